What follows belongs to an exercise in optimizing a design on an open flow for small area and a short achievable clock period; a production flow would make more cautious choices. At most, simulation tests tie the RTL to the original design; equivalence was not proved. The runs stand in the order in which they began. Some may have run side by side, so a run need not build on the results above it, and the first need not be the original design. Some runs may be left out. An edit can pass the tests and still lose a function that they never use. For runs 2 to 4, only the layout was checked, not whether the RTL still works. The clock cells of runs 6 to 16 come from the design's own scripts or RTL, not from TritonCTS. No driver is modelled on the clock port, so clock power and skew are understated where the tree is cut down; a real chip needs a root buffer or a tree. Power figures rest on the tool's default switching activity, not on a simulated workload.

[config.mk]
export PLATFORM = sky130hd
export DESIGN_NAME = apb_cordic_regfile
export DESIGN_NICKNAME = apb_cordic_regfile
export VERILOG_FILES = /design/flow/design.v
export SDC_FILE = /design/flow/constraint.sdc
export NUM_CORES = 4
export LEC_CHECK = 0
export CAP_MARGIN = 20
export CORE_AREA = 5 5 555 555
export DIE_AREA = 0 0 560 560
export SLEW_MARGIN = 20
[constraint.sdc]
create_clock -name core_clock -period 5.0 [get_ports {clk}]
set_input_delay 1.0000 -clock core_clock [delete_from_list [all_inputs] [get_ports {clk}]]
set_output_delay 1.0000 -clock core_clock [all_outputs]
set_load 0.01 [all_outputs]
[design.v]
module apb_cordic_regfile #(
    parameter logic [4:0]  RST_XYFRACBASE    = 5'd16,
    parameter logic [4:0]  RST_PHASEFRACBASE = 5'd16,
    parameter logic [31:0] RST_XYBASEONE     = 32'h0001_0000,
    parameter logic [31:0] RST_SCALE_FACTOR  = 32'h0000_9B75
) (
    input  logic          clk,
    input  logic          rst_n,
    input  logic          psel,
    input  logic          penable,
    input  logic          pwrite,
    input  logic [7:0]    paddr,
    input  logic [31:0]   pwdata,
    output logic [31:0]   prdata,
    output logic          pready,
    output logic          pslverr,
    output logic          cordic_start,
    output logic [2:0]    cordic_func,
    output logic [31:0]   a,
    output logic [31:0]   b,
    output logic [31:0]   c,
    output logic [31:0]   d,
    output logic [4:0]    xyfracbase,
    output logic [4:0]    phasefracbase,
    output logic [31:0]   scale_factor,
    output logic [31:0]   xybaseone,
    output logic [1023:0] invtan_flat,
    input  logic [191:0]  res_flat,
    input  logic          write_op,
    output logic          irq
);
    logic [31:0] invtan [32];
    logic [31:0] outr [6];
    logic        busy, done, err, irq_en;
    logic [5:0]  idx;
    logic [2:0]  oi;
    logic [31:0] rd;
    logic        acc, unmapped, is_out, locked, bad_start, bad, we, start_ok, unused_ok;
    assign idx       = paddr[7:2];
    assign oi        = idx[2:0] - 3'd2;
    assign acc       = psel & penable;
    assign unmapped  = idx > 6'd16 && !idx[5];
    assign is_out    = idx >= 6'd10 && idx <= 6'd15;
    assign locked    = idx == 6'd0 || (idx >= 6'd2 && idx <= 6'd9) || idx[5];
    assign bad_start = idx == 6'd0 && pwdata[0] && pwdata[6:4] > 3'd4;
    assign bad       = unmapped | (pwrite & (is_out | (busy & locked) | bad_start));
    assign pslverr   = acc & bad;
    assign we        = acc & pwrite & ~bad;
    assign start_ok  = we && idx == 6'd0 && pwdata[0];
    assign pready    = 1'b1;
    assign unused_ok = &{1'b0, paddr[1:0]};
    genvar k;
    generate
        for (k = 0; k < 32; k++) begin : g_inv
            assign invtan_flat[32*k +: 32] = invtan[k];
        end
    endgenerate
    always_ff @(posedge clk) begin
        if (!rst_n) begin
            {a, b, c, d} <= '0;
            cordic_func   <= '0;
            xyfracbase    <= RST_XYFRACBASE;
            phasefracbase <= RST_PHASEFRACBASE;
            scale_factor  <= RST_SCALE_FACTOR;
            xybaseone     <= RST_XYBASEONE;
            cordic_start  <= 1'b0;
            busy          <= 1'b0;
            done          <= 1'b0;
            err           <= 1'b0;
            for (int i = 0; i < 32; i++) invtan[i] <= '0;
            for (int i = 0; i < 6; i++) outr[i] <= '0;
        end else begin
            if (we) begin
                case (idx)
                    6'd0: cordic_func <= pwdata[6:4];
                    6'd2: a <= pwdata;
                    6'd3: b <= pwdata;
                    6'd4: c <= pwdata;
                    6'd5: d <= pwdata;
                    6'd6: xyfracbase <= pwdata[4:0];
                    6'd7: phasefracbase <= pwdata[4:0];
                    6'd8: scale_factor <= pwdata;
                    6'd9: xybaseone <= pwdata;
                    default: if (idx[5]) invtan[idx[4:0]] <= pwdata;
                endcase
            end
            if (write_op)
                for (int i = 0; i < 6; i++) outr[i] <= res_flat[32*i +: 32];
            cordic_start <= start_ok;
            busy <= start_ok ? 1'b1 : write_op ? 1'b0 : busy;
            done <= write_op ? 1'b1 : start_ok ? 1'b0 : done & ~(we && idx == 6'd1 && pwdata[1]);
            err  <= pslverr | (err & ~(we && idx == 6'd1 && pwdata[2]));
        end
    end
    always_ff @(posedge clk) begin
        if (!rst_n) begin
            irq_en <= 1'b0;
            irq    <= 1'b0;
        end else begin
            if (we && idx == 6'd16) irq_en <= pwdata[0];
            irq <= irq_en & (done | err);
        end
    end
    always_comb begin
        rd = '0;
        case (idx)
            6'd0:  rd = {25'd0, cordic_func, 4'd0};
            6'd1:  rd = {29'd0, err, done, busy};
            6'd2:  rd = a;
            6'd3:  rd = b;
            6'd4:  rd = c;
            6'd5:  rd = d;
            6'd6:  rd = {27'd0, xyfracbase};
            6'd7:  rd = {27'd0, phasefracbase};
            6'd8:  rd = scale_factor;
            6'd9:  rd = xybaseone;
            6'd16: rd = {31'd0, irq_en};
            default: rd = is_out ? outr[oi] : idx[5] ? invtan[idx[4:0]] : 32'd0;
        endcase
        prdata = (psel & ~pwrite) ? rd : 32'd0;
    end
endmodule
[run.sh]
#!/bin/bash
# synth_recipe.tcl (not shown) runs the flow's synth.tcl, then flattens the netlist and writes it again
# the make line also repeats each setting of config.mk as NAME=value (left out here)
make -C /OpenROAD-flow-scripts/flow DESIGN_CONFIG=/design/flow/config.mk WORK_HOME=/design/flow/orfs CLKGATE_MAP_FILE= SYNTH_SCRIPT=/design/flow/synth_recipe.tcl finish
==> results.yml, run 1 <==
placement:
  post_dp_cell_area_sq_mm: 0.0869
  port_buffers: 1499
  preCtsSetupSlack_ps: -1290
  place_congestion: 0.942
  dp_hpwl_mm: 334
synth:
  ys_ff_latch: 1427
  postSynth.asyncResetShare_pct: 0
  syn_nets: 5062
  synth_area_leaders: "edfxtp_1, dfxtp_1, and2_1, mux4_2, mux2i_1"
  synth_area_sq_mm: 0.0633
  synth_flop_cell: "edfxtp_1"
  synth_comb_area_leader: "simple AND/OR/NAND/NOR gates"
  syn_avg_cell_area_sq_um: 13.1
  synth_edf_count: 1024
  synth.top_cell.area_share_pct: 48.6
  synth_xor_area_share_pct: 0
  yosys.area.top_type: "edfxtp_1"
  ys_warn_count: 2
  synthAdderAreaFrac_pct: 0.0593
  synth-simple-area-share_pct: 15.2
  synth_cell_types: 65
  yosysSeqAreaShare_pct: 61.3
  muxShareOfSynthArea_pct: 13.7
  syn_inst: 4821
  synth-compound-area-share_pct: 6.50
pwr:
  leakage_nw: 34.4
  seqPwrFrac_pct: 44.6
  ir_worst_vdd_mv: 0.400
  clkPwrFrac_pct: 43.1
  combPwrFrac_pct: 12.3
  net-switching-power_mw: 8.06
  powerDensity_mw_per_mm2: 321
  p_int_mw: 21.9
  switching_share_pct: 26.9
clock_network:
  cts_buffer_depth: 4
  cts.sinks: 1427
  worstSkewPairLatency_ps: 820
  htreeDepth: 4
  cts_hold_buf: 0
  clockRootBuffer: "clkbuf_16"
  cts.clk_slew.worst_paths_ps: 60
  cts_tree: "built"
  numCtsBuffers: 172
route:
  drtPass1Iterations: 7
  vias_per_cell: 4.97
  vias: 52966
  topRoutingLayerUsed: "met5"
  avgRoutedWirePerCell_microns: 40.2
  finalWirelength_mm: 429
  drt_iter0_drc: 7653
  drc: 0
  met1Wirelength_mm: 163
  ant_nets: 0
  dr_wl_met3_mm: 44.6
  met2_length_mm: 202
cells_and_area:
  fillCellCount: 30155
  areaGrowthSynthToFinish_pct: 47.1
  drive_gt1_share_pct: 18.6
  final_area_sq_mm: 0.0931
  fin_nets: 6773
worst_hold_path:
  hold_depth: 2
  hp-class: "flop to flop"
critical_path:
  start_kind: "input port"
  crit_type: "input port to output pin"
  regToRegEndpoint: "invtan[1][30]$_SDFFCE_PN0P_"
  crit_start: "paddr[2]"
  reg2reg_slack_ps: 1620
  cp.arrival_ps: 3940
  reg2regPathDepth: 6
  required_ps: 4000
  critPathMaxFanout: 7
  reg2reg_from: "busy$_SDFFE_PN0P_"
  crit_end: "prdata[17]"
  cp-end-kind: "output pin"
floorplanning:
  die_y_microns: 560
  ios: 1503
  die-area_sq_mm: 0.314
  rows: 202
  die_x_microns: 560
  initial_core_util_pct: 21.0
  coreArea_sq_mm: 0.302
sta:
  finalMaxSlewViolations: 0
  finClkSkew_ps: 35.1
  tightest_slew_ps: 1150
  slew_headroom_pct: 23.6
  hold_violations: 0
  rsz0062_at_grt: "no"
  setup_violations: 0
  min_period_ps: 4940
  setup_ws_ps: 56.0
  final.period_utilization_pct: 98.9
  fmax_mhz: 202
global_route:
  grt_max_degree: 129
  grt_pass1_wl_mm: 546
  antenna_found_initial: 77
  first_global_vias: 51665
  track_usage_pct: 26.1
  grt_remaining_overflow: 0
status:
  status: "no timing/DRC/antenna violations"
job:
  cap_violations: 0
[critical path, stage by stage]
cell and delay (ps):
buf_16 180, buf_6 200, buf_4 190, mux4_2 640, a22oi_1 210, a21oi_1 150
buf_12 170, or4_1 520, clkdlybuf4s50_1 550
[kinds of logic after synthesis]
logic type               Yosys count
AO/OA/AOI/OAI                    634
other                              1
flip-flops                      1427
multiplexers                     556
AND/OR/NAND/NOR                 1719
adder cells (fa/ha/maj)            3
buffers and inverters            481
[repair_timing]
action | CTS | global route
pin swaps | 1 | 3
gates cloned | 3 | 0
setup endpoints to repair | 30 | 19
setup buffers | 3 | 0
gates resized for setup | 59 | 25
[power groups by stage]
stage	Clock (mW)	Combinational (mW)	Sequential [mW]
detailed placement	0	3.66	13.6
CTS	13.1	3.72	13.3
finish	12.9	3.69	13.3
global route	13.5	3.81	13.4
floorplan	0	1.11	13.6
global placement	0	3.66	13.6
[synthesized netlist by cell type, drive strengths merged, types with 3 or more instances]
cell type	n
a31oi	21
a21oi	86
nand3	200
and2	892
nor2b	7
o22ai	19
mux4	247
a22o	4
a211o	3
o221ai	19
dfxtp	403
or2	3
o211ai	15
nand2b	28
a211oi	14
inv	8
mux2i	302
nor4	19
a221oi	51
a41o	5
clkbuf	334
nor2	263
o21ai	233
nand2	128
a22oi	129
mux2	7
ha	3
a31o	6
buf	138
edfxtp	1024
a222oi	12
nor3	23
o21a	3
or4	15
and3	136
[how the worst min path moves through the flow]
stage                                    from                 end  slack (ps)
after detailed placement  irq_en$_SDFFE_PN0P_      irq$_SDFF_PN0_         480
after global placement     c[31]$_SDFFE_PN0P_  c[31]$_SDFFE_PN0P_         470
after global routing       a[10]$_SDFFE_PN0P_  a[10]$_SDFFE_PN0P_         520
after floorplan           irq_en$_SDFFE_PN0P_      irq$_SDFF_PN0_         440
final                       a[9]$_SDFFE_PN0P_   a[9]$_SDFFE_PN0P_         490
after CTS                 irq_en$_SDFFE_PN0P_      irq$_SDFF_PN0_         490
[routing by layer]
metal / vias up / GRT usage (%)
li1: 21351 / -
met1: 27401 / 31.7
met2: 3647 / 43.2
met3: 561 / 8.42
met4: 6 / 9.66
met5: - / 0
[layout by cell type, fill, tap and decap left out, types with 17 or more instances in the layout]
master and instances:
a21oi_1 78, a221oi_1 45, a22oi_1 120, a31oi_1 19, and2_1 890, and3_1 132, buf_12 116, buf_2 33
buf_4 397, clkbuf_1 36, clkbuf_16 174, clkbuf_8 17, clkdlybuf4s50_1 1437, clkinv_1 17, clkinv_2 21, dfxtp_1 403
diode_2 21, edfxtp_1 1024, mux2i_1 297, mux4_2 247, nand2_1 119, nand3_1 199, nor2_1 244, nor2_4 18
nor3_1 20, o21ai_0 214, o221ai_1 18
[area by class of cell]
class                   instances  area, sq um  share of cell area (%)
repair buffers               2009        20300                    21.8
well taps                    3978         4980                    5.34
inverters                       9         43.8                  0.0470
flip-flops and latches       1427        38800                    41.7
clock buffers                 229         4740                    5.09
clock inverters                79          893                   0.959
diodes                         21         52.6                  0.0564
multi-input cells            2913        23300                    25.0
[registers in the layout (all words and copies together), names as in the netlist]
name           flops
a                 32
c                 32
b                 32
outr             192
irq_en             1
xybaseone         32
cordic_func        3
xyfracbase         5
phasefracbase      5
irq                1
err                1
scale_factor      32
done               1
d                 32
busy               1
invtan          1024
cordic_start       1
[through the flow]
step | TNS (ps) | hold WS (ps) | std cells | power [mW] | util [%]
finish | 0 | 494 | 10665 | 29.9 | 30.8
global route | 0 | 519 | 10651 | 30.7 | 30.8
CTS | -19.2 | 486 | 10644 | 30.1 | 30.8
detailed placement | -9810 | 477 | 10331 | 17.2 | 28.8
global placement | -13100 | 468 | 10331 | 17.2 | 28.8
floorplan | 0 | 438 | 4821 | 14.7 | -
==> run 2, diff against run 1 <==
==> design.v (replaced) <==
module apb_cordic_regfile #(
    parameter logic [4:0]  RST_XYFRACBASE    = 5'd16,
    parameter logic [4:0]  RST_PHASEFRACBASE = 5'd16,
    parameter logic [31:0] RST_XYBASEONE     = 32'h0001_0000,
    parameter logic [31:0] RST_SCALE_FACTOR  = 32'h0000_9B75
) (
    input  logic          clk,
    input  logic          rst_n,
    input  logic          psel,
    input  logic          penable,
    input  logic          pwrite,
    input  logic [7:0]    paddr,
    input  logic [31:0]   pwdata,
    output logic [31:0]   prdata,
    output logic          pready,
    output logic          pslverr,
    output logic          cordic_start,
    output logic [2:0]    cordic_func,
    output logic [31:0]   a,
    output logic [31:0]   b,
    output logic [31:0]   c,
    output logic [31:0]   d,
    output logic [4:0]    xyfracbase,
    output logic [4:0]    phasefracbase,
    output logic [31:0]   scale_factor,
    output logic [31:0]   xybaseone,
    output logic [1023:0] invtan_flat,
    input  logic [191:0]  res_flat,
    input  logic          write_op,
    output logic          irq
);
    logic [31:0] invtan [32];
    logic [31:0] outr [6];
    logic        out_vld;
    logic        busy, done, err, irq_en;
    logic [5:0]  idx;
    logic        acc, we, start_ok, unused_ok;
    logic        unmapped, is_out, locked, bad_start, bad, busy_nx;
    logic [31:0] rd, out_nx, res_sel, out_sel;
    logic [31:0] rd_q;
    logic        err_q;
    assign idx       = paddr[7:2];
    assign acc       = psel & penable;
    assign pready    = 1'b1;
    assign unused_ok = &{1'b0, paddr[1:0]};
    assign busy_nx   = busy & ~write_op;
    assign unmapped  = idx > 6'd16 && !idx[5];
    assign is_out    = idx >= 6'd10 && idx <= 6'd15;
    assign locked    = idx == 6'd0 || (idx >= 6'd2 && idx <= 6'd9) || idx[5];
    assign bad_start = idx == 6'd0 && pwdata[0] && pwdata[6:4] > 3'd4;
    assign bad       = unmapped | (pwrite & (is_out | (busy_nx & locked) | bad_start));
    always_comb begin
        out_sel = 32'd0;
        res_sel = 32'd0;
        case (idx[2:0])
            3'd2: begin out_sel = outr[0]; res_sel = res_flat[31:0];    end
            3'd3: begin out_sel = outr[1]; res_sel = res_flat[63:32];   end
            3'd4: begin out_sel = outr[2]; res_sel = res_flat[95:64];   end
            3'd5: begin out_sel = outr[3]; res_sel = res_flat[127:96];  end
            3'd6: begin out_sel = outr[4]; res_sel = res_flat[159:128]; end
            3'd7: begin out_sel = outr[5]; res_sel = res_flat[191:160]; end
            default: ;
        endcase
        out_nx = write_op ? res_sel : (out_vld ? out_sel : 32'd0);
    end
    always_comb begin
        rd = '0;
        case (idx)
            6'd0:  rd = {25'd0, cordic_func, 4'd0};
            6'd1:  rd = {29'd0, err, done | write_op, busy_nx};
            6'd2:  rd = a;
            6'd3:  rd = b;
            6'd4:  rd = c;
            6'd5:  rd = d;
            6'd6:  rd = {27'd0, xyfracbase};
            6'd7:  rd = {27'd0, phasefracbase};
            6'd8:  rd = scale_factor;
            6'd9:  rd = xybaseone;
            6'd16: rd = {31'd0, irq_en};
            default: rd = is_out ? out_nx : idx[5] ? invtan[idx[4:0]] : 32'd0;
        endcase
    end
    always_ff @(posedge clk) begin
        rd_q  <= rd;
        err_q <= bad;
    end
    assign prdata  = rd_q;
    assign pslverr = err_q;
    assign we       = acc & pwrite & ~err_q;
    assign start_ok = we && idx == 6'd0 && pwdata[0];
    logic [31:0] wd, wd_sf, wd_xb;
    logic [4:0]  wd_fb;
    assign wd    = pwdata & {32{rst_n}};
    assign wd_sf = wd | (RST_SCALE_FACTOR & {32{~rst_n}});
    assign wd_xb = wd | (RST_XYBASEONE & {32{~rst_n}});
    assign wd_fb = wd[4:0] | (RST_XYFRACBASE & {5{~rst_n}});
    always_ff @(posedge clk) begin
        if (~rst_n | (we && idx == 6'd0)) cordic_func   <= wd[6:4];
        if (~rst_n | (we && idx == 6'd2)) a             <= wd;
        if (~rst_n | (we && idx == 6'd3)) b             <= wd;
        if (~rst_n | (we && idx == 6'd4)) c             <= wd;
        if (~rst_n | (we && idx == 6'd5)) d             <= wd;
        if (~rst_n | (we && idx == 6'd6)) xyfracbase    <= wd_fb;
        if (~rst_n | (we && idx == 6'd7)) phasefracbase <= wd[4:0] | (RST_PHASEFRACBASE & {5{~rst_n}});
        if (~rst_n | (we && idx == 6'd8)) scale_factor  <= wd_sf;
        if (~rst_n | (we && idx == 6'd9)) xybaseone     <= wd_xb;
    end
    genvar k;
    generate
        for (k = 0; k < 32; k++) begin : g_inv
            logic en;
            assign en = ~rst_n | (we && idx == 6'(32 + k));
            always_ff @(posedge clk) if (en) invtan[k] <= wd;
            assign invtan_flat[32*k +: 32] = invtan[k];
        end
    endgenerate
    always_ff @(posedge clk) begin
        if (!rst_n) begin
            cordic_start  <= 1'b0;
            busy          <= 1'b0;
            done          <= 1'b0;
            err           <= 1'b0;
            out_vld       <= 1'b0;
        end else begin
            if (write_op) out_vld <= 1'b1;
            cordic_start <= start_ok;
            busy <= start_ok ? 1'b1 : write_op ? 1'b0 : busy;
            done <= write_op ? 1'b1 : start_ok ? 1'b0 : done & ~(we && idx == 6'd1 && pwdata[1]);
            err  <= (acc & err_q) | (err & ~(we && idx == 6'd1 && pwdata[2]));
        end
    end
    always_ff @(posedge clk) begin
        if (write_op)
            for (int i = 0; i < 6; i++) outr[i] <= res_flat[32*i +: 32];
    end
    always_ff @(posedge clk) begin
        if (!rst_n) begin
            irq_en <= 1'b0;
            irq    <= 1'b0;
        end else begin
            if (we && idx == 6'd16) irq_en <= pwdata[0];
            irq <= irq_en & (done | err);
        end
    end
endmodule
==> results.yml, run 2 <==
status:
  status: "no timing/DRC/antenna violations"
synth:
  synth_edf_count: 1421
  synth_area_leaders: "edfxtp_1, a22oi_1, dfxtp_1, mux2i_1, mux2_2"
  syn_avg_cell_area_sq_um: 16.9
  postSynth.asyncResetShare_pct: 0
  synth_flop_cell: "edfxtp_1"
  yosys.area.top_type: "edfxtp_1"
  synth_area_sq_mm: 0.0559
  syn_inst: 3315
  synth.top_cell.area_share_pct: 76.4
  synth_cell_types: 66
  yosysSeqAreaShare_pct: 77.8
  ys_ff_latch: 1461
  syn_nets: 3553
  synth.top_cells.by_count: "edfxtp_1, a22oi_1, nor2_1, nand2_1, buf_2"
  ys_warn_count: 3
  synth_most_common_cell: "edfxtp_1"
cells_and_area:
  layout_common_cells: "clkdlybuf4s50_1, edfxtp_1, a22oi_1"
  drive_gt1_share_pct: 16.3
  multi_input_area_sq_mm: 0.0121
  fillCellCount: 30327
  areaGrowthSynthToFinish_pct: 52.0
  fin_nets: 5379
  reg_top3: "invtan (1024), outr (192)"
  seq_area_sq_mm: 0.0435
  final_util_pct: 28.1
  final_common_cell: "clkdlybuf4s50_1"
  largest_reg_flops: 1024
  regMostFlops: "invtan"
route:
  avgRoutedWirePerCell_microns: 52.6
  vias: 48917
  vias_per_cell: 5.26
  drt_iter0_drc: 10638
  finalWirelength_mm: 490
  drtPass1Iterations: 7
  ant_nets: 0
  drc: 0
critical_path:
  reg2reg_slack_ps: 1600
  regToRegEndpoint: "rd_q[14]$_DFF_P_"
  slowest_stage: "nor3_1"
  cp.arrival_ps: 5200
  cpPeakStageDelay_ps: 820
  reg2regPathDepth: 7
  reg2reg_from: "invtan[15][14]$_DFFE_PP_"
  required_ps: 5710
  cp_cell_sequence: "buf_4 -> buf_4 -> buf_4 -> nor2b_1 -> o21ai_0 -> a22oi_1 -> and4_1 -> nand4_1 -> nor3_1 -> buf_4 -> o21ai_0"
  critPathMaxFanout: 21
  cp-end-kind: "flop"
  crit_type: "input port to flop"
  start_kind: "input port"
  crit_end: "rd_q[6]$_DFF_P_"
  path_common_cell: "buf_4"
  crit_start: "paddr[6]"
floorplanning:
  rows: 202
  die_x_microns: 560
  die-area_sq_mm: 0.314
  ios: 1503
  coreArea_sq_mm: 0.302
  die_y_microns: 560
  initial_core_util_pct: 18.5
global_route:
  antenna_found_initial: 134
  grt_remaining_overflow: 0
  track_usage_pct: 29.7
  first_global_vias: 45821
  grt_max_degree: 116
  grt_pass1_wl_mm: 592
clock_network:
  cts_hold_buf: 0
  cts.clk_slew.worst_paths_ps: 60
  numCtsBuffers: 177
  post_cts_resized: 0
  worstSkewPairLatency_ps: 880
  cts_buffer_depth: 4
  postCtsSetupRepairBufs: 0
  cts_tree: "built"
  htreeDepth: 4
  cts.sinks: 1461
  clockRootBuffer: "clkbuf_16"
sta:
  whs_ps: 493
  slew_headroom_pct: 5.82
  hold_violations: 0
  rsz0062_at_grt: "no"
  finClkSkew_ps: 88.7
  setup_tns_ps: 0
  setup_ws_ps: 509
  finalMaxSlewViolations: 0
  tightest_slew_ps: 1400
  fmax_mhz: 223
  final.period_utilization_pct: 89.8
  setup_violations: 0
  min_period_ps: 4490
pwr:
  leakage_nw: 28.6
  ir_worst_vdd_mv: 0.319
  total_power_mw: 34.5
  powerDensity_mw_per_mm2: 406
placement:
  preCtsSetupSlack_ps: -102
  port_buffers: 1499
  dp_hpwl_mm: 379
  place_congestion: 0.941
worst_hold_path:
  hp-class: "flop to flop"
job:
  cap_violations: 0
## run 2: cell type report
cell class                 count  area share (%)
antenna                       42           0.124
clock buffer                 203            5.42
clock inverter               121            1.51
inverter                       6          0.0265
multi-input combinational   1629            14.2
sequential                  1461            51.2
tap                         3978            5.86
timing repair buffer        1866            21.6
## run 2: how the worst min path moves through the flow
stage	start	to	cells past startpoint
finish	out_vld$_SDFFE_PN0P_	out_vld$_SDFFE_PN0P_	2
detailed placement	out_vld$_SDFFE_PN0P_	out_vld$_SDFFE_PN0P_	2
global route	out_vld$_SDFFE_PN0P_	out_vld$_SDFFE_PN0P_	2
CTS	out_vld$_SDFFE_PN0P_	out_vld$_SDFFE_PN0P_	2
floorplan	out_vld$_SDFFE_PN0P_	out_vld$_SDFFE_PN0P_	2
global placement	out_vld$_SDFFE_PN0P_	out_vld$_SDFFE_PN0P_	2
## run 2: through the flow
stage,area [sq um],instances
after floorplan,55900,3315
after global placement,78900,8937
after detailed placement,78900,8938
after CTS,84800,9262
after global routing,84800,9267
final,84900,9306
## run 2: critical path: cells and delay by family
family | cells | cell delay, ps
AND/OR/NAND/NOR | 4 | 1560
AO/OA/AOI/OAI | 3 | 1010
buffers and inverters | 4 | 1480
## run 2: logic make-up after synthesis
group / after synthesis / share of synthesized area [%]
buffers and inverters: 225 / 1.96
DFF: 1461 / 77.8
other: 1 / 0.00671
AOI/OAI and AO/OA: 905 / 11.9
muxes: 146 / 3.11
and+or+nand+nor: 577 / 5.20
## run 2: metal layers
layer  vias to the layer above  GRT usage, %  wire, microns
met5                         -             0            303
met4                        46          14.3          31700
met3                      1216          12.2          64300
met2                      5225          45.6         211000
met1                     24987          36.1         182000
li1                      17443             -              -
## run 2: where the power goes
part	switching [mW]	total [mW]	internal, mW
sequential	0.941	15.5	14.6
combinational	3.41	5.46	2.04
clock	5.93	13.5	7.55
total	10.3	34.5	24.2
==> run 3, diff against run 2 <==
--- a/design.v
+++ b/design.v
@@ -36,7 +36,7 @@
     logic [5:0]  idx;
     logic        acc, we, start_ok, unused_ok;
     logic        unmapped, is_out, locked, bad_start, bad, busy_nx;
-    logic [31:0] rd, out_nx, res_sel, out_sel;
+    logic [31:0] rd;
     logic [31:0] rd_q;
     logic        err_q;
     assign idx       = paddr[7:2];
@@ -49,36 +49,29 @@
     assign locked    = idx == 6'd0 || (idx >= 6'd2 && idx <= 6'd9) || idx[5];
     assign bad_start = idx == 6'd0 && pwdata[0] && pwdata[6:4] > 3'd4;
     assign bad       = unmapped | (pwrite & (is_out | (busy_nx & locked) | bad_start));
+    logic [63:0] hit;
     always_comb begin
-        out_sel = 32'd0;
-        res_sel = 32'd0;
-        case (idx[2:0])
-            3'd2: begin out_sel = outr[0]; res_sel = res_flat[31:0];    end
-            3'd3: begin out_sel = outr[1]; res_sel = res_flat[63:32];   end
-            3'd4: begin out_sel = outr[2]; res_sel = res_flat[95:64];   end
-            3'd5: begin out_sel = outr[3]; res_sel = res_flat[127:96];  end
-            3'd6: begin out_sel = outr[4]; res_sel = res_flat[159:128]; end
-            3'd7: begin out_sel = outr[5]; res_sel = res_flat[191:160]; end
-            default: ;
-        endcase
-        out_nx = write_op ? res_sel : (out_vld ? out_sel : 32'd0);
+        hit = '0;
+        hit[idx] = 1'b1;
     end
     always_comb begin
         rd = '0;
-        case (idx)
-            6'd0:  rd = {25'd0, cordic_func, 4'd0};
-            6'd1:  rd = {29'd0, err, done | write_op, busy_nx};
-            6'd2:  rd = a;
-            6'd3:  rd = b;
-            6'd4:  rd = c;
-            6'd5:  rd = d;
-            6'd6:  rd = {27'd0, xyfracbase};
-            6'd7:  rd = {27'd0, phasefracbase};
-            6'd8:  rd = scale_factor;
-            6'd9:  rd = xybaseone;
-            6'd16: rd = {31'd0, irq_en};
-            default: rd = is_out ? out_nx : idx[5] ? invtan[idx[4:0]] : 32'd0;
-        endcase
+        rd[6:4] |= cordic_func & {3{hit[0]}};
+        rd[2:0] |= {err, done | write_op, busy_nx} & {3{hit[1]}};
+        rd |= a & {32{hit[2]}};
+        rd |= b & {32{hit[3]}};
+        rd |= c & {32{hit[4]}};
+        rd |= d & {32{hit[5]}};
+        rd[4:0] |= xyfracbase & {5{hit[6]}};
+        rd[4:0] |= phasefracbase & {5{hit[7]}};
+        rd |= scale_factor & {32{hit[8]}};
+        rd |= xybaseone & {32{hit[9]}};
+        for (int i = 0; i < 6; i++) begin
+            rd |= res_flat[32*i +: 32] & {32{hit[10+i] & write_op}};
+            rd |= outr[i] & {32{hit[10+i] & ~write_op & out_vld}};
+        end
+        rd[0] |= irq_en & hit[16];
+        for (int i = 0; i < 32; i++) rd |= invtan[i] & {32{hit[32+i]}};
     end
     always_ff @(posedge clk) begin
         rd_q  <= rd;
==> flow/run.sh (new file) <==
#!/bin/bash
# Standard ORFS layout, except that the port buffers are the smallest plain buffer
# (buf_1) instead of the delay buffer buffer_ports picks by default.
set -euo pipefail
bash standard.sh synth > synth.log 2>&1
bash standard.sh "BUFFER_PORTS_ARGS=-buffer_cell sky130_fd_sc_hd__buf_1" finish > layout.log 2>&1
==> standard.sh (new file) <==
#!/bin/bash
# synth_recipe.tcl (not shown) runs the flow's synth.tcl, then flattens the netlist and writes it again
# the make line also repeats each setting of config.mk as NAME=value (left out here)
make -C /OpenROAD-flow-scripts/flow DESIGN_CONFIG=/design/flow/config.mk WORK_HOME=/design/flow/orfs CLKGATE_MAP_FILE= SYNTH_SCRIPT=/design/flow/synth_recipe.tcl "${@:-finish}"
removed: run.sh
==> results.yml, run 3 <==
placement:
  place_congestion: 1.00
  dp_hpwl_mm: 413
  port_buffers: 1499
  place_inst: 9202
floorplanning:
  ios: 1503
  initial_core_util_pct: 18.6
  die_y_microns: 560
  die_x_microns: 560
  coreArea_sq_mm: 0.302
  die-area_sq_mm: 0.314
  rows: 202
pwr:
  combPwrFrac_pct: 13.7
  net-switching-power_mw: 10.5
  clkPwrFrac_pct: 39.4
  p_int_mw: 23.1
  leakage_nw: 25.7
  switching_share_pct: 31.2
  powerDensity_mw_per_mm2: 426
  ir_worst_vdd_mv: 0.311
  total_power_mw: 33.5
  seqPwrFrac_pct: 46.9
critical_path:
  reg2regPathDepth: 7
  cp_cell_sequence: "buf_1 -> inv_1 -> ha_4 -> buf_12 -> nor2b_1 -> buf_4 -> a31oi_2 -> o2bb2ai_1 -> a22o_1 -> a221oi_1 -> nand4_1 -> buf_4 -> or3_1"
  slowest_stage: "a221oi_1"
  critPathTopFamily: "compound AO/OA/AOI/OAI gates"
  crit_end: "rd_q[15]$_DFF_P_"
  cp-end-kind: "flop"
  crit_type: "input port to flop"
  cpPeakStageDelay_ps: 690
  start_kind: "input port"
  cp.buffers_inverters: 5
  path_common_cell: "buf_4"
  path_depth: 13
  crit_start: "paddr[2]"
  regToRegEndpoint: "rd_q[15]$_DFF_P_"
  required_ps: 5740
  reg2reg_slack_ps: 1640
  reg2reg_from: "invtan[22][15]$_DFFE_PP_"
  cp.arrival_ps: 5560
  critPathMaxFanout: 42
clock_network:
  postCtsSetupRepairBufs: 0
  clockRootBuffer: "clkbuf_16"
  post_cts_resized: 0
  htreeDepth: 4
  cts_buffer_depth: 4
  worstSkewPairLatency_ps: 890
  cts_hold_buf: 0
  cts.sinks: 1461
  cts.clk_slew.worst_paths_ps: 70
  cts_tree: "built"
  numCtsBuffers: 179
sta:
  min_period_ps: 4810
  rsz0062_at_grt: "no"
  finClkSkew_ps: 91.3
  finalMaxSlewViolations: 0
  hold_violations: 0
  fmax_mhz: 208
  setup_violations: 0
  tightest_slew_ps: 1300
  slew_headroom_pct: 12.2
  final.period_utilization_pct: 96.3
route:
  vias: 52556
  drt_iter0_drc: 10641
  ant_nets: 0
  finalWirelength_mm: 528
  drtPass1Iterations: 8
  drc: 0
  vias_per_cell: 5.48
  avgRoutedWirePerCell_microns: 55.1
cells_and_area:
  final_common_cell: "buf_1"
  reg_top3: "invtan (1024), outr (192)"
  fin_nets: 5649
  areaGrowthSynthToFinish_pct: 40.0
  layout_common_cells: "buf_1, edfxtp_1, buf_4"
  stdcell_count: 9588
  largest_reg_flops: 1024
  drive_gt1_share_pct: 18.7
  regMostFlops: "invtan"
worst_hold_path:
  hp-class: "input port to flop"
job:
  cap_violations: 0
synth:
  postSynth.asyncResetShare_pct: 0
  ys_ff_latch: 1461
  syn_nets: 3591
  synth_flop_cell: "edfxtp_1"
  yosys.area.top_type: "edfxtp_1"
  syn_avg_cell_area_sq_um: 16.8
  synth_most_common_cell: "edfxtp_1"
  synth.top_cells.by_count: "edfxtp_1, a22oi_1, nand2_1, clkbuf_1, a22o_1"
  ys_warn_count: 3
  synth_edf_count: 1421
  yosysSeqAreaShare_pct: 77.3
  synth_area_sq_mm: 0.0562
  synth_area_leaders: "edfxtp_1, a22oi_1, a22o_1, dfxtp_1, a221oi_1"
  syn_inst: 3348
  synth_cell_types: 84
  synth.top_cell.area_share_pct: 75.9
global_route:
  grt_max_degree: 68
  grt_pass1_wl_mm: 636
  first_global_vias: 48635
  track_usage_pct: 32.0
  grt_remaining_overflow: 0
  antenna_found_initial: 177
status:
  status: "no timing/DRC/antenna violations"
run 3: worst min path at each step:
| stage | start | to | slack (ps) | depth (start not counted) |
|---|---|---|---|---|
| after floorplan | outr[0][24]$_DFFE_PP_ | rd_q[24]$_DFF_P_ | 450 | 2 |
| after global placement | out_vld$_SDFFE_PN0P_ | out_vld$_SDFFE_PN0P_ | 470 | 1 |
| after detailed placement | outr[5][4]$_DFFE_PP_ | rd_q[4]$_DFF_P_ | 470 | 2 |
| after CTS | res_flat[81] | outr[2][17]$_DFFE_PP_ | 250 | 1 |
| after global routing | res_flat[81] | outr[2][17]$_DFFE_PP_ | 300 | 1 |
| final | res_flat[4] | outr[0][4]$_DFFE_PP_ | 330 | 1 |
run 3: power by group through the flow:
stage / logic [mW] / clock network [mW] / registers (mW)
6_report: 4.58 / 13.2 / 15.7
5_1_grt: 4.61 / 13.8 / 15.7
4_1_cts: 4.51 / 13.4 / 15.7
3_5_place_dp: 4.50 / 0 / 15.9
3_3_place_gp: 4.50 / 0 / 15.9
2_1_floorplan: 0.807 / 0 / 15.7
run 3: cell families after synthesis:
logic type	count (synthesis)	synth area share (%)
and+or+nand+nor	575	5.54
AOI/OAI and AO/OA	1012	14.2
xor gates and xnor gates	3	0.0467
other	1	0.00667
adders and majority gates	5	0.111
buffers and inverters	223	1.59
DFF	1461	77.3
muxes	68	1.24
run 3: routing by layer:
| layer | up-vias | track usage [%] | routed length [microns] |
|---|---|---|---|
| li1 | 18452 | - | - |
| met1 | 27363 | 38.9 | 197000 |
| met2 | 5525 | 49.0 | 229000 |
| met3 | 1172 | 12.1 | 67000 |
| met4 | 44 | 17.5 | 35500 |
| met5 | - | 0 | 293 |
run 3: metrics by stage:
stage | TNS, ps | cell area [sq um] | setup slack, ps | hold WS [ps] | utilization [%]
global placement | -8110 | 72600 | -708 | 471 | 24.0
floorplan | -67120 | 56300 | -793 | 449 | -
finish | 0 | 78700 | 186 | 325 | 26.1
global route | 0 | 78600 | 160 | 303 | 26.0
CTS | 0 | 78500 | 241 | 253 | 26.0
detailed placement | -5740 | 72800 | -701 | 474 | 24.1
run 3: worst reg2reg max path, delay by kind of cell, from the launching register on:
family / cells / cell delay [ps]
DFF: 1 / 430
AOI/OAI and AO/OA: 4 / 1760
and+or+nand+nor: 2 / 730
buffers and inverters: 1 / 310
run 3: final cells by class:
cell class,instances,area (sq um)
Fill cell,31360,223000
Sequential cell,1461,43500
Multi-Input combinational cell,1664,13000
Timing Repair Buffer,2088,11300
Tap cell,3978,4980
Clock buffer,216,4670
Clock inverter,107,1050
Antenna cell,62,155
Inverter,12,45.0
==> run 4, diff against run 3 <==
--- a/config.mk
+++ b/config.mk
@@ -6,6 +6,7 @@
 export NUM_CORES = 4
 export LEC_CHECK = 0
 export CAP_MARGIN = 20
-export CORE_AREA = 5 5 555 555
-export DIE_AREA = 0 0 560 560
+export CORE_AREA = 5 5 415 415
+export DIE_AREA = 0 0 420 420
+export SETUP_SLACK_MARGIN = 2.5
 export SLEW_MARGIN = 20
==> results.yml, run 4 <==
status:
  status: "no timing/DRC/antenna violations"
clock_network:
  cts_tree: "built"
  worstSkewPairLatency_ps: 840
  clockRootBuffer: "clkbuf_16"
  htreeDepth: 4
  cts_buffer_depth: 3
  numCtsBuffers: 161
  cts_hold_buf: 0
  cts.sinks: 1461
  cts.clk_slew.worst_paths_ps: 70
synth:
  synth.top_cells.by_count: "edfxtp_1, a22oi_1, nand2_1, clkbuf_1, a22o_1"
  synth_edf_count: 1421
  syn_nets: 3591
  synth_area_leaders: "edfxtp_1, a22oi_1, a22o_1, dfxtp_1, a221oi_1"
  yosys.area.top_type: "edfxtp_1"
  synth.top_cell.area_share_pct: 75.9
  syn_inst: 3348
  ys_warn_count: 3
  synth_cell_types: 84
  syn_avg_cell_area_sq_um: 16.8
  yosysSeqAreaShare_pct: 77.3
  postSynth.asyncResetShare_pct: 0
  synth_flop_cell: "edfxtp_1"
  synth_most_common_cell: "edfxtp_1"
  synth_area_sq_mm: 0.0562
  ys_ff_latch: 1461
floorplanning:
  die_y_microns: 420
  ios: 1503
  initial_core_util_pct: 33.6
  die_x_microns: 420
  rows: 150
  die-area_sq_mm: 0.176
  coreArea_sq_mm: 0.167
global_route:
  first_global_vias: 48379
  grt_max_degree: 119
  track_usage_pct: 48.5
  grt_pass1_wl_mm: 544
  grt_remaining_overflow: 0
  antenna_found_initial: 78
route:
  vias_per_cell: 6.75
  finalWirelength_mm: 449
  drc: 0
  vias: 54364
  drt_iter0_drc: 11742
  drtPass1Iterations: 8
  ant_nets: 0
  avgRoutedWirePerCell_microns: 55.7
sta:
  finClkSkew_ps: 32.7
  min_period_ps: 3650
  finalMaxSlewViolations: 0
  whs_ps: 375
  rsz0062_at_grt: "yes"
  hold_violations: 0
  final.period_utilization_pct: 73.0
  fmax_mhz: 274
  slew_headroom_pct: 11.8
  setup_violations: 0
  setup_ws_ps: 1350
  tightest_slew_ps: 1320
  setup_tns_ps: 0
placement:
  port_buffers: 1499
  preCtsSetupSlack_ps: -269
  place_congestion: 1.05
  dp_hpwl_mm: 332
critical_path:
  critPathMaxFanout: 6
  crit_start: "paddr[3]"
  required_ps: 5690
  cp.arrival_ps: 4340
  reg2reg_slack_ps: 2040
  crit_end: "rd_q[29]$_DFF_P_"
  reg2regPathDepth: 6
  crit_type: "input port to flop"
  start_kind: "input port"
  cp-end-kind: "flop"
  regToRegEndpoint: "rd_q[1]$_DFF_P_"
  reg2reg_from: "invtan[15][1]$_DFFE_PP_"
job:
  cap_violations: 0
pwr:
  ir_worst_vdd_mv: 0.395
  leakage_nw: 28.7
  powerDensity_mw_per_mm2: 403
  total_power_mw: 32.9
cells_and_area:
  largest_reg_flops: 1024
  fin_nets: 5913
  areaGrowthSynthToFinish_pct: 45.2
  reg_top3: "invtan (1024), outr (192)"
  drive_gt1_share_pct: 31.2
  final_common_cell: "edfxtp_1"
  fillCellCount: 14739
  regMostFlops: "invtan"
  layout_common_cells: "edfxtp_1, buf_1, buf_4"
worst_hold_path:
  hp-class: "input port to flop"
-- run 4: cell count changes in the layout (fill, tap and decap cells not counted), moves of 14 or more --
| cell | change |
|---|---|
| nor3_4 | +14 |
| diode_2 | -19 |
| nand2_1 | -14 |
| a22oi_1 | -49 |
| a22oi_2 | +49 |
| buf_8 | +24 |
| a221oi_2 | +28 |
| buf_4 | +161 |
| clkbuf_2 | +30 |
| buf_2 | +188 |
| buf_12 | +17 |
| buf_1 | -316 |
| buf_6 | +156 |
| a221oi_1 | -32 |
-- run 4: worst min-delay path by stage --
stage,from,to,depth (start not counted)
after floorplan,outr[0][24]$_DFFE_PP_,rd_q[24]$_DFF_P_,2
after global placement,outr[5][4]$_DFFE_PP_,rd_q[4]$_DFF_P_,2
after detailed placement,irq_en$_SDFFE_PN0P_,irq$_SDFF_PN0_,1
final,res_flat[159],outr[4][31]$_DFFE_PP_,1
after CTS,res_flat[63],outr[1][31]$_DFFE_PP_,1
after global routing,res_flat[41],outr[1][9]$_DFFE_PP_,1
-- run 4: critical path, cell delays in order --
cell and delay [ps]:
buf_12 100, inv_8 30, ha_4 170, buf_8 120, nor4bb_1 120, buf_4 170, a2111oi_4 310, buf_6 170
buf_12 130, nor4_4 50, a222oi_1 490, nand4b_1 260, or4_4 630, buf_6 160, or4_1 390
-- run 4: logic make-up (layout without fill, tap and decap cells) --
group                    Yosys count  after routing  share of synthesized area [%]
AND/OR/NAND/NOR                  575            576                           5.54
XOR/XNOR                           3              3                         0.0467
multiplexers                      68             68                           1.24
adder cells (fa/ha/maj)            5              5                          0.111
buffers and inverters            223           2681                           1.59
flip-flops                      1461           1461                           77.3
AO/OA/AOI/OAI                   1012           1013                           14.2
other                              1             44                        0.00667
-- run 4: through the flow --
step | instances | utilization, % | area [sq um]
global route | 8017 | 48.8 | 81600
global placement | 7304 | 41.3 | 69100
CTS | 7880 | 47.3 | 79200
detailed placement | 7304 | 41.3 | 69100
floorplan | 3348 | - | 56900
finish | 8055 | 48.8 | 81700
-- run 4: routing by layer --
layer | track usage (%) | vias up | part of all wire, %
met5 | 0 | - | 0.072
met4 | 28.4 | 46 | 7.9
met3 | 27.8 | 1394 | 18
met2 | 67.7 | 6280 | 40
met1 | 58.2 | 27685 | 34
li1 | - | 18959 | -
-- run 4: final cells by class --
class	instances	area, sq um	area share [%]
timing repair buffer	2368	15400	18.9
tap	2204	2760	3.38
antenna	43	108	0.132
inverter	12	63.8	0.0781
clock buffer	216	4400	5.39
clock inverter	85	862	1.06
multi-input combinational	1666	14500	17.8
sequential	1461	43500	53.2
-- run 4: power by group --
group / switching [mW] / internal [mW] / total [mW]
registers: 0.860 / 14.6 / 15.5
logic: 3.65 / 1.43 / 5.08
clock network: 5.42 / 6.89 / 12.3
-- run 4: repair_timing --
item                                     CTS  global route
gates cloned                               7             6
setup buffers                            268           126
pin swaps                                123           107
resized for setup                        744           281
endpoints found under the setup margin  1516           440
endpoints found under the hold margin      0             0
==> run 5: too many edits to list; what changed since run 4 <==
design.v: 138 -> 2451 lines; modules unchanged: 0
  apb_cordic_regfile: edited, 138 -> 2427 lines, shown in part
  rd_aoi222: new, 3 lines
  rd_aoi22: new, 3 lines
  rd_nand2: new, 3 lines
  rd_nand3: new, 3 lines
  rd_nand4: new, 3 lines
  rd_nor2: new, 3 lines
  rd_nor3: new, 3 lines
  rd_inv: new, 3 lines
==> module apb_cordic_regfile, changes in run 5, first 44 of 2342 lines <==
@@ -49,30 +49,2319 @@
     assign locked    = idx == 6'd0 || (idx >= 6'd2 && idx <= 6'd9) || idx[5];
     assign bad_start = idx == 6'd0 && pwdata[0] && pwdata[6:4] > 3'd4;
     assign bad       = unmapped | (pwrite & (is_out | (busy_nx & locked) | bad_start));
+    logic [7:0]  lo_n, hi_n;
     logic [63:0] hit;
-    always_comb begin
-        hit = '0;
-        hit[idx] = 1'b1;
-    end
-    always_comb begin
-        rd = '0;
-        rd[6:4] |= cordic_func & {3{hit[0]}};
-        rd[2:0] |= {err, done | write_op, busy_nx} & {3{hit[1]}};
-        rd |= a & {32{hit[2]}};
-        rd |= b & {32{hit[3]}};
-        rd |= c & {32{hit[4]}};
-        rd |= d & {32{hit[5]}};
-        rd[4:0] |= xyfracbase & {5{hit[6]}};
-        rd[4:0] |= phasefracbase & {5{hit[7]}};
-        rd |= scale_factor & {32{hit[8]}};
-        rd |= xybaseone & {32{hit[9]}};
-        for (int i = 0; i < 6; i++) begin
-            rd |= res_flat[32*i +: 32] & {32{hit[10+i] & write_op}};
-            rd |= outr[i] & {32{hit[10+i] & ~write_op & out_vld}};
+    logic [5:0]  sel_res, sel_out;
+    logic [2:0]  stat_nx;
+    genvar gk;
+    generate
+        for (gk = 0; gk < 8; gk++) begin : g_pre
+            assign lo_n[gk] = idx[2:0] != 3'(gk);
+            assign hi_n[gk] = idx[5:3] != 3'(gk);
         end
-        rd[0] |= irq_en & hit[16];
-        for (int i = 0; i < 32; i++) rd |= invtan[i] & {32{hit[32+i]}};
-    end
+        for (gk = 0; gk < 64; gk++) begin : g_hit
+            assign hit[gk] = ~(hi_n[gk / 8] | lo_n[gk % 8]);
+        end
+        for (gk = 0; gk < 6; gk++) begin : g_osel
+            assign sel_res[gk] = hit[10+gk] & write_op;
+            assign sel_out[gk] = hit[10+gk] & ~write_op & out_vld;
+        end
+    endgenerate
==> module rd_aoi222 as of run 5 <==
module rd_aoi222 (input logic a1, b1, a2, b2, a3, b3, output logic y);
    assign y = ~((a1 & b1) | (a2 & b2) | (a3 & b3));
endmodule
==> module rd_aoi22 as of run 5 <==
module rd_aoi22 (input logic a1, b1, a2, b2, output logic y);
    assign y = ~((a1 & b1) | (a2 & b2));
endmodule
==> module rd_nand2 as of run 5 <==
module rd_nand2 (input logic a, b, output logic y);
    assign y = ~(a & b);
endmodule
==> module rd_nand3 as of run 5 <==
module rd_nand3 (input logic a, b, c, output logic y);
    assign y = ~(a & b & c);
endmodule
==> module rd_nand4 as of run 5 <==
module rd_nand4 (input logic a, b, c, d, output logic y);
    assign y = ~(a & b & c & d);
endmodule
==> module rd_nor2 as of run 5 <==
module rd_nor2 (input logic a, b, output logic y);
    assign y = ~(a | b);
endmodule
==> module rd_nor3 as of run 5 <==
module rd_nor3 (input logic a, b, c, output logic y);
    assign y = ~(a | b | c);
endmodule
==> module rd_inv as of run 5 <==
module rd_inv (input logic a, output logic y);
    assign y = ~a;
endmodule
==> flow/run.sh (replaced) <==
#!/bin/bash
# Standard ORFS layout with three changes:
#  - after the standard synthesis, the read-mux AOI22 gates are set to their smallest size
#    (timing repair upsizes the ones that need it);
#  - the port buffers are the smallest plain buffer (buf_1) instead of a delay buffer;
#  - pins may sit one routing track apart, so a smaller die fits all 1499 ports.
set -euo pipefail
RES=orfs/results/${FLOW_PLATFORM}/apb_cordic_regfile/base
bash standard.sh synth > synth.log 2>&1
RESULTS=$RES openroad -no_init -exit flow/downsize.tcl > downsize.log 2>&1
bash standard.sh "BUFFER_PORTS_ARGS=-buffer_cell sky130_fd_sc_hd__buf_1" \
  "PLACE_PINS_ARGS=-min_distance 1 -min_distance_in_tracks" finish > layout.log 2>&1
==> flow/downsize.tcl (new file) <==
# Downsize the read-mux AOI22 gates that synthesis mapped to a22oi_2; timing repair upsizes
# the ones that need it.
read_db $::env(RESULTS)/1_synth.odb
set db [ord::get_db]
set m1 [$db findMaster sky130_fd_sc_hd__a22oi_1]
set n 0
foreach inst [[ord::get_db_block] getInsts] {
  if {[[$inst getMaster] getName] eq "sky130_fd_sc_hd__a22oi_2"} { $inst swapMaster $m1; incr n }
}
puts "downsized $n a22oi_2 -> a22oi_1"
write_db $::env(RESULTS)/1_synth.odb
--- a/config.mk
+++ b/config.mk
@@ -6,7 +6,10 @@
 export NUM_CORES = 4
 export LEC_CHECK = 0
 export CAP_MARGIN = 20
-export CORE_AREA = 5 5 415 415
-export DIE_AREA = 0 0 420 420
+export CORE_AREA = 5 5 375 375
+export CTS_CLUSTER_DIAMETER = 60
+export CTS_CLUSTER_SIZE = 30
+export DIE_AREA = 0 0 380 380
 export SETUP_SLACK_MARGIN = 2.5
 export SLEW_MARGIN = 20
+export SYNTH_HIERARCHICAL = 1
==> results.yml, run 5 <==
status:
  status: "no timing/DRC/antenna violations"
critical_path:
  slowest_stage: "a22oi_1"
  critPathMaxFanout: 33
  required_ps: 5590
  critPathTopFamily: "simple AND/OR/NAND/NOR gates"
  cp-end-kind: "flop"
  start_kind: "input port"
  reg2reg_from: "err_q$_DFF_P_"
  cp.buffers_inverters: 2
  cpPeakStageDelay_ps: 510
  crit_type: "input port to flop"
  reg2reg_slack_ps: 2490
  crit_start: "paddr[7]"
  cp_cell_sequence: "buf_2 -> or2_4 -> nor4_4 -> buf_4 -> a22oi_1 -> nand4_1 -> nor2_1 -> nand3_1"
  cp.arrival_ps: 3190
clock_network:
  cts.sinks: 1461
  clockRootBuffer: "clkbuf_16"
  cts.clk_slew.worst_paths_ps: 80
  worstSkewPairLatency_ps: 780
  cts_buffer_depth: 3
  cts_tree: "built"
  cts_hold_buf: 0
  numCtsBuffers: 114
  htreeDepth: 3
cells_and_area:
  reg_top3: "invtan (1024), outr (192)"
  final_common_cell: "edfxtp_1"
  final_area_sq_mm: 0.0690
  fin_nets: 4984
  layout_common_cells: "edfxtp_1, buf_1, a22oi_1"
  largest_reg_flops: 1024
  drive_gt1_share_pct: 16.8
  stdcell_count: 6656
  areaGrowthSynthToFinish_pct: 30.8
  regMostFlops: "invtan"
route:
  avgRoutedWirePerCell_microns: 42.6
  finalWirelength_mm: 283
  vias: 43042
  dr_wl_met3_mm: 45.6
  ant_nets: 0
  drt_iter0_drc: 7080
  drc: 0
  vias_per_cell: 6.47
  met1Wirelength_mm: 97.3
  met2_length_mm: 114
  topRoutingLayerUsed: "met5"
  drtPass1Iterations: 9
sta:
  setup_tns_ps: 0
  final.period_utilization_pct: 52.0
  tightest_slew_ps: 1250
  finClkSkew_ps: 60.6
  min_period_ps: 2600
  setup_ws_ps: 2400
  finalMaxSlewViolations: 0
  hold_violations: 0
  setup_violations: 0
  fmax_mhz: 385
  rsz0062_at_grt: "yes"
  slew_headroom_pct: 16.9
global_route:
  first_global_vias: 39871
  grt_max_degree: 180
  grt_pass1_wl_mm: 368
  antenna_found_initial: 23
  track_usage_pct: 37.5
  grt_remaining_overflow: 0
pwr:
  ir_worst_vdd_mv: 0.367
  powerDensity_mw_per_mm2: 408
  leakage_nw: 22.5
  total_power_mw: 28.1
placement:
  place_inst: 6281
  post_dp_cell_area_sq_mm: 0.0627
  preCtsSetupSlack_ps: 968
  port_buffers: 1499
  place_congestion: 0.985
  dp_hpwl_mm: 197
floorplanning:
  die-area_sq_mm: 0.144
  die_x_microns: 380
  coreArea_sq_mm: 0.136
  rows: 135
  initial_core_util_pct: 38.8
  die_y_microns: 380
  ios: 1503
synth:
  syn_nets: 3099
  synth_area_sq_mm: 0.0527
  syn_inst: 2861
  ys_warn_count: 11
  syn_avg_cell_area_sq_um: 18.4
worst_hold_path:
  hp-class: "input port to flop"
  min_from: "res_flat[32]"
job:
  cap_violations: 0
==> run 5: final timing paths <==
path | endpoint | cells past startpoint
worst max-delay path | rd_q[0]$_DFF_P_ | 8
worst min-delay path | outr[1][0]$_DFFE_PP_ | 1
worst max register to register | invtan[21][11]$_DFFE_PP_ | 5
worst min register to register | out_vld$_SDFFE_PN0P_ | 2
==> run 5: final cells by class <==
type                            count  area (sq um)
Antenna cell                       29          72.6
Clock buffer                      130          2980
Clock inverter                     86          1110
Fill cell                       11628         66800
Inverter                            2          7.51
Multi-Input combinational cell   1378         10500
Sequential cell                  1461         43500
Tap cell                         1781          2230
Timing Repair Buffer             1789          8660
==> run 5: power breakdown <==
group	total [mW]	switching, mW	internal [mW]
Combinational	3.09	2.46	0.627
Clock	9.92	5.10	4.82
Sequential	15.1	0.544	14.6
==> run 5: layer usage <==
layer  global-route usage (%)  vias to the layer above
li1                         -                    16145
met1                     45.9                    21555
met2                     51.1                     4357
met3                     18.3                      961
met4                     26.9                       24
met5                     2.74                        -
==> run 5: what timing repair did <==
action,4_1_cts,5_1_grt
gates cloned,4,0
setup buffers,93,33
endpoints found under the setup margin,723,554
gates resized for setup,114,143
pin swaps,37,18
==> run 5: metrics by stage <==
step / hold WS [ps] / utilization, %
after CTS: 400 / 50.3
after global placement: 447 / 46.2
after global routing: 429 / 50.8
after detailed placement: 457 / 46.2
after floorplan: 430 / -
final: 451 / 50.8
==> run 6: too many edits to list; what changed since run 5 <==
design.v: 2451 -> 2556 lines; modules unchanged: 8
  apb_cordic_regfile: edited, 2427 -> 2529 lines, shown in part
  rd_en: new, 3 lines
==> module apb_cordic_regfile, changes in run 6, first 42 of 3563 lines <==
@@ -34,10 +34,11 @@
     logic        out_vld;
     logic        busy, done, err, irq_en;
     logic [5:0]  idx;
-    logic        acc, we, start_ok, unused_ok;
+    logic        acc, setup, start_ok, unused_ok;
+    logic [63:0] wsel, wsel_q;    
+    logic        start_q;
     logic        unmapped, is_out, locked, bad_start, bad, busy_nx;
-    logic [31:0] rd;
-    logic [31:0] rd_q;
+    logic [95:0] rd_part, rd_part_q;    
     logic        err_q;
     assign idx       = paddr[7:2];
     assign acc       = psel & penable;
@@ -53,20 +54,29 @@
     logic [63:0] hit;
     logic [5:0]  sel_res, sel_out;
     logic [2:0]  stat_nx;
+    logic [5:0] idx_n;
+    logic       wo_n, ov_n;
     genvar gk;
     generate
+        for (gk = 0; gk < 6; gk++) begin : g_inv_a
+            rd_inv u_i (.a(idx[gk]), .y(idx_n[gk]));
+        end
         for (gk = 0; gk < 8; gk++) begin : g_pre
-            assign lo_n[gk] = idx[2:0] != 3'(gk);
-            assign hi_n[gk] = idx[5:3] != 3'(gk);
+            rd_nand3 u_lo (.a(gk[0] ? idx[0] : idx_n[0]), .b(gk[1] ? idx[1] : idx_n[1]),
+                           .c(gk[2] ? idx[2] : idx_n[2]), .y(lo_n[gk]));
+            rd_nand3 u_hi (.a(gk[0] ? idx[3] : idx_n[3]), .b(gk[1] ? idx[4] : idx_n[4]),
+                           .c(gk[2] ? idx[5] : idx_n[5]), .y(hi_n[gk]));
         end
         for (gk = 0; gk < 64; gk++) begin : g_hit
-            assign hit[gk] = ~(hi_n[gk / 8] | lo_n[gk % 8]);
+            rd_nor2 u_h (.a(hi_n[gk / 8]), .b(lo_n[gk % 8]), .y(hit[gk]));
         end
         for (gk = 0; gk < 6; gk++) begin : g_osel
-            assign sel_res[gk] = hit[10+gk] & write_op;
-            assign sel_out[gk] = hit[10+gk] & ~write_op & out_vld;
+            rd_nor3 u_r (.a(hi_n[1]), .b(lo_n[2 + gk]), .c(wo_n), .y(sel_res[gk]));
==> module rd_en as of run 6 <==
module rd_en (input logic rst_n, acc, sel, output logic en);
    assign en = ~rst_n | (acc & sel);
endmodule
==> flow/run.sh (replaced) <==
#!/bin/bash
# Standard ORFS layout with these changes:
#  - after the standard synthesis, the read-mux AOI22 gates are set to their smallest size
#    (timing repair upsizes the ones that need it);
#  - the port buffers are the smallest plain buffer (buf_1) instead of a delay buffer;
#  - pins may sit one routing track apart, so a smaller die fits all 1499 ports;
#  - the clock tree is built by flow/cts.tcl (two balanced levels of clkbuf_16) instead of
#    TritonCTS; ORFS's own steps do everything after it.
set -euo pipefail
RES=orfs/results/${FLOW_PLATFORM}/apb_cordic_regfile/base
VARS=("BUFFER_PORTS_ARGS=-buffer_cell sky130_fd_sc_hd__buf_1"
      "PLACE_PINS_ARGS=-min_distance 1 -min_distance_in_tracks")
bash standard.sh synth > synth.log 2>&1
RESULTS=$RES openroad -no_init -exit flow/downsize.tcl > downsize.log 2>&1
bash standard.sh "${VARS[@]}" place > place.log 2>&1
MK=(make -C "$FLOW_HOME" DESIGN_CONFIG="$PWD/config.mk" WORK_HOME="$PWD/orfs")
export DONT_USE_CELLS="$("${MK[@]}" print-DONT_USE_CELLS | sed -n 's/^DONT_USE_CELLS: //p')"
export SETUP_SLACK_MARGIN="$("${MK[@]}" print-SETUP_SLACK_MARGIN | sed -n 's/^SETUP_SLACK_MARGIN: //p')"
export MATCH_CELL_FOOTPRINT="$("${MK[@]}" print-MATCH_CELL_FOOTPRINT | sed -n 's/^MATCH_CELL_FOOTPRINT: //p')"
export CELL_PAD_IN_SITES_DETAIL_PLACEMENT="$("${MK[@]}" print-CELL_PAD_IN_SITES_DETAIL_PLACEMENT | sed -n 's/^CELL_PAD_IN_SITES_DETAIL_PLACEMENT: //p')"
export PLATFORM_DIR="$FLOW_HOME/platforms/$FLOW_PLATFORM"
export LIB="$PLATFORM_DIR/lib/sky130_fd_sc_hd__tt_025C_1v80.lib"
export NLEAF=80 NROOT=4
RESULTS=$RES openroad -no_init -exit flow/cts.tcl > cts.log 2>&1
bash standard.sh "${VARS[@]}" finish > layout.log 2>&1
==> flow/cts.tcl (new file) <==
# Clock tree built directly: the flip-flops are split by recursive bisection of their
# placement into NLEAF equal groups, each driven by one leaf clkbuf_16 at the group's
# centre; the leaves are split the same way into NROOT groups, each driven by one root
# clkbuf_16 that the clock port drives. Then the standard post-CTS steps: legalise,
# repair timing, legalise.
set R $::env(RESULTS)
read_liberty $::env(LIB)
read_db $R/3_place.odb
read_sdc $R/3_place.sdc
source $::env(PLATFORM_DIR)/setRC.tcl
set_dont_use $::env(DONT_USE_CELLS)

set NLEAF [expr {[info exists ::env(NLEAF)] ? $::env(NLEAF) : 64}]
set NROOT [expr {[info exists ::env(NROOT)] ? $::env(NROOT) : 4}]
set LEAFBUF [expr {[info exists ::env(LEAFBUF)] ? $::env(LEAFBUF) : "sky130_fd_sc_hd__clkbuf_16"}]
set ROOTBUF [expr {[info exists ::env(ROOTBUF)] ? $::env(ROOTBUF) : "sky130_fd_sc_hd__clkbuf_16"}]

set db [ord::get_db]
set block [ord::get_db_block]
set clknet [$block findNet clk]

# sinks: every instance pin on the clock net
set sinks {}
foreach it [$clknet getITerms] {
  set inst [$it getInst]
  set bb [$inst getBBox]
  set x [expr {([$bb xMin] + [$bb xMax]) / 2}]
  set y [expr {([$bb yMin] + [$bb yMax]) / 2}]
  lappend sinks [list $x $y $it]
}
puts "clock sinks: [llength $sinks]"

# recursive bisection into n groups of (nearly) equal size, cutting across the longer side
proc bisect {pts n} {
  if {$n <= 1 || [llength $pts] <= 1} { return [list $pts] }
  set xs [lmap p $pts {lindex $p 0}]
  set ys [lmap p $pts {lindex $p 1}]
  set dx [expr {[tcl::mathfunc::max {*}$xs] - [tcl::mathfunc::min {*}$xs]}]
  set dy [expr {[tcl::mathfunc::max {*}$ys] - [tcl::mathfunc::min {*}$ys]}]
  set k [expr {$dx >= $dy ? 0 : 1}]
  set s [lsort -integer -index $k $pts]
  set nl [expr {$n / 2}]
  set h [expr {([llength $s] * $nl) / $n}]
  return [concat [bisect [lrange $s 0 [expr {$h-1}]] $nl] [bisect [lrange $s $h end] [expr {$n - $nl}]]]
}

proc centre {pts} {
  set sx 0; set sy 0
  foreach p $pts { incr sx [lindex $p 0]; incr sy [lindex $p 1] }
  set n [llength $pts]
  return [list [expr {$sx / $n}] [expr {$sy / $n}]]
}

proc new_buf {block master name x y} {
  set inst [odb::dbInst_create $block $master $name]
  # centre the cell on (x, y)
  set w [$master getWidth]; set h [$master getHeight]
  $inst setLocation [expr {$x - $w/2}] [expr {$y - $h/2}]
  $inst setPlacementStatus PLACED
  return $inst
}

set lm [$db findMaster $LEAFBUF]
set rm [$db findMaster $ROOTBUF]
set groups [bisect $sinks $NLEAF]
set leaves {}
set i 0
foreach g $groups {
  lassign [centre $g] cx cy
  set b [new_buf $block $lm "cts_leaf_$i" $cx $cy]
  set n [odb::dbNet_create $block "clknet_leaf_$i"]
  $n setSigType CLOCK
  foreach p $g {
    set it [lindex $p 2]
    $it disconnect
    $it connect $n
  }
  [$b findITerm X] connect $n
  lappend leaves [list $cx $cy $b]
  incr i
}
set rgroups [bisect $leaves $NROOT]
set i 0
foreach g $rgroups {
  lassign [centre $g] cx cy
  set b [new_buf $block $rm "cts_root_$i" $cx $cy]
  set n [odb::dbNet_create $block "clknet_root_$i"]
  $n setSigType CLOCK
  foreach p $g { [[lindex $p 2] findITerm A] connect $n }
  [$b findITerm X] connect $n
  [$b findITerm A] connect $clknet
  incr i
}
$clknet setSigType CLOCK
puts "leaf buffers: [llength $leaves], root buffers: $i"

set_placement_padding -global -left $::env(CELL_PAD_IN_SITES_DETAIL_PLACEMENT) -right $::env(CELL_PAD_IN_SITES_DETAIL_PLACEMENT)
detailed_placement
set_propagated_clock [all_clocks]
estimate_parasitics -placement
report_clock_latency
set args [list -setup_margin $::env(SETUP_SLACK_MARGIN) -hold_margin 0 -repair_tns 100 -verbose]
if {$::env(MATCH_CELL_FOOTPRINT)} { lappend args -match_cell_footprint }
repair_timing {*}$args
detailed_placement
check_placement -verbose
write_db $R/4_1_cts.odb
write_sdc -no_timestamp $R/4_cts.sdc
==> results.yml, run 6 <==
cells_and_area:
  final_area_sq_mm: 0.0703
  largest_reg_flops: 1024
  final_common_cell: "buf_1"
  reg_top3: "invtan (1024), outr (192), rd_part_q (96)"
  layout_common_cells: "buf_1, edfxtp_1, a22oi_1"
  stdcell_count: 6777
  fin_nets: 5218
  areaGrowthSynthToFinish_pct: 24.1
  drive_gt1_share_pct: 13.9
  regMostFlops: "invtan"
global_route:
  grt_pass1_wl_mm: 358
  track_usage_pct: 35.4
  antenna_found_initial: 25
  first_global_vias: 41446
  grt_max_degree: 79
  grt_remaining_overflow: 0
floorplanning:
  coreArea_sq_mm: 0.136
  die_x_microns: 380
  ios: 1503
  initial_core_util_pct: 41.7
  die-area_sq_mm: 0.144
  die_y_microns: 380
  rows: 135
status:
  status: "no timing/DRC/antenna violations"
pwr:
  leakage_nw: 22.8
  powerDensity_mw_per_mm2: 368
  ir_worst_vdd_mv: 0.292
route:
  avgRoutedWirePerCell_microns: 39.8
  drt_iter0_drc: 5918
  drc: 0
  vias_per_cell: 6.39
  drtPass1Iterations: 9
  vias: 43333
  finalWirelength_mm: 270
  ant_nets: 0
clock_network:
  worstSkewPairLatency_ps: 550
  cts.clk_slew.worst_paths_ps: 90
synth:
  syn_inst: 3102
  ys_warn_count: 11
  syn_avg_cell_area_sq_um: 18.3
  syn_nets: 3340
  synth_area_sq_mm: 0.0566
sta:
  slew_headroom_pct: 33.8
  final.period_utilization_pct: 51.9
  rsz0062_at_grt: "yes"
  finalMaxSlewViolations: 0
  fmax_mhz: 385
  finClkSkew_ps: 17.5
  tightest_slew_ps: 993
  hold_violations: 0
  setup_tns_ps: 0
  min_period_ps: 2600
  whs_ps: 503
  setup_violations: 0
placement:
  post_dp_cell_area_sq_mm: 0.0656
  place_inst: 6460
  port_buffers: 1499
  dp_hpwl_mm: 193
  place_congestion: 0.997
critical_path:
  reg2regPathDepth: 6
  start_kind: "input port"
  cp-end-kind: "flop"
  required_ps: 5450
  cp.arrival_ps: 3050
  crit_type: "input port to flop"
  critPathMaxFanout: 8
job:
  cap_violations: 0
worst_hold_path:
  hold_depth: 2
  hp-class: "flop to flop"
[run 6: path summary, 6_finish.rpt]
path	start	endpoint	slack, ps
max reg2reg	out_vld$_SDFFE_PN0P_	rd_part_q[8]$_DFF_P_	3280
min	wsel_q[16]$_DFF_P_	irq_en$_SDFFE_PN0P_	500
max	paddr[4]	rd_part_q[63]$_DFF_P_	2400
min reg2reg	wsel_q[16]$_DFF_P_	irq_en$_SDFFE_PN0P_	500
[run 6: layer usage]
layer / vias to the layer above / track usage [%] / routed length, microns
met5: - / 4.23 / 1000
met4: 32 / 19.5 / 20000
met3: 788 / 16.6 / 40500
met2: 3714 / 52.6 / 116000
met1: 21889 / 42.4 / 92800
li1: 16910 / - / -
[run 6: report_power, final]
part	internal [mW]	switching, mW	total (mW)
Combinational	0.627	2.23	2.86
Clock	2.94	3.94	6.89
Sequential	15.4	0.665	16.1
[run 6: per-stage QoR]
step,setup slack (ps),utilization [%],power [mW]
final,2400,51.7,25.8
after global routing,2470,51.7,26.4
after detailed placement,1160,48.3,18.9
after global placement,1240,48.3,18.9
after floorplan,1700,-,17.1
[run 6: area by class of cell]
class,count,area (sq um)
Multi-Input combinational cell,1538,11800
Tap cell,1781,2230
Timing Repair Buffer,1778,8430
Inverter,9,60.1
Fill cell,11587,65500
Antenna cell,18,45.0
Sequential cell,1569,45600
Buffer,84,2100
[run 6: worst max-delay path: stages]
cell and delay, ps:
buf_8 130, clkinvlp_4 160, buf_12 160, buf_4 130, nand3_4 110, buf_12 150, buf_4 140, nor2_4 40
buf_6 150, a22oi_2 140, nand4_1 360, nor3_2 350
==> run 7, diff against run 6 <==
==> design.v: back to that of run 5 <==
==> results.yml, run 7 <==
route:
  vias_per_cell: 6.56
  ant_nets: 0
  vias: 42975
  drt_iter0_drc: 7511
  avgRoutedWirePerCell_microns: 43.4
  drtPass1Iterations: 7
  finalWirelength_mm: 284
  drc: 0
placement:
  preCtsSetupSlack_ps: 968
  place_congestion: 0.985
  dp_hpwl_mm: 197
  port_buffers: 1499
clock_network:
  worstSkewPairLatency_ps: 560
  cts.clk_slew.worst_paths_ps: 80
critical_path:
  critPathMaxFanout: 13
  cp.buffers_inverters: 2
  crit_type: "input port to flop"
  cp-end-kind: "flop"
  cp.arrival_ps: 3080
  start_kind: "input port"
  critPathTopFamily: "simple AND/OR/NAND/NOR gates"
  slowest_stage: "nor2b_1"
  cpPeakStageDelay_ps: 460
  cp_cell_sequence: "buf_8 -> nor2b_1 -> nand2_4 -> nor2_4 -> buf_4 -> a22oi_1 -> nand4_1 -> nor3_4 -> nand3_1"
  required_ps: 5500
pwr:
  powerDensity_mw_per_mm2: 367
  leakage_nw: 21.8
  ir_worst_vdd_mv: 0.362
  total_power_mw: 24.9
cells_and_area:
  regMostFlops: "invtan"
  fin_nets: 4991
  largest_reg_flops: 1024
  final_util_pct: 50.0
  reg_top3: "invtan (1024), outr (192)"
  final_common_cell: "buf_1"
  layout_common_cells: "buf_1, edfxtp_1, a22oi_1"
  drive_gt1_share_pct: 14.4
  areaGrowthSynthToFinish_pct: 28.9
synth:
  syn_nets: 3099
  syn_avg_cell_area_sq_um: 18.4
  syn_inst: 2861
  ys_warn_count: 11
  synth_area_sq_mm: 0.0527
sta:
  hold_violations: 0
  tightest_slew_ps: 1220
  final.period_utilization_pct: 51.6
  fmax_mhz: 388
  finClkSkew_ps: 23.5
  slew_headroom_pct: 18.8
  min_period_ps: 2580
  rsz0062_at_grt: "yes"
  setup_ws_ps: 2420
  setup_violations: 0
  finalMaxSlewViolations: 0
  setup_tns_ps: 0
global_route:
  track_usage_pct: 37.1
  antenna_found_initial: 18
  grt_pass1_wl_mm: 368
  grt_max_degree: 180
  first_global_vias: 39621
  grt_remaining_overflow: 0
floorplanning:
  die_y_microns: 380
  ios: 1503
  coreArea_sq_mm: 0.136
  die-area_sq_mm: 0.144
  rows: 135
  die_x_microns: 380
  initial_core_util_pct: 38.8
job:
  cap_violations: 0
status:
  status: "no timing/DRC/antenna violations"
worst_hold_path:
  hp-class: "flop to flop"
==> run 7: per-layer routing <==
metal | vias to the layer above | track usage (%) | wire (microns)
met4 | 14 | 25.5 | 26300
met5 | - | 1.88 | 420
li1 | 16031 | - | -
met1 | 21786 | 46.1 | 98700
met3 | 914 | 17.4 | 44600
met2 | 4230 | 51.2 | 114000
==> run 7: final timing paths <==
path,start,endpoint,slack [ps],depth (start not counted)
worst max-delay path,paddr[7],rd_q[31]$_DFF_P_,2420,9
worst min-delay path,out_vld$_SDFFE_PN0P_,out_vld$_SDFFE_PN0P_,500,2
worst max register to register,err_q$_DFF_P_,invtan[14][15]$_DFFE_PP_,2730,4
worst min register to register,out_vld$_SDFFE_PN0P_,out_vld$_SDFFE_PN0P_,500,2
==> run 7: area by class of cell <==
type | instances | area, sq um
Inverter | 2 | 7.51
Multi-Input combinational cell | 1379 | 10700
Tap cell | 1781 | 2230
Timing Repair Buffer | 1825 | 9370
Fill cell | 11661 | 67800
Sequential cell | 1461 | 43500
Buffer | 84 | 2100
Antenna cell | 22 | 55.1
==> run 7: where the power goes <==
group,internal [mW],switching [mW],total [mW]
clock,2.93,3.77,6.71
combinational,0.649,2.47,3.12
sequential,14.6,0.551,15.1
==> run 7: worst reg2reg max path, cell delays in order (launching register included) <==
cell,delay (ps)
dfxtp_1,340
and4b_2,490
nand2_4,280
o21ai_4,240
buf_6,420
==> run 7: metrics by stage <==
stage               std cells  cell area [sq um]  hold WS, ps
detailed placement       6281              62700          457
floorplan                2861              53700          430
global route             6538              67900          516
global placement         6281              62700          447
finish                   6554              68000          499
==> run 8, diff against run 7 <==
==> design.v: back to that of run 6 <==
--- a/flow/run.sh
+++ b/flow/run.sh
@@ -5,7 +5,7 @@
 #  - the port buffers are the smallest plain buffer (buf_1) instead of a delay buffer;
 #  - pins may sit one routing track apart, so a smaller die fits all 1499 ports;
 #  - the clock tree is built by flow/cts.tcl (two balanced levels of clkbuf_16) instead of
-#    TritonCTS; ORFS's own steps do everything after it.
+#    TritonCTS; ORFS own steps do everything after it.
 set -euo pipefail
 RES=orfs/results/${FLOW_PLATFORM}/apb_cordic_regfile/base
 VARS=("BUFFER_PORTS_ARGS=-buffer_cell sky130_fd_sc_hd__buf_1"
@@ -20,6 +20,6 @@
 export CELL_PAD_IN_SITES_DETAIL_PLACEMENT="$("${MK[@]}" print-CELL_PAD_IN_SITES_DETAIL_PLACEMENT | sed -n 's/^CELL_PAD_IN_SITES_DETAIL_PLACEMENT: //p')"
 export PLATFORM_DIR="$FLOW_HOME/platforms/$FLOW_PLATFORM"
 export LIB="$PLATFORM_DIR/lib/sky130_fd_sc_hd__tt_025C_1v80.lib"
-export NLEAF=80 NROOT=4
+export NLEAF=80 NROOT=4 RD_SLEW=0.5
 RESULTS=$RES openroad -no_init -exit flow/cts.tcl > cts.log 2>&1
 bash standard.sh "${VARS[@]}" finish > layout.log 2>&1
--- a/flow/cts.tcl
+++ b/flow/cts.tcl
@@ -1,8 +1,9 @@
 # Clock tree built directly: the flip-flops are split by recursive bisection of their
 # placement into NLEAF equal groups, each driven by one leaf clkbuf_16 at the group's
 # centre; the leaves are split the same way into NROOT groups, each driven by one root
-# clkbuf_16 that the clock port drives. Then the standard post-CTS steps: legalise,
-# repair timing, legalise.
+# clkbuf_16 that the clock port drives. Then the post-CTS steps: legalise, size up the
+# input port buffers that drive many loads, repair_design against a tighter slew target
+# (RD_SLEW, used for this repair only), repair timing, legalise.
 set R $::env(RESULTS)
 read_liberty $::env(LIB)
 read_db $R/3_place.odb
@@ -99,10 +100,41 @@
 set_propagated_clock [all_clocks]
 estimate_parasitics -placement
 report_clock_latency
-set args [list -setup_margin $::env(SETUP_SLACK_MARGIN) -hold_margin 0 -repair_tns 100 -verbose]
-if {$::env(MATCH_CELL_FOOTPRINT)} { lappend args -match_cell_footprint }
-repair_timing {*}$args
+# Input port buffers that drive several loads: start them at a useful size (repair_timing
+# leaves them alone).
+set nup 0
+foreach inst [$block getInsts] {
+  if {![string match "input*" [$inst getName]]} continue
+  set onet [[$inst findITerm X] getNet]
+  set fo [llength [$onet getITerms]]
+  incr fo -1
+  set m ""
+  if {$fo > 12} { set m sky130_fd_sc_hd__buf_8 } elseif {$fo > 3} { set m sky130_fd_sc_hd__buf_4 }
+  if {$m ne ""} { $inst swapMaster [$db findMaster $m]; incr nup }
+}
+puts "upsized $nup input buffers"
+detailed_placement
+estimate_parasitics -placement
+puts "before repair: WS [worst_slack -max]"
+# Tighter slew target for this repair only (not written to the SDC)
+if {[info exists ::env(RD_SLEW)]} {
+  set_max_transition $::env(RD_SLEW) [current_design]
+  repair_design -slew_margin 0 -cap_margin 20 -match_cell_footprint
+  detailed_placement
+  estimate_parasitics -placement
+  puts "after repair_design: WS [worst_slack -max] area [rsz::design_area]"
+}
+set margin $::env(SETUP_SLACK_MARGIN)
+set steps [expr {[info exists ::env(REPAIR_STEPS)] ? $::env(REPAIR_STEPS) : $margin}]
+foreach m $steps {
+  set args [list -setup_margin $m -hold_margin 0 -repair_tns 100 -verbose]
+  if {$::env(MATCH_CELL_FOOTPRINT)} { lappend args -match_cell_footprint }
+  puts "repair_timing $args"
+  repair_timing {*}$args
+  puts "after margin $m: WS [worst_slack -max] area [rsz::design_area]"
+}
 detailed_placement
 check_placement -verbose
 write_db $R/4_1_cts.odb
-write_sdc -no_timestamp $R/4_cts.sdc
+set f [open $R/3_place.sdc]; set sdc [read $f]; close $f
+set f [open $R/4_cts.sdc w]; puts $f $sdc; puts $f "set_propagated_clock \[all_clocks\]"; close $f
--- a/config.mk
+++ b/config.mk
@@ -7,9 +7,7 @@
 export LEC_CHECK = 0
 export CAP_MARGIN = 20
 export CORE_AREA = 5 5 375 375
-export CTS_CLUSTER_DIAMETER = 60
-export CTS_CLUSTER_SIZE = 30
 export DIE_AREA = 0 0 380 380
-export SETUP_SLACK_MARGIN = 2.5
+export SETUP_SLACK_MARGIN = 2.8
 export SLEW_MARGIN = 20
 export SYNTH_HIERARCHICAL = 1
==> results.yml, run 8 <==
status:
  status: "no timing/DRC/antenna violations"
sta:
  min_period_ps: 2420
  hold_violations: 0
  setup_tns_ps: 0
  rsz0062_at_grt: "yes"
  finClkSkew_ps: 17.6
  final.period_utilization_pct: 48.4
  slew_headroom_pct: 65.4
  fmax_mhz: 413
  tightest_slew_ps: 519
  finalMaxSlewViolations: 0
  whs_ps: 510
  setup_violations: 0
critical_path:
  cp-end-kind: "flop"
  critPathTopFamily: "simple AND/OR/NAND/NOR gates"
  reg2reg_from: "busy$_SDFFE_PN0P_"
  slowest_stage: "nand4_1"
  cpPeakStageDelay_ps: 380
  regToRegEndpoint: "wsel_q[34]$_DFF_P_"
  start_kind: "input port"
  cp_cell_sequence: "buf_12 -> clkinvlp_4 -> nand3_4 -> nor2_4 -> buf_8 -> buf_8 -> buf_6 -> a22oi_2 -> nand4_1 -> nor3_2"
  cp.arrival_ps: 2880
  required_ps: 5460
  cp.buffers_inverters: 5
  critPathMaxFanout: 11
  path_common_cell: "buf_8"
  crit_type: "input port to flop"
  reg2reg_slack_ps: 3320
  reg2regPathDepth: 6
placement:
  port_buffers: 1499
  post_dp_cell_area_sq_mm: 0.0656
  dp_hpwl_mm: 193
  place_congestion: 0.984
route:
  drc: 0
  avgRoutedWirePerCell_microns: 38.7
  vias_per_cell: 6.36
  finalWirelength_mm: 264
  drt_iter0_drc: 5873
  drtPass1Iterations: 6
  vias: 43349
  ant_nets: 0
synth:
  ys_warn_count: 11
  syn_avg_cell_area_sq_um: 18.3
  syn_nets: 3340
  syn_inst: 3102
  synth_area_sq_mm: 0.0566
job:
  cap_violations: 0
floorplanning:
  die-area_sq_mm: 0.144
  die_x_microns: 380
  initial_core_util_pct: 41.7
  ios: 1503
  die_y_microns: 380
  rows: 135
  coreArea_sq_mm: 0.136
cells_and_area:
  fillCellCount: 11187
  final_area_sq_mm: 0.0735
  areaGrowthSynthToFinish_pct: 29.9
  layout_common_cells: "edfxtp_1, buf_1, a22oi_1"
  largest_reg_flops: 1024
  drive_gt1_share_pct: 26.0
  fin_nets: 5262
  final_util_pct: 54.1
  reg_top3: "invtan (1024), outr (192), rd_part_q (96)"
  regMostFlops: "invtan"
  final_common_cell: "edfxtp_1"
worst_hold_path:
  hold_depth: 2
  min_from: "wsel_q[16]$_DFF_P_"
  hp-class: "flop to flop"
  min_to: "irq_en$_SDFFE_PN0P_"
clock_network:
  worstSkewPairLatency_ps: 550
  cts.clk_slew.worst_paths_ps: 100
global_route:
  grt_pass1_wl_mm: 349
  grt_remaining_overflow: 0
  track_usage_pct: 34.3
  first_global_vias: 41223
  antenna_found_initial: 15
  grt_max_degree: 67
pwr:
  total_power_mw: 26.1
  powerDensity_mw_per_mm2: 355
  ir_worst_vdd_mv: 0.355
  leakage_nw: 24.9
-- run 8: report_power, final --
| part | internal [mW] | total [mW] | switching, mW |
|---|---|---|---|
| registers | 15.4 | 16.1 | 0.679 |
| clock network | 2.94 | 6.90 | 3.95 |
| logic | 0.876 | 3.12 | 2.25 |
| total | 19.2 | 26.1 | 6.88 |
-- run 8: area by class of cell --
| class | count | area (sq um) | area share, % |
|---|---|---|---|
| repair buffers | 1850 | 10700 | 14.5 |
| multi-input cells | 1510 | 12600 | 17.2 |
| inverters | 9 | 60.1 | 0.0817 |
| well taps | 1781 | 2230 | 3.03 |
| flip-flops and latches | 1569 | 45800 | 62.3 |
| plain buffers | 84 | 2100 | 2.86 |
| diodes | 12 | 30.0 | 0.0408 |
-- run 8: stage by stage --
stage	std cells	setup slack [ps]
after detailed placement	6446	1160
final	6815	2580
after global routing	6803	2630
after floorplan	3102	1700
after global placement	6445	1190
-- run 8: worst max path at each step --
stage,startpoint,endpoint,slack (ps),depth (start not counted)
after floorplan,penable,a[0]$_DFFE_PP_,1700,3
after global placement,paddr[5],rd_part_q[47]$_DFF_P_,1190,7
after detailed placement,paddr[5],rd_part_q[89]$_DFF_P_,1160,7
after global routing,paddr[5],rd_part_q[60]$_DFF_P_,2630,11
final,paddr[2],rd_part_q[60]$_DFF_P_,2580,10
-- run 8: metal layers --
metal | global-route usage, % | up-vias | routed length (microns)
li1 | - | 16969 | -
met4 | 20.1 | 20 | 21000
met1 | 42.8 | 21969 | 93700
met3 | 13.9 | 723 | 36400
met5 | 1.72 | - | 411
met2 | 50.5 | 3668 | 112000
-- run 8: worst register-to-register path, stage by stage, from the launching register on --
cell      delay [ps]
dfxtp_1          310
and2b_2          230
mux2i_1          270
a211oi_4         110
buf_6            180
buf_12           180
nor3b_1          320
==> run 9, diff against run 8 <==
==> flow/run.sh (replaced) <==
#!/bin/bash
# Standard ORFS layout with these changes:
#  - after the standard synthesis, the read-mux AOI22 gates are set to their smallest size
#    and its NAND4 gates to the next size up (flow/downsize.tcl);
#  - the port buffers are the smallest plain buffer (buf_1) instead of a delay buffer;
#  - pins may sit one routing track apart, so a smaller die fits all 1499 ports;
#  - the clock tree is built by flow/cts.tcl (two balanced levels of clkbuf_16) instead of
#    TritonCTS, followed by timing repair; ORFS's own steps do everything after it.
set -euo pipefail
RES=orfs/results/${FLOW_PLATFORM}/apb_cordic_regfile/base
VARS=("BUFFER_PORTS_ARGS=-buffer_cell sky130_fd_sc_hd__buf_1"
      "PLACE_PINS_ARGS=-min_distance 1 -min_distance_in_tracks")
bash standard.sh synth > synth.log 2>&1
RESULTS=$RES NAND4=sky130_fd_sc_hd__nand4_2 openroad -no_init -exit flow/downsize.tcl > downsize.log 2>&1
bash standard.sh "${VARS[@]}" place > place.log 2>&1
MK=(make -C "$FLOW_HOME" DESIGN_CONFIG="$PWD/config.mk" WORK_HOME="$PWD/orfs")
export DONT_USE_CELLS="$("${MK[@]}" print-DONT_USE_CELLS | sed -n 's/^DONT_USE_CELLS: //p')"
export SETUP_SLACK_MARGIN="$("${MK[@]}" print-SETUP_SLACK_MARGIN | sed -n 's/^SETUP_SLACK_MARGIN: //p')"
export MATCH_CELL_FOOTPRINT="$("${MK[@]}" print-MATCH_CELL_FOOTPRINT | sed -n 's/^MATCH_CELL_FOOTPRINT: //p')"
export CELL_PAD_IN_SITES_DETAIL_PLACEMENT="$("${MK[@]}" print-CELL_PAD_IN_SITES_DETAIL_PLACEMENT | sed -n 's/^CELL_PAD_IN_SITES_DETAIL_PLACEMENT: //p')"
export PLATFORM_DIR="$FLOW_HOME/platforms/$FLOW_PLATFORM"
export LIB="$PLATFORM_DIR/lib/sky130_fd_sc_hd__tt_025C_1v80.lib"
export NLEAF=80 NROOT=4
RESULTS=$RES openroad -no_init -exit flow/cts.tcl > cts.log 2>&1
bash standard.sh "${VARS[@]}" finish > layout.log 2>&1
==> flow/downsize.tcl (replaced) <==
# Set the read-mux gates to chosen sizes: AOI22 at the smallest size (timing repair upsizes
# the ones that need it), NAND4 one size up (they drive the longest wires of the mux).
read_db $::env(RESULTS)/1_synth.odb
set db [ord::get_db]
set swap [dict create sky130_fd_sc_hd__a22oi_2 sky130_fd_sc_hd__a22oi_1 sky130_fd_sc_hd__nand4_1 $::env(NAND4)]
set n 0
foreach inst [[ord::get_db_block] getInsts] {
  set m [[$inst getMaster] getName]
  if {[dict exists $swap $m]} { $inst swapMaster [$db findMaster [dict get $swap $m]]; incr n }
}
puts "resized $n read-mux gates"
write_db $::env(RESULTS)/1_synth.odb
--- a/config.mk
+++ b/config.mk
@@ -8,6 +8,6 @@
 export CAP_MARGIN = 20
 export CORE_AREA = 5 5 375 375
 export DIE_AREA = 0 0 380 380
-export SETUP_SLACK_MARGIN = 2.8
+export SETUP_SLACK_MARGIN = 2.65
 export SLEW_MARGIN = 20
 export SYNTH_HIERARCHICAL = 1
==> results.yml, run 9 <==
status:
  status: "no timing/DRC/antenna violations"
sta:
  slew_headroom_pct: 23.5
  final.period_utilization_pct: 47.9
  min_period_ps: 2390
  tightest_slew_ps: 1150
  setup_violations: 0
  hold_violations: 0
  rsz0062_at_grt: "yes"
  setup_tns_ps: 0
  finClkSkew_ps: 18.7
  finalMaxSlewViolations: 0
  setup_ws_ps: 2610
  fmax_mhz: 418
cells_and_area:
  reg_top3: "invtan (1024), outr (192), rd_part_q (96)"
  layout_common_cells: "buf_1, edfxtp_1, a22oi_1"
  fillCellCount: 11508
  largest_reg_flops: 1024
  areaGrowthSynthToFinish_pct: 23.5
  final_common_cell: "buf_1"
  fin_nets: 5173
  regMostFlops: "invtan"
  drive_gt1_share_pct: 17.4
clock_network:
  cts.clk_slew.worst_paths_ps: 90
  worstSkewPairLatency_ps: 550
critical_path:
  critPathMaxFanout: 33
  reg2reg_from: "out_vld$_SDFFE_PN0P_"
  start_kind: "input port"
  required_ps: 5470
  crit_start: "paddr[6]"
  cp-end-kind: "flop"
  cp.arrival_ps: 2860
  crit_type: "input port to flop"
global_route:
  first_global_vias: 41220
  antenna_found_initial: 29
  grt_remaining_overflow: 0
  grt_pass1_wl_mm: 351
  track_usage_pct: 34.6
  grt_max_degree: 195
synth:
  syn_nets: 3340
  synth_area_sq_mm: 0.0575
  ys_warn_count: 11
  syn_avg_cell_area_sq_um: 18.5
  syn_inst: 3102
floorplanning:
  rows: 135
  initial_core_util_pct: 42.3
  ios: 1503
  die_x_microns: 380
  coreArea_sq_mm: 0.136
  die_y_microns: 380
  die-area_sq_mm: 0.144
placement:
  preCtsSetupSlack_ps: 1230
  dp_hpwl_mm: 193
  place_congestion: 0.963
  port_buffers: 1499
worst_hold_path:
  hp-class: "flop to flop"
  min_from: "wsel_q[16]$_DFF_P_"
route:
  vias_per_cell: 6.34
  drtPass1Iterations: 6
  finalWirelength_mm: 265
  vias: 42714
  drt_iter0_drc: 5798
  ant_nets: 0
  drc: 0
  avgRoutedWirePerCell_microns: 39.3
pwr:
  powerDensity_mw_per_mm2: 364
  ir_worst_vdd_mv: 0.371
  leakage_nw: 22.8
job:
  cap_violations: 0
## run 9: cell type report
| cell class | instances | area [sq um] | area share (%) |
|---|---|---|---|
| Timing Repair Buffer | 1745 | 8230 | 11.6 |
| Inverter | 9 | 56.3 | 0.0793 |
| Antenna cell | 23 | 57.6 | 0.0810 |
| Multi-Input combinational cell | 1526 | 12700 | 17.9 |
| Tap cell | 1781 | 2230 | 3.14 |
| Buffer | 84 | 2100 | 2.96 |
| Sequential cell | 1569 | 45700 | 64.3 |
## run 9: per-layer routing
layer | part of all wire, % | GRT usage [%]
met1 | 35 | 41.8
met2 | 43 | 51.6
met3 | 14 | 15.0
met4 | 7.8 | 20.1
met5 | 0.35 | 4.30
## run 9: through the flow
step	std cells	hold slack, ps	instance area [sq um]	util [%]	power [mW]
after global placement	6455	473	66500	49.0	18.9
after detailed placement	6455	478	66500	49.0	18.9
after global routing	6716	522	71000	52.3	26.4
after floorplan	3102	456	58000	-	17.1
final	6737	513	71000	52.3	25.8
## run 9: worst max-delay path, stage by stage
cell and delay (ps):
buf_4 150, clkinvlp_4 210, nand3_4 140, buf_12 170, nor2_4 60, buf_6 210, a22oi_1 310, nand4_2 260
nor3_2 250
## run 9: worst paths after layout
path | end | slack, ps | cells past startpoint
setup / recovery | rd_part_q[45]$_DFF_P_ | 2610 | 9
hold reg to reg | irq_en$_SDFFE_PN0P_ | 510 | 2
setup reg to reg | rd_part_q[14]$_DFF_P_ | 3280 | 7
hold / removal | irq_en$_SDFFE_PN0P_ | 510 | 2
## run 9: power breakdown
part,switching (mW),internal [mW],total [mW]
sequential,0.635,15.4,16.1
clock,3.97,2.94,6.92
combinational,2.22,0.631,2.85
==> run 10, diff against run 9 <==
==> design.v: back to that of run 5 <==
--- a/config.mk
+++ b/config.mk
@@ -8,6 +8,6 @@
 export CAP_MARGIN = 20
 export CORE_AREA = 5 5 375 375
 export DIE_AREA = 0 0 380 380
-export SETUP_SLACK_MARGIN = 2.65
+export SETUP_SLACK_MARGIN = 2.5
 export SLEW_MARGIN = 20
 export SYNTH_HIERARCHICAL = 1
==> results.yml, run 10 <==
status:
  status: "no timing/DRC/antenna violations"
sta:
  final.period_utilization_pct: 51.7
  slew_headroom_pct: 18.3
  setup_tns_ps: 0
  finalMaxSlewViolations: 0
  min_period_ps: 2590
  whs_ps: 519
  fmax_mhz: 387
  finClkSkew_ps: 24.3
  hold_violations: 0
  setup_ws_ps: 2410
  setup_violations: 0
  rsz0062_at_grt: "yes"
  tightest_slew_ps: 1230
route:
  vias: 41979
  ant_nets: 0
  drc: 0
  vias_per_cell: 6.44
  drtPass1Iterations: 6
  avgRoutedWirePerCell_microns: 43.1
  finalWirelength_mm: 281
  drt_iter0_drc: 6714
critical_path:
  required_ps: 5430
  crit_type: "input port to flop"
  cp-end-kind: "flop"
  cp.arrival_ps: 3010
  critPathMaxFanout: 32
  start_kind: "input port"
global_route:
  grt_remaining_overflow: 0
  track_usage_pct: 36.9
  grt_max_degree: 73
  antenna_found_initial: 54
  grt_pass1_wl_mm: 364
  first_global_vias: 38918
cells_and_area:
  reg_top3: "invtan (1024), outr (192)"
  drive_gt1_share_pct: 16.8
  fillCellCount: 11567
  areaGrowthSynthToFinish_pct: 27.9
  largest_reg_flops: 1024
  final_common_cell: "buf_1"
  final_area_sq_mm: 0.0686
  fin_nets: 4941
  final_util_pct: 50.5
  regMostFlops: "invtan"
  stdcell_count: 6522
  layout_common_cells: "buf_1, edfxtp_1, a22oi_1"
floorplanning:
  coreArea_sq_mm: 0.136
  die-area_sq_mm: 0.144
  ios: 1503
  die_y_microns: 380
  initial_core_util_pct: 39.5
  rows: 135
  die_x_microns: 380
placement:
  preCtsSetupSlack_ps: 851
  post_dp_cell_area_sq_mm: 0.0633
  place_inst: 6232
  place_congestion: 1.00
  dp_hpwl_mm: 190
  port_buffers: 1499
synth:
  ys_warn_count: 11
  syn_nets: 3099
  synth_area_sq_mm: 0.0536
  syn_avg_cell_area_sq_um: 18.7
  syn_inst: 2861
pwr:
  combPwrFrac_pct: 12.4
  clkPwrFrac_pct: 26.9
  ir_worst_vdd_mv: 0.320
  leakage_nw: 21.6
  p_int_mw: 18.1
  total_power_mw: 25.0
  net-switching-power_mw: 6.83
  seqPwrFrac_pct: 60.6
  powerDensity_mw_per_mm2: 364
  switching_share_pct: 27.3
clock_network:
  worstSkewPairLatency_ps: 560
  cts.clk_slew.worst_paths_ps: 90
worst_hold_path:
  hp-class: "flop to flop"
job:
  cap_violations: 0
==> run 10: cell type report <==
type                       instances  area (sq um)  share of cell area [%]
sequential                      1461         43500                    63.4
multi-input combinational       1385         12000                    17.6
timing repair buffer            1769          8610                    12.6
tap                             1781          2230                    3.25
buffer                            84          2100                    3.07
antenna                           40           100                   0.146
inverter                           2          7.51                  0.0109
==> run 10: metal layers <==
| metal | GRT usage [%] | vias up | part of all wire [%] |
|---|---|---|---|
| li1 | - | 15972 | - |
| met1 | 45.4 | 21314 | 35 |
| met2 | 50.4 | 3800 | 40 |
| met3 | 16.7 | 877 | 15 |
| met4 | 28.3 | 16 | 10 |
| met5 | 2.68 | - | 0.19 |
==> run 10: final timing paths <==
path | endpoint | depth (start not counted) | slack [ps] | startpoint
worst max-delay path | rd_q[0]$_DFF_P_ | 10 | 2410 | paddr[5]
worst min-delay path | err$_SDFF_PN0_ | 2 | 520 | err$_SDFF_PN0_
worst max register to register | invtan[3][28]$_DFFE_PP_ | 4 | 2710 | err_q$_DFF_P_
worst min register to register | err$_SDFF_PN0_ | 2 | 520 | err$_SDFF_PN0_
==> run 10: worst max-delay path, cell delays in order <==
cell and delay, ps:
buf_6 140, buf_12 160, nand4_2 140, buf_6 230, nor2_4 60, buf_6 200, a22oi_1 330, nand4_2 300
nor2_1 280, nand3_1 100
==> run 10: power groups by stage <==
| stage | Combinational [mW] | Sequential, mW | Clock, mW |
|---|---|---|---|
| final | 3.10 | 15.1 | 6.72 |
| after global placement | 2.74 | 15.3 | 0 |
| after floorplan | 0.501 | 15.7 | 0 |
| after global routing | 3.08 | 15.2 | 7.17 |
| after detailed placement | 2.74 | 15.4 | 0 |
==> run 11, diff against run 10 <==
==> design.v: back to that of run 6 <==
--- a/config.mk
+++ b/config.mk
@@ -8,6 +8,6 @@
 export CAP_MARGIN = 20
 export CORE_AREA = 5 5 375 375
 export DIE_AREA = 0 0 380 380
-export SETUP_SLACK_MARGIN = 2.5
+export SETUP_SLACK_MARGIN = 2.75
 export SLEW_MARGIN = 20
 export SYNTH_HIERARCHICAL = 1
==> results.yml, run 11 <==
sta:
  setup_tns_ps: 0
  setup_violations: 0
  finClkSkew_ps: 24.4
  finalMaxSlewViolations: 0
  min_period_ps: 2290
  slew_headroom_pct: 31.2
  whs_ps: 514
  final.period_utilization_pct: 45.7
  tightest_slew_ps: 1030
  rsz0062_at_grt: "yes"
  fmax_mhz: 438
  hold_violations: 0
route:
  vias: 42350
  drc: 0
  vias_per_cell: 6.34
  finalWirelength_mm: 267
  drt_iter0_drc: 5515
  avgRoutedWirePerCell_microns: 40.0
  drtPass1Iterations: 5
  ant_nets: 0
floorplanning:
  die_y_microns: 380
  ios: 1503
  coreArea_sq_mm: 0.136
  initial_core_util_pct: 42.3
  die-area_sq_mm: 0.144
  rows: 135
  die_x_microns: 380
critical_path:
  start_kind: "flop"
  cp_cell_sequence: "buf_1"
  cp-end-kind: "output pin"
  critPathMaxFanout: 2
  cp.buffers_inverters: 1
  cpPeakStageDelay_ps: 390
  crit_type: "flop to output pin"
  cp.arrival_ps: 1290
  slowest_stage: "edfxtp_1"
  critPathTopFamily: "flip-flops"
  required_ps: 4000
cells_and_area:
  areaGrowthSynthToFinish_pct: 25.3
  regMostFlops: "invtan"
  drive_gt1_share_pct: 23.6
  final_common_cell: "edfxtp_1"
  largest_reg_flops: 1024
  layout_common_cells: "edfxtp_1, buf_1, a22oi_1"
  reg_top3: "invtan (1024), outr (192), rd_part_q (96)"
  final_area_sq_mm: 0.0720
  fin_nets: 5117
  stdcell_count: 6675
synth:
  syn_avg_cell_area_sq_um: 18.5
  syn_nets: 3340
  ys_warn_count: 11
  syn_inst: 3102
  synth_area_sq_mm: 0.0575
clock_network:
  worstSkewPairLatency_ps: 560
  cts.clk_slew.worst_paths_ps: 80
pwr:
  leakage_nw: 23.0
  total_power_mw: 25.9
  ir_worst_vdd_mv: 0.375
  powerDensity_mw_per_mm2: 360
placement:
  port_buffers: 1499
  dp_hpwl_mm: 194
  place_inst: 6456
  place_congestion: 0.962
  post_dp_cell_area_sq_mm: 0.0677
global_route:
  track_usage_pct: 35.0
  grt_max_degree: 70
  grt_pass1_wl_mm: 353
  grt_remaining_overflow: 0
  first_global_vias: 40624
  antenna_found_initial: 23
job:
  cap_violations: 0
worst_hold_path:
  hp-class: "flop to flop"
status:
  status: "no timing/DRC/antenna violations"
[run 11: path summary, 6_finish.rpt]
check	start	end	slack (ps)	cells after the start
max reg2reg	out_vld$_SDFFE_PN0P_	rd_part_q[56]$_DFF_P_	3370	7
min reg2reg	irq_en$_SDFFE_PN0P_	irq$_SDFF_PN0_	510	1
max	invtan[22][1]$_DFFE_PP_	invtan_flat[705]	2710	1
min	irq_en$_SDFFE_PN0P_	irq$_SDFF_PN0_	510	1
[run 11: layout make-up]
cell class | count | area, sq um
fill | 11352 | 63800
buffer | 84 | 2100
multi-input combinational | 1514 | 13800
antenna | 17 | 42.5
inverter | 9 | 60.1
tap | 1781 | 2230
sequential | 1569 | 45700
timing repair buffer | 1701 | 8040
[run 11: power by group]
part	leakage, nW	switching [mW]	internal, mW
clock network	1.04	3.97	2.94
registers	14.9	0.678	15.4
logic	7.08	2.22	0.690
total	23.0	6.87	19.1
[run 11: metrics by stage]
stage | utilization [%] | setup slack [ps]
2_1_floorplan | - | 1700
3_3_place_gp | 49.8 | 1210
3_5_place_dp | 49.9 | 1250
5_1_grt | 53.0 | 2700
6_report | 53.0 | 2710
[run 11: routing by layer]
metal | routed length (microns) | share of wire, % | GRT usage [%] | up-vias
met5 | 380 | 0.14 | 1.95 | -
met4 | 22100 | 8.3 | 22.0 | 18
met3 | 35500 | 13 | 13.6 | 716
met2 | 114000 | 43 | 51.7 | 3418
met1 | 95300 | 36 | 43.2 | 21539
li1 | - | - | - | 16659
==> run 12, diff against run 11 <==
--- a/design.v
+++ b/design.v
@@ -2464,9 +2464,11 @@
             if (gk == 1) begin : g_none
                 assign en_w[gk] = '0;
             end else begin : g_en
+                logic wr_n;
+                rd_nand2 u_wr (.a(acc), .b(wsel_q[gk]), .y(wr_n));
                 for (genvar q = 0; q < 4; q++) begin : g_q
                     if (q == 0 || gk >= 2 && gk != 6 && gk != 7) begin : g_c
-                        rd_en u_en (.rst_n(rst_n), .acc(acc), .sel(wsel_q[gk]), .en(en_w[gk][q]));
+                        rd_nand2 u_en (.a(rst_n), .b(wr_n), .y(en_w[gk][q]));
                     end else begin : g_s
                         assign en_w[gk][q] = en_w[gk][0];
                     end
@@ -2491,8 +2493,10 @@
     generate
         for (k = 0; k < 32; k++) begin : g_inv
             logic [3:0] en;
+            logic       wr_n;
+            rd_nand2 u_wr (.a(acc), .b(wsel_q[32 + k]), .y(wr_n));
             for (genvar q = 0; q < 4; q++) begin : g_q
-                rd_en u_en (.rst_n(rst_n), .acc(acc), .sel(wsel_q[32 + k]), .en(en[q]));
+                rd_nand2 u_en (.a(rst_n), .b(wr_n), .y(en[q]));
                 always_ff @(posedge clk) if (en[q]) invtan[k][8*q +: 8] <= wd[8*q +: 8];
             end
             assign invtan_flat[32*k +: 32] = invtan[k];
@@ -2551,6 +2555,3 @@
 module rd_inv (input logic a, output logic y);
     assign y = ~a;
 endmodule
-module rd_en (input logic rst_n, acc, sel, output logic en);
-    assign en = ~rst_n | (acc & sel);
-endmodule
==> results.yml, run 12 <==
placement:
  port_buffers: 1499
  place_congestion: 0.987
  post_dp_cell_area_sq_mm: 0.0661
  dp_hpwl_mm: 197
  preCtsSetupSlack_ps: 1130
critical_path:
  path_common_cell: "buf_12"
  cp-end-kind: "flop"
  crit_start: "paddr[3]"
  crit_type: "input port to flop"
  critPathMaxFanout: 8
  cp.arrival_ps: 2730
  reg2regPathDepth: 8
  slowest_stage: "a22oi_1"
  reg2reg_from: "out_vld$_SDFFE_PN0P_"
  cpPeakStageDelay_ps: 280
  cp_cell_sequence: "buf_8 -> clkinvlp_4 -> nand3_4 -> buf_12 -> nor2_4 -> buf_12 -> buf_4 -> a22oi_1 -> nand4_2 -> nor3_2"
  crit_end: "rd_part_q[93]$_DFF_P_"
  reg2reg_slack_ps: 3330
  start_kind: "input port"
  critPathTopFamily: "buffers and inverters"
  path_depth: 10
  regToRegEndpoint: "rd_part_q[53]$_DFF_P_"
  cp.buffers_inverters: 5
  required_ps: 5460
route:
  drtPass1Iterations: 6
  ant_nets: 0
  vias_per_cell: 6.40
  drt_iter0_drc: 5942
  drc: 0
  vias: 43538
  finalWirelength_mm: 273
  avgRoutedWirePerCell_microns: 40.1
cells_and_area:
  multi_input_area_sq_mm: 0.0130
  final_area_sq_mm: 0.0720
  fillCellCount: 11408
  seq_area_sq_mm: 0.0457
  final_common_cell: "edfxtp_1"
  drive_gt1_share_pct: 21.6
  final_util_pct: 53.0
  reg_top3: "invtan (1024), outr (192), rd_part_q (96)"
  largest_reg_flops: 1024
  fin_nets: 5246
  layout_common_cells: "edfxtp_1, buf_1, a22oi_1"
  regMostFlops: "invtan"
  areaGrowthSynthToFinish_pct: 27.1
status:
  status: "no timing/DRC/antenna violations"
floorplanning:
  die_y_microns: 380
  initial_core_util_pct: 41.7
  coreArea_sq_mm: 0.136
  die-area_sq_mm: 0.144
  die_x_microns: 380
  rows: 135
  ios: 1503
pwr:
  leakage_nw: 23.5
  powerDensity_mw_per_mm2: 360
  ir_worst_vdd_mv: 0.312
global_route:
  grt_remaining_overflow: 0
  grt_pass1_wl_mm: 362
  first_global_vias: 41507
  track_usage_pct: 35.9
  antenna_found_initial: 22
  grt_max_degree: 140
sta:
  rsz0062_at_grt: "yes"
  min_period_ps: 2280
  setup_tns_ps: 0
  finClkSkew_ps: 17.9
  fmax_mhz: 439
  hold_violations: 0
  setup_violations: 0
  setup_ws_ps: 2720
  tightest_slew_ps: 1050
  final.period_utilization_pct: 45.5
  slew_headroom_pct: 29.7
  finalMaxSlewViolations: 0
job:
  cap_violations: 0
worst_hold_path:
  min_from: "irq_en$_SDFFE_PN0P_"
  hp-class: "flop to flop"
synth:
  syn_avg_cell_area_sq_um: 18.0
  synth_area_sq_mm: 0.0567
  ys_warn_count: 11
  syn_inst: 3143
  syn_nets: 3381
clock_network:
  cts.clk_slew.worst_paths_ps: 80
  worstSkewPairLatency_ps: 560
[run 12: worst min-delay path by stage]
stage                                end  slack (ps)  cells past startpoint
floorplan            irq_en$_SDFFE_PN0P_         460                      2
detailed placement        irq$_SDFF_PN0_         470                      1
finish                    irq$_SDFF_PN0_         490                      1
global placement    out_vld$_SDFFE_PN0P_         470                      1
global route              irq$_SDFF_PN0_         510                      1
[run 12: power by group]
| part | internal, mW | leakage, nW | total (mW) | switching, mW |
|---|---|---|---|---|
| Clock | 2.94 | 1.04 | 6.90 | 3.96 |
| Sequential | 15.4 | 14.9 | 16.1 | 0.673 |
| Combinational | 0.660 | 7.54 | 2.91 | 2.25 |
| Total | 19.0 | 23.5 | 25.9 | 6.88 |
[run 12: area by class of cell]
type / instances / share of cell area, %
well taps: 1781 / 3.09
plain buffers: 84 / 2.92
inverters: 9 / 0.0834
diodes: 14 / 0.0486
flip-flops and latches: 1569 / 63.5
repair buffers: 1772 / 12.4
multi-input cells: 1571 / 18.0
repair inverters: 1 / 0.0104
[run 12: stage by stage]
stage	hold WS (ps)	instances	total power [mW]
after floorplan	456	3143	17.1
final	490	6801	25.9
after global placement	470	6497	18.9
after global routing	507	6791	26.5
after detailed placement	474	6497	18.9
[run 12: routing by layer]
layer,routed length (microns),part of all wire (%),GRT usage (%),vias to the layer above
met2,115000,42,52.1,3732
met5,578,0.21,2.31,-
met4,22900,8.4,22.7,26
met3,39800,15,16.0,779
li1,-,-,-,16843
met1,95000,35,43.6,22158
==> run 13, diff against run 12 <==
--- a/design.v
+++ b/design.v
@@ -2464,11 +2464,9 @@
             if (gk == 1) begin : g_none
                 assign en_w[gk] = '0;
             end else begin : g_en
-                logic wr_n;
-                rd_nand2 u_wr (.a(acc), .b(wsel_q[gk]), .y(wr_n));
                 for (genvar q = 0; q < 4; q++) begin : g_q
                     if (q == 0 || gk >= 2 && gk != 6 && gk != 7) begin : g_c
-                        rd_nand2 u_en (.a(rst_n), .b(wr_n), .y(en_w[gk][q]));
+                        rd_en u_en (.rst_n(rst_n), .acc(acc), .sel(wsel_q[gk]), .en(en_w[gk][q]));
                     end else begin : g_s
                         assign en_w[gk][q] = en_w[gk][0];
                     end
@@ -2493,10 +2491,8 @@
     generate
         for (k = 0; k < 32; k++) begin : g_inv
             logic [3:0] en;
-            logic       wr_n;
-            rd_nand2 u_wr (.a(acc), .b(wsel_q[32 + k]), .y(wr_n));
             for (genvar q = 0; q < 4; q++) begin : g_q
-                rd_nand2 u_en (.a(rst_n), .b(wr_n), .y(en[q]));
+                rd_en u_en (.rst_n(rst_n), .acc(acc), .sel(wsel_q[32 + k]), .en(en[q]));
                 always_ff @(posedge clk) if (en[q]) invtan[k][8*q +: 8] <= wd[8*q +: 8];
             end
             assign invtan_flat[32*k +: 32] = invtan[k];
@@ -2555,3 +2551,6 @@
 module rd_inv (input logic a, output logic y);
     assign y = ~a;
 endmodule
+module rd_en (input logic rst_n, acc, sel, output logic en);
+    assign en = ~rst_n | (acc & sel);
+endmodule
--- a/config.mk
+++ b/config.mk
@@ -8,6 +8,6 @@
 export CAP_MARGIN = 20
 export CORE_AREA = 5 5 375 375
 export DIE_AREA = 0 0 380 380
-export SETUP_SLACK_MARGIN = 2.75
+export SETUP_SLACK_MARGIN = 2.7
 export SLEW_MARGIN = 20
 export SYNTH_HIERARCHICAL = 1
==> results.yml, run 13 <==
critical_path:
  required_ps: 5440
  critPathMaxFanout: 29
  cp.arrival_ps: 3260
  cp-end-kind: "flop"
  crit_type: "input port to flop"
  start_kind: "input port"
cells_and_area:
  final_area_sq_mm: 0.0704
  layout_common_cells: "buf_1, edfxtp_1, a22oi_1"
  regMostFlops: "invtan"
  fillCellCount: 11472
  final_common_cell: "buf_1"
  drive_gt1_share_pct: 17.5
  reg_top3: "invtan (1024), outr (192), rd_part_q (96)"
  fin_nets: 5077
  largest_reg_flops: 1024
  areaGrowthSynthToFinish_pct: 22.5
sta:
  fmax_mhz: 355
  min_period_ps: 2820
  final.period_utilization_pct: 56.4
  finClkSkew_ps: 35.8
  setup_violations: 0
  finalMaxSlewViolations: 0
  slew_headroom_pct: 18.5
  setup_tns_ps: 0
  whs_ps: 509
  tightest_slew_ps: 1220
  setup_ws_ps: 2180
  hold_violations: 0
  rsz0062_at_grt: "yes"
placement:
  dp_hpwl_mm: 191
  place_congestion: 1.00
  preCtsSetupSlack_ps: 1200
  port_buffers: 1499
  post_dp_cell_area_sq_mm: 0.0664
synth:
  synth_area_sq_mm: 0.0575
  syn_nets: 3340
  syn_inst: 3102
  syn_avg_cell_area_sq_um: 18.5
  ys_warn_count: 11
job:
  cap_violations: 0
status:
  status: "no timing/DRC/antenna violations"
pwr:
  leakage_nw: 22.4
  powerDensity_mw_per_mm2: 366
  total_power_mw: 25.8
  ir_worst_vdd_mv: 0.380
route:
  finalWirelength_mm: 259
  vias: 42070
  vias_per_cell: 6.34
  drc: 0
  drt_iter0_drc: 5477
  avgRoutedWirePerCell_microns: 39.1
  ant_nets: 0
  drtPass1Iterations: 6
floorplanning:
  die-area_sq_mm: 0.144
  die_x_microns: 380
  ios: 1503
  coreArea_sq_mm: 0.136
  die_y_microns: 380
  initial_core_util_pct: 42.3
  rows: 135
global_route:
  grt_util_met2_pct: 49.7
  grt_use_met1_pct: 41.8
  first_global_vias: 40154
  grt_remaining_overflow: 0
  grt_max_degree: 96
  met3_usage_pct: 14.5
  busiest_layer: "met2"
  track_usage_pct: 33.8
  grt_pass1_wl_mm: 344
  antenna_found_initial: 25
clock_network:
  worstSkewPairLatency_ps: 560
  cts.clk_slew.worst_paths_ps: 80
worst_hold_path:
  hp-class: "flop to flop"
-- run 13: changes by cell type in the layout (fill, tap and decap cells not counted), moves of 41 or more --
cell and change:
nand2_1 -69, buf_4 -75, nand2_4 -69, a21bo_2 +152, buf_1 +103, clkbuf_2 -41
nand2_2 -59, buf_2 -54
-- run 13: power breakdown --
group | internal, mW | total [mW] | leakage [nW] | switching (mW)
combinational | 0.627 | 2.81 | 6.44 | 2.18
clock | 2.94 | 6.90 | 1.04 | 3.96
sequential | 15.4 | 16.1 | 14.9 | 0.653
total | 19.0 | 25.8 | 22.4 | 6.79
-- run 13: per-stage QoR --
stage | std cells | utilization [%]
2_1_floorplan | 3102 | -
3_3_place_gp | 6444 | 48.9
3_5_place_dp | 6444 | 48.9
5_1_grt | 6621 | 51.8
6_report | 6638 | 51.9
-- run 13: worst paths after layout --
path | start | end | slack (ps) | cells past startpoint
worst max-delay path | paddr[6] | rd_part_q[24]$_DFF_P_ | 2180 | 7
worst min-delay path | done$_SDFF_PN0_ | done$_SDFF_PN0_ | 510 | 2
worst max register to register | out_vld$_SDFFE_PN0P_ | rd_part_q[65]$_DFF_P_ | 3280 | 6
worst min register to register | done$_SDFF_PN0_ | done$_SDFF_PN0_ | 510 | 2
-- run 13: cell type report --
type                    count  area, sq um  share of cell area [%]
flip-flops and latches   1569        45700                    64.9
well taps                1781         2230                    3.16
diodes                     20         50.0                  0.0711
multi-input cells        1515        12800                    18.1
inverters                   9         60.1                  0.0853
plain buffers              84         2100                    2.98
repair buffers           1660         7500                    10.6
-- run 13: metal layers --
layer	vias up	wire (microns)
met5	-	443
met4	20	19400
met3	659	37100
met2	3438	111000
met1	21346	91700
li1	16607	-
-- run 13: critical path: stages --
cell        delay (ps)
buf_4              150
clkinvlp_4         150
nand3_4            280
nor2_4             930
a22oi_1            340
nand4_2            270
nor3_2              70
==> run 14, diff against run 13 <==
--- a/config.mk
+++ b/config.mk
@@ -8,6 +8,6 @@
 export CAP_MARGIN = 20
 export CORE_AREA = 5 5 375 375
 export DIE_AREA = 0 0 380 380
-export SETUP_SLACK_MARGIN = 2.7
+export SETUP_SLACK_MARGIN = 2.8
 export SLEW_MARGIN = 20
 export SYNTH_HIERARCHICAL = 1
==> results.yml, run 14 <==
status:
  status: "no timing/DRC/antenna violations"
synth:
  ys_warn_count: 11
  synth_area_sq_mm: 0.0575
  syn_avg_cell_area_sq_um: 18.5
  syn_inst: 3102
  syn_nets: 3340
critical_path:
  crit_type: "input port to flop"
  required_ps: 5450
  critPathMaxFanout: 16
  crit_start: "paddr[2]"
  path_common_cell: "buf_12"
  cp-end-kind: "flop"
  reg2reg_from: "wsel_q[33]$_DFF_P_"
  cpPeakStageDelay_ps: 300
  slowest_stage: "nor3_4"
  cp_cell_sequence: "buf_12 -> clkinvlp_4 -> nand3_4 -> buf_12 -> nor2_4 -> buf_8 -> a22oi_2 -> nand4_4 -> nor3_4"
  start_kind: "input port"
  cp.arrival_ps: 2680
sta:
  setup_violations: 0
  fmax_mhz: 447
  final.period_utilization_pct: 44.8
  hold_violations: 0
  finalMaxSlewViolations: 0
  tightest_slew_ps: 1010
  min_period_ps: 2240
  rsz0062_at_grt: "yes"
  slew_headroom_pct: 32.5
  finClkSkew_ps: 18.7
  setup_tns_ps: 0
cells_and_area:
  drive_gt1_share_pct: 31.5
  largest_reg_flops: 1024
  fin_nets: 5199
  final_common_cell: "edfxtp_1"
  regMostFlops: "invtan"
  areaGrowthSynthToFinish_pct: 29.2
  layout_common_cells: "edfxtp_1, buf_1, a22oi_1"
  reg_top3: "invtan (1024), outr (192), rd_part_q (96)"
clock_network:
  cts.clk_slew.worst_paths_ps: 90
  worstSkewPairLatency_ps: 550
route:
  vias_per_cell: 6.39
  met1Wirelength_mm: 96.9
  met2_length_mm: 117
  topRoutingLayerUsed: "met5"
  vias: 43134
  avgRoutedWirePerCell_microns: 40.6
  drc: 0
  drt_iter0_drc: 6219
  finalWirelength_mm: 274
  drtPass1Iterations: 5
  dr_wl_met3_mm: 36.8
  ant_nets: 0
pwr:
  ir_worst_vdd_mv: 0.307
  powerDensity_mw_per_mm2: 352
  leakage_nw: 24.7
  total_power_mw: 26.1
global_route:
  grt_pass1_wl_mm: 359
  antenna_found_initial: 20
  track_usage_pct: 35.6
  grt_max_degree: 69
  grt_remaining_overflow: 0
  first_global_vias: 40870
floorplanning:
  initial_core_util_pct: 42.3
  die-area_sq_mm: 0.144
  die_y_microns: 380
  ios: 1503
  coreArea_sq_mm: 0.136
  die_x_microns: 380
  rows: 135
job:
  cap_violations: 0
placement:
  port_buffers: 1499
  dp_hpwl_mm: 193
  place_congestion: 0.979
worst_hold_path:
  min_from: "wsel_q[16]$_DFF_P_"
  hp-class: "flop to flop"
-- run 14: final timing paths --
check / end / slack [ps] / cells past startpoint
max: rd_part_q[45]$_DFF_P_ / 2760 / 9
min reg2reg: irq_en$_SDFFE_PN0P_ / 520 / 2
min: irq_en$_SDFFE_PN0P_ / 520 / 2
max reg2reg: invtan[1][20]$_DFFE_PP_ / 3440 / 1
-- run 14: per-layer routing --
| metal | track usage [%] | vias up |
|---|---|---|
| met2 | 52.1 | 3472 |
| met3 | 14.7 | 740 |
| met4 | 22.6 | 22 |
| li1 | - | 16827 |
| met1 | 43.7 | 22073 |
| met5 | 2.55 | - |
-- run 14: where the power goes --
part | total [mW] | switching (mW) | internal (mW) | leakage (nW)
Sequential | 16.1 | 0.681 | 15.4 | 14.9
Combinational | 3.12 | 2.26 | 0.854 | 8.73
Clock | 6.89 | 3.95 | 2.94 | 1.04
Total | 26.1 | 6.90 | 19.2 | 24.7
-- run 14: metrics by stage --
stage / utilization, % / area, sq um / std cells / hold WS [ps] / setup slack [ps]
after floorplan: - / 59300 / 3102 / 456 / 1700
after global placement: 49.9 / 67800 / 6453 / 471 / 1230
after detailed placement: 50.0 / 67900 / 6456 / 477 / 1180
after global routing: 54.7 / 74300 / 6740 / 543 / 2720
final: 54.7 / 74300 / 6751 / 515 / 2760
-- run 14: final cells by class --
class | count | area, sq um
tap | 1781 | 2230
multi-input combinational | 1516 | 14200
antenna | 11 | 27.5
inverter | 9 | 60.1
fill | 11132 | 61500
sequential | 1569 | 45800
timing repair inverter | 1 | 7.51
timing repair buffer | 1780 | 9850
buffer | 84 | 2100
-- run 14: worst max-delay path: cells and delay by family --
kind	cells	cell delay [ps]
AOI/OAI and AO/OA	1	270
buffers and inverters	4	640
and+or+nand+nor	4	730
==> run 15: too many edits to list; what changed since run 14 <==
design.v: 2556 -> 2562 lines; modules unchanged: 9
  apb_cordic_regfile: edited, 2529 -> 2535 lines, shown in part
==> module apb_cordic_regfile, changes in run 15, first 37 of 2654 lines <==
@@ -52,7 +52,8 @@
     assign bad       = unmapped | (pwrite & (is_out | (busy_nx & locked) | bad_start));
     logic [7:0]  lo_n, hi_n;
     logic [63:0] hit;
-    logic [5:0]  sel_res, sel_out;
+    logic [1:0][63:0] hitc;
+    logic [1:0][5:0]  sel_resc, sel_outc;
     logic [2:0]  stat_nx;
     logic [5:0] idx_n;
     logic       wo_n, ov_n;
@@ -68,70 +69,75 @@
                            .c(gk[2] ? idx[5] : idx_n[5]), .y(hi_n[gk]));
         end
         for (gk = 0; gk < 64; gk++) begin : g_hit
-            rd_nor2 u_h (.a(hi_n[gk / 8]), .b(lo_n[gk % 8]), .y(hit[gk]));
+            for (genvar c = 0; c < 2; c++) begin : g_c
+                rd_nor2 u_h (.a(hi_n[gk / 8]), .b(lo_n[gk % 8]), .y(hitc[c][gk]));
+            end
         end
         for (gk = 0; gk < 6; gk++) begin : g_osel
-            rd_nor3 u_r (.a(hi_n[1]), .b(lo_n[2 + gk]), .c(wo_n), .y(sel_res[gk]));
-            rd_nor3 u_o (.a(hi_n[1]), .b(lo_n[2 + gk]), .c(ov_n), .y(sel_out[gk]));
+            for (genvar c = 0; c < 2; c++) begin : g_c
+                rd_nor3 u_r (.a(hi_n[1]), .b(lo_n[2 + gk]), .c(wo_n), .y(sel_resc[c][gk]));
+                rd_nor3 u_o (.a(hi_n[1]), .b(lo_n[2 + gk]), .c(ov_n), .y(sel_outc[c][gk]));
+            end
         end
     endgenerate
+    assign hit = hitc[0];
     assign wo_n = ~write_op;
     assign ov_n = write_op | ~out_vld;
     assign stat_nx = {err, done | write_op, busy_nx};
     logic rd0_l1_0;
-    rd_aoi22 u_rd1 (.a1(invtan[0][0]), .b1(hit[32]), .a2(invtan[1][0]), .b2(hit[33]), .y(rd0_l1_0));
+    rd_aoi22 u_rd1 (.a1(invtan[0][0]), .b1(hitc[0][32]), .a2(invtan[1][0]), .b2(hitc[0][33]), .y(rd0_l1_0));
     logic rd0_l1_1;
-    rd_aoi22 u_rd2 (.a1(invtan[2][0]), .b1(hit[34]), .a2(invtan[3][0]), .b2(hit[35]), .y(rd0_l1_1));
--- a/config.mk
+++ b/config.mk
@@ -8,6 +8,6 @@
 export CAP_MARGIN = 20
 export CORE_AREA = 5 5 375 375
 export DIE_AREA = 0 0 380 380
-export SETUP_SLACK_MARGIN = 2.8
+export SETUP_SLACK_MARGIN = 2.75
 export SLEW_MARGIN = 20
 export SYNTH_HIERARCHICAL = 1
==> results.yml, run 15 <==
route:
  drtPass1Iterations: 6
  drt_iter0_drc: 5703
  drc: 0
  vias: 42803
  vias_per_cell: 6.31
  ant_nets: 0
  finalWirelength_mm: 260
  avgRoutedWirePerCell_microns: 38.3
placement:
  place_congestion: 0.986
  port_buffers: 1499
  dp_hpwl_mm: 191
cells_and_area:
  final_util_pct: 54.0
  drive_gt1_share_pct: 24.0
  final_common_cell: "edfxtp_1"
  layout_common_cells: "edfxtp_1, buf_1, a22oi_1"
  areaGrowthSynthToFinish_pct: 27.1
  fillCellCount: 11290
  fin_nets: 5218
  reg_top3: "invtan (1024), outr (192), rd_part_q (96)"
  regMostFlops: "invtan"
  largest_reg_flops: 1024
floorplanning:
  rows: 135
  die_y_microns: 380
  die_x_microns: 380
  coreArea_sq_mm: 0.136
  initial_core_util_pct: 42.5
  die-area_sq_mm: 0.144
  ios: 1503
sta:
  min_period_ps: 2260
  final.period_utilization_pct: 45.3
  setup_tns_ps: 0
  slew_headroom_pct: 27.1
  setup_violations: 0
  finalMaxSlewViolations: 0
  fmax_mhz: 442
  hold_violations: 0
  finClkSkew_ps: 25.8
  rsz0062_at_grt: "yes"
  tightest_slew_ps: 1090
  whs_ps: 500
critical_path:
  critPathTopFamily: "flip-flops"
  path_depth: 1
  reg2regPathDepth: 6
  reg2reg_slack_ps: 3340
  crit_type: "flop to output pin"
  start_kind: "flop"
  cp.buffers_inverters: 1
  cpPeakStageDelay_ps: 360
  cp_cell_sequence: "buf_1"
  required_ps: 4000
  slowest_stage: "edfxtp_1"
  cp.arrival_ps: 1260
  critPathMaxFanout: 2
  cp-end-kind: "output pin"
global_route:
  antenna_found_initial: 17
  grt_pass1_wl_mm: 346
  grt_max_degree: 161
  grt_remaining_overflow: 0
  track_usage_pct: 33.9
  first_global_vias: 40872
pwr:
  ir_worst_vdd_mv: 0.398
  leakage_nw: 23.7
  powerDensity_mw_per_mm2: 353
  total_power_mw: 25.9
job:
  cap_violations: 0
status:
  status: "no timing/DRC/antenna violations"
synth:
  ys_warn_count: 11
  synth_area_sq_mm: 0.0578
  syn_inst: 3152
  syn_nets: 3390
  syn_avg_cell_area_sq_um: 18.3
clock_network:
  worstSkewPairLatency_ps: 560
  cts.clk_slew.worst_paths_ps: 90
worst_hold_path:
  hp-class: "flop to flop"
  hold_depth: 3
[run 15: final cells by class]
cell class	count	area [sq um]	area share, %
Tap cell	1781	2230	3.04
Buffer	84	2100	2.86
Multi-Input combinational cell	1562	13800	18.8
Sequential cell	1569	45700	62.3
Inverter	9	60.1	0.0818
Antenna cell	21	52.6	0.0716
Timing Repair Buffer	1754	9410	12.8
[run 15: through the flow]
stage               instances  area [sq um]  setup slack, ps
finish                   6780         73400             2740
global route             6774         73400             2710
detailed placement       6454         67400             1030
global placement         6454         67400             1090
floorplan                3152         59300             1700
[run 15: tightest hold or removal path, delay by kind of cell, from the launching register on]
| family | cells | cell delay (ps) |
|---|---|---|
| simple gates | 2 | 100 |
| compound gates | 1 | 60 |
| flops | 1 | 320 |
[run 15: worst paths after layout]
kind,endpoint,start
worst max-delay path,xybaseone[13],xybaseone[13]$_DFFE_PP_
worst min register to register,rd_part_q[32]$_DFF_P_,outr[0][10]$_DFFE_PP_
worst min-delay path,rd_part_q[32]$_DFF_P_,outr[0][10]$_DFFE_PP_
worst max register to register,rd_part_q[38]$_DFF_P_,out_vld$_SDFFE_PN0P_
[run 15: report_power, final]
part	switching (mW)	leakage, nW	total [mW]	internal (mW)
clock	3.93	1.04	6.87	2.94
combinational	2.19	7.76	2.91	0.722
sequential	0.675	14.9	16.1	15.4
[run 15: layer usage]
metal | vias to the layer above | share of wire [%] | track usage (%)
met4 | 8 | 8.9 | 23.1
met5 | - | 0.078 | 0.959
li1 | 16940 | - | -
met1 | 21584 | 36 | 42.8
met3 | 697 | 14 | 12.8
met2 | 3574 | 42 | 48.5
==> run 16, diff against run 15 <==
--- a/config.mk
+++ b/config.mk
@@ -8,6 +8,6 @@
 export CAP_MARGIN = 20
 export CORE_AREA = 5 5 375 375
 export DIE_AREA = 0 0 380 380
-export SETUP_SLACK_MARGIN = 2.75
+export SETUP_SLACK_MARGIN = 2.8
 export SLEW_MARGIN = 20
 export SYNTH_HIERARCHICAL = 1
==> results.yml, run 16 <==
cells_and_area:
  final_area_sq_mm: 0.0747
  drive_gt1_share_pct: 30.8
  regMostFlops: "invtan"
  layout_common_cells: "edfxtp_1, buf_1, a22oi_1"
  final_common_cell: "edfxtp_1"
  fin_nets: 5282
  largest_reg_flops: 1024
  areaGrowthSynthToFinish_pct: 29.4
  reg_top3: "invtan (1024), outr (192), rd_part_q (96)"
  final_util_pct: 55.0
floorplanning:
  coreArea_sq_mm: 0.136
  die_y_microns: 380
  ios: 1503
  die-area_sq_mm: 0.144
  rows: 135
  initial_core_util_pct: 42.5
  die_x_microns: 380
clock_network:
  cts.clk_slew.worst_paths_ps: 100
  worstSkewPairLatency_ps: 560
critical_path:
  start_kind: "input port"
  required_ps: 5450
  reg2reg_from: "out_vld$_SDFFE_PN0P_"
  crit_type: "input port to flop"
  reg2reg_slack_ps: 3320
  cp-end-kind: "flop"
  crit_start: "paddr[4]"
  critPathMaxFanout: 11
  cp.arrival_ps: 2680
global_route:
  antenna_found_initial: 15
  grt_pass1_wl_mm: 343
  track_usage_pct: 33.7
  grt_max_degree: 92
  first_global_vias: 40649
  grt_remaining_overflow: 0
route:
  vias: 42900
  drtPass1Iterations: 6
  drt_iter0_drc: 5382
  ant_nets: 0
  vias_per_cell: 6.27
  avgRoutedWirePerCell_microns: 37.6
  finalWirelength_mm: 258
  drc: 0
sta:
  fmax_mhz: 450
  finalMaxSlewViolations: 0
  tightest_slew_ps: 973
  rsz0062_at_grt: "yes"
  setup_tns_ps: 0
  hold_violations: 0
  finClkSkew_ps: 24.6
  slew_headroom_pct: 35.2
  setup_violations: 0
  min_period_ps: 2220
  final.period_utilization_pct: 44.5
placement:
  post_dp_cell_area_sq_mm: 0.0674
  dp_hpwl_mm: 190
  port_buffers: 1499
  place_congestion: 0.978
pwr:
  powerDensity_mw_per_mm2: 349
  ir_worst_vdd_mv: 0.363
  total_power_mw: 26.0
  leakage_nw: 25.0
worst_hold_path:
  hp-class: "flop to flop"
  min_from: "wsel_q[16]$_DFF_P_"
synth:
  syn_avg_cell_area_sq_um: 18.3
  syn_nets: 3390
  syn_inst: 3152
  ys_warn_count: 11
  synth_area_sq_mm: 0.0578
status:
  status: "no timing/DRC/antenna violations"
job:
  cap_violations: 0
-- run 16: cell count changes in the layout (fill, tap and decap cells not counted), moves of 23 or more --
cell / delta
buf_1: -242
buf_2: +119
buf_4: +80
clkbuf_2: +62
buf_6: +48
nand3_1: -25
nand3_2: +23
-- run 16: layer usage --
layer	track usage, %	wire, microns	share of wire, %	up-vias
met3	11.3	31400	12	711
met2	48.4	108000	42	3318
met4	23.6	23600	9.2	4
met1	43.1	94700	37	21798
met5	1.03	106	0.041	-
li1	-	-	-	17069
-- run 16: where the power goes --
part | switching (mW) | leakage (nW) | internal (mW)
registers | 0.668 | 14.9 | 15.4
clock network | 3.92 | 1.04 | 2.94
logic | 2.21 | 9.02 | 0.876
total | 6.80 | 25.0 | 19.2
-- run 16: worst max-delay path: stages --
cell and delay (ps):
buf_12 120, clkinvlp_4 190, nand3_4 170, buf_12 160
buf_4 170, nor2_4 50, buf_12 140, a22oi_1 240
nand4_2 130, nor3_2 290
-- run 16: area by class of cell --
type / instances / area, sq um
Antenna cell: 19 / 47.5
Buffer: 84 / 2100
Fill cell: 11085 / 61100
Inverter: 9 / 60.1
Multi-Input combinational cell: 1562 / 14100
Sequential cell: 1569 / 45700
Tap cell: 1781 / 2230
Timing Repair Buffer: 1818 / 10400
-- run 16: through the flow --
stage | hold slack [ps] | worst slack, ps | instances
final | 513 | 2780 | 6842
after detailed placement | 477 | 1070 | 6458
after global routing | 552 | 2730 | 6835
after floorplan | 456 | 1700 | 3152
after global placement | 474 | 1120 | 6458
-- run 16: final timing paths --
path,endpoint,depth (start not counted)
max,rd_part_q[93]$_DFF_P_,10
max reg2reg,rd_part_q[38]$_DFF_P_,6
min,irq_en$_SDFFE_PN0P_,2
min reg2reg,irq_en$_SDFFE_PN0P_,2

-- static timing again, ports no longer ideal --
In the flow no input, the clock included, has a driving cell. The finished layouts below were timed again as built, in two steps. Step 1: set_driving_cell puts a clkbuf_16 on clk and a buf_2 on each other input, an assumption about the parent block. Step 2 adds t to the input delays and takes it off the output delays; t is the mean of the earliest and latest rising clock arrival at the registers after step 1. Input paths then give back, and output paths get back, about the clock's delay inside the block. Slacks: no drivers / after step 1 / after step 2; pairs: no drivers / after step 1.
run | t, ns | setup slack, ns | hold WS [ns]
run 1 | 0.918 | 0.056 / -0.209 / -0.219 | 0.494 / 0.494 / 0.494
run 2 | 0.945 | 0.509 / 0.581 / -0.364 | 0.493 / 0.493 / 0.493
run 3 | 0.931 | 0.186 / 0.067 / -0.864 | 0.325 / 0.288 / 0.493
run 4 | 0.912 | 1.348 / 1.226 / 0.314 | 0.375 / 0.333 / 0.486
run 5 | 0.826 | 2.401 / 2.362 / 1.536 | 0.451 / 0.407 / 0.473
run 6 | 0.732 | 2.405 / 2.323 / 1.730 | 0.503 / 0.492 / 0.503
run 7 | 0.733 | 2.420 / 2.280 / 1.710 | 0.499 / 0.488 / 0.499
run 8 | 0.728 | 2.579 / 2.564 / 1.892 | 0.510 / 0.504 / 0.510
run 9 | 0.724 | 2.606 / 2.451 / 1.903 | 0.513 / 0.499 / 0.513
run 10 | 0.720 | 2.414 / 2.293 / 1.670 | 0.519 / 0.506 / 0.519
run 11 | 0.718 | 2.715 / 2.542 / 2.047 | 0.514 / 0.515 / 0.515
run 12 | 0.718 | 2.724 / 2.562 / 2.053 | 0.490 / 0.490 / 0.490
run 13 | 0.725 | 2.179 / 2.216 / 1.491 | 0.509 / 0.508 / 0.509
run 14 | 0.718 | 2.761 / 2.605 / 2.073 | 0.515 / 0.515 / 0.515
run 15 | 0.722 | 2.736 / 2.561 / 2.036 | 0.500 / 0.500 / 0.500
run 16 | 0.724 | 2.775 / 2.602 / 2.063 | 0.513 / 0.503 / 0.513
With both steps, setup timing fails in run 1, run 2 and run 3, where it was met with ideal ports. The setup slack of run 3, which loses most, moves by -0.119 ns with the drivers and by -1.050 ns with both steps.
